This design comes from an exercise in tuning for small area on the open sky130 flow, not from production work.
Function was checked by simulation only, so behaviour that the tests miss may differ from the original.
Runs are listed by start time; runs that overlapped did not see each other's results, and the first one shown may already differ from the original design.
Not every run is shown, and edits may drop behaviour that the tests do not exercise.
Power is estimated from default activity; no workload was simulated. The clock port is modelled as an ideal driver; clocking choices that lean on that would not hold on a real chip.

$ cat design/flow/constraint.sdc
create_clock -name core_clock -period 5.0 [get_ports {clk}]
set_input_delay 1.0000 -clock core_clock [delete_from_list [all_inputs] [get_ports {clk}]]
set_output_delay 1.0000 -clock core_clock [all_outputs]
set_load 0.01 [all_outputs]
$ cat design/flow/run.sh
#!/bin/bash
# synth_recipe.tcl (not shown) runs the flow's synth.tcl, then flattens the netlist and writes it again
# the make line also repeats each setting of config.mk as NAME=value (left out here)
make -C /OpenROAD-flow-scripts/flow DESIGN_CONFIG=/design/flow/config.mk WORK_HOME=/design/flow/orfs CLKGATE_MAP_FILE= SYNTH_SCRIPT=/design/flow/synth_recipe.tcl finish
$ cat design/flow/design.v
package mcdf_fmt_pkg;
  localparam int DATA_WIDE       = 32;
  localparam int CACHE_PTR_WIDE  = 6;
  localparam int FMT_CACHE_DEPTH = 32;
  typedef enum logic [2:0] {
    ST_CHECK0     = 3'd0,
    ST_CHECK      = 3'd1,
    ST_HAND_SHAKE = 3'd2,
    ST_SENT_START = 3'd3,
    ST_DATA_SENT  = 3'd4,
    ST_SENT_END   = 3'd5,
    ST_FLAG_CLR   = 3'd6
  } fmt_state_e;
  function automatic logic [1:0] len_code(input logic [2:0] code);
    case (code)
      3'd0:    len_code = 2'd0;
      3'd1:    len_code = 2'd1;
      3'd2:    len_code = 2'd2;
      default: len_code = 2'd3;
    endcase
  endfunction
endpackage
module fmt_cache
(
  input  logic                                clk,
  input  logic                                i_shift,
  input  logic [mcdf_fmt_pkg::DATA_WIDE-1:0]  i_wdata,
  input  logic [3:0]                          i_tap,     
  output logic [mcdf_fmt_pkg::DATA_WIDE-1:0]  o_rdata
);
  logic [mcdf_fmt_pkg::DATA_WIDE-1:0] r_mem [mcdf_fmt_pkg::FMT_CACHE_DEPTH];
  always_ff @(posedge clk) begin
    if (i_shift) begin
      r_mem[0] <= i_wdata;
      for (int i = 1; i < mcdf_fmt_pkg::FMT_CACHE_DEPTH; i++) r_mem[i] <= r_mem[i-1];
    end
  end
  assign o_rdata = ({mcdf_fmt_pkg::DATA_WIDE{i_tap[0]}} & r_mem[3])
                 | ({mcdf_fmt_pkg::DATA_WIDE{i_tap[1]}} & r_mem[7])
                 | ({mcdf_fmt_pkg::DATA_WIDE{i_tap[2]}} & r_mem[15])
                 | ({mcdf_fmt_pkg::DATA_WIDE{i_tap[3]}} & r_mem[31]);
endmodule
module mcdf_formatter
(
  input  logic                      clk,
  input  logic                      rst_n,
  input  logic [1:0]                fmt_uplink_chid,
  input  logic [2:0]                fmt_fifo0_length,
  input  logic [2:0]                fmt_fifo1_length,
  input  logic [2:0]                fmt_fifo2_length,
  input  logic                      fmt_grant,
  input  logic                      fmt_uplink_valid,
  input  logic [mcdf_fmt_pkg::DATA_WIDE-1:0]      fmt_data_in,
  output logic                      fmt_uplink_ready,
  output logic [1:0]                fmt_chid,
  output logic [mcdf_fmt_pkg::CACHE_PTR_WIDE-1:0] fmt_length,
  output logic                      fmt_req,
  output logic                      fmt_start,
  output logic                      fmt_end,
  output logic [mcdf_fmt_pkg::DATA_WIDE-1:0]      fmt_data
);
  mcdf_fmt_pkg::fmt_state_e r_state;
  logic [4:0]               r_cnt;     
  logic [1:0]               r_len;     
  logic [1:0]               r_chid;    
  logic       w_ready;
  logic       w_open;
  logic       w_accept;
  logic       w_last;
  logic       w_show;
  logic       w_send;
  logic       w_shift;
  logic [2:0] w_len_code;
  logic [3:0] w_len_oh;
  assign w_ready = (r_state == mcdf_fmt_pkg::ST_CHECK);
  assign w_open  = (r_cnt != 5'd0);
  assign w_accept = fmt_uplink_valid & w_ready & ((fmt_uplink_chid != 2'd0) | w_open);
  always_comb begin
    case (fmt_uplink_chid)
      2'd1:    w_len_code = fmt_fifo0_length;
      2'd2:    w_len_code = fmt_fifo1_length;
      2'd3:    w_len_code = fmt_fifo2_length;
      default: w_len_code = 3'd0;
    endcase
  end
  assign w_len_oh = 4'b0001 << r_len;
  assign w_last = (r_cnt[1:0] == 2'b11)
                & (cnt_ok(r_cnt[2], r_len != 2'd0))
                & (cnt_ok(r_cnt[3], r_len[1]))
                & (cnt_ok(r_cnt[4], r_len == 2'd3));
  function automatic logic cnt_ok(input logic b, input logic need);
    cnt_ok = need ? b : ~b;
  endfunction
  assign w_show = (r_state == mcdf_fmt_pkg::ST_HAND_SHAKE) | w_send;
  assign w_send = (r_state == mcdf_fmt_pkg::ST_SENT_START)
                | (r_state == mcdf_fmt_pkg::ST_DATA_SENT)
                | (r_state == mcdf_fmt_pkg::ST_SENT_END);
  assign w_shift = w_accept
                 | (r_state == mcdf_fmt_pkg::ST_SENT_START)
                 | (r_state == mcdf_fmt_pkg::ST_DATA_SENT);
  fmt_cache u_cache (
    .clk     (clk),
    .i_shift (w_shift),
    .i_wdata (fmt_data_in),
    .i_tap   (w_len_oh & {4{w_send}}),
    .o_rdata (fmt_data)
  );
  always_ff @(posedge clk) begin
    if (w_ready & ~w_open) begin
      r_chid <= fmt_uplink_chid;
      r_len  <= mcdf_fmt_pkg::len_code(w_len_code);
    end
  end
  always_ff @(posedge clk or posedge rst_n) begin
    if (rst_n) begin
      r_state <= mcdf_fmt_pkg::ST_CHECK0;
      r_cnt   <= '0;
    end else begin
      case (r_state)
        mcdf_fmt_pkg::ST_CHECK0: begin
          r_state <= mcdf_fmt_pkg::ST_CHECK;
        end
        mcdf_fmt_pkg::ST_CHECK: begin
          if (w_accept) begin
            r_cnt <= r_cnt + 5'd1;
            if (w_open & w_last) r_state <= mcdf_fmt_pkg::ST_HAND_SHAKE;
          end
        end
        mcdf_fmt_pkg::ST_HAND_SHAKE: begin
          r_cnt <= 5'd1;
          if (fmt_grant) r_state <= mcdf_fmt_pkg::ST_SENT_START;
        end
        mcdf_fmt_pkg::ST_SENT_START: begin
          r_cnt   <= r_cnt + 5'd1;
          r_state <= mcdf_fmt_pkg::ST_DATA_SENT;
        end
        mcdf_fmt_pkg::ST_DATA_SENT: begin
          r_cnt <= r_cnt + 5'd1;
          if (w_last) r_state <= mcdf_fmt_pkg::ST_SENT_END;
        end
        mcdf_fmt_pkg::ST_SENT_END: begin
          r_cnt   <= 5'd0;
          r_state <= mcdf_fmt_pkg::ST_FLAG_CLR;
        end
        default: begin
          r_cnt   <= 5'd0;
          r_state <= mcdf_fmt_pkg::ST_CHECK;
        end
      endcase
    end
  end
  assign fmt_uplink_ready = w_ready;
  assign fmt_req          = (r_state == mcdf_fmt_pkg::ST_HAND_SHAKE);
  assign fmt_start        = (r_state == mcdf_fmt_pkg::ST_SENT_START);
  assign fmt_end          = (r_state == mcdf_fmt_pkg::ST_SENT_END);
  assign fmt_chid         = r_chid & {2{w_show}};
  assign fmt_length       = {w_len_oh & {4{w_show}}, 2'b00};
endmodule
$ cat design/flow/config.mk
export PLATFORM = sky130hd
export DESIGN_NAME = mcdf_formatter
export DESIGN_NICKNAME = mcdf_formatter
export VERILOG_FILES = /design/flow/design.v
export SDC_FILE = /design/flow/constraint.sdc
export NUM_CORES = 4
export LEC_CHECK = 0
export CAP_MARGIN = 20
export CORE_MARGIN = 2
export CORE_UTILIZATION = 40
export SLEW_MARGIN = 20
==> impl_metrics.ini, run 1 <==
[cells_and_area]
multi_input_gate_area_in_the_final_layout_um2 = 1540
area.growth.synth_to_final_pct = 17.4
finish.net_count = 1468
drive_above_1_share_pct = 14.2
fillerInstances = 6457
mostFrequentLayoutCell = edfxtp_1
layout.cells.most_common_list = 1028 x edfxtp_1, 103 x clkbuf_16, 88 x clkdlybuf4s50_1, 34 x nor2b_1, 32 x mux4_2
footprint_of_the_flip_flops_and_latches_um2 = 31100
insertedDiodeCount = 0

[sta]
timing.final.crit_period_ps = 4090
fmax_ghz = 0.244
grt_setup_unrepaired = no
pin_slew_with_the_least_headroom_to_its_limit_ps = 858
whs_ps = 411
finalSetupViolations = 0
timing.clock.skew_ps = 12.7
hold_fails_final_rpt = 0
final_min_period_over_clock_period_pct = 81.8
report.final.slew_viol_count = 0
timing.max_slew.rel_slack_pct = 42.8

[floorplanning]
die_w_um = 290
die-area_um2 = 84100
core_area_um2 = 80700
initial_core_util_pct = 40.5
floorplan.io_pins = 91
placementRows = 104
floorplan.die.height_um = 290

[placement]
io_port_bufs = 88
globalplace.congestion = 0.759
post-dp-hpwl_um = 22500

[global_routing]
track_usage_pct = 10.5
first_global_vias = 11738
grt_start_max_net_pins = 121
aggregate_global_routing_overflow = 0
grt_first_pass_wirelength_um = 68800
initial_antenna_violation_count = 0

[synth]
synthArstFlopShare_pct = 0.772
edff_count_synth = 1028
synth-seq-cells = 1036
netlist_area_um2 = 32700
synth_cell_types = 45
ys_warn_count = 3
ys.flop_type = edfxtp_1
syn-instance-count = 1213
share_of_synthesized_area_occupied_by_flip_flops_and_latches_pct = 95.0
syn_area_per_cell_um2 = 27.0

[clock_tree]
tritoncts_num_sinks = 1036
clk_path_buf_depth = 3
cts_tree = built
cts.clk_slew.worst_paths_ps = 60
cts_root_buffer = clkbuf_16
cts_stage_hold_buffer_count = 0
numCtsBuffers = 100
cts_htree_levels = 3
cts_setup_buffers = 0
cts.repair.resized = 0
clock_insertion_delay_worst_skew_ps = 640

[routing]
detail-route-antenna-nets = 0
via_count = 11907
first_pass_iters = 6
dr.first_iter.drc_count = 1374
drt_wl_total_um = 44800
detail_route.vias_per_cell = 4.65
post-route-drc-count = 0
avgRoutedWirePerCell_um = 17.5

[critical_path]
max_stage_delay_ps = 570
cp_cell_sequence = inv_1 > nor3_1 > a21oi_4 > buf_4 > nor2b_1 > clkdlybuf4s50_1
crit_path_end_kind = primary output
class_of_the_most_critical_setup_path = reg2out
cp.buffers_inverters = 3
worst_path_max_delay_cell = dfrtp_1
worstPathMaxFanout = 32
cp.arrival_ps = 3090
critPathLaunchType = register
cp_data_required_time_ps = 4000
worst_path_dominant_cell_family = buffers and inverters

[power]
peak_supply_drop_uv = 296
power-per-cell-area_nw_per_um2 = 553
cellLeakagePower_uw = 0.0127
fin_total_pwr_uw = 21200

[flow_run]
cap_violations = 0

[min_path]
hold_path.class = reg2reg

[outcome]
status = timing/DRC/antenna clean
## synth_stat cells, types with 3 or more instances
library cell | number | area share, %
buf_4 | 4 | 0.092
mux2_2 | 3 | 0.10
nor3b_1 | 3 | 0.069
o21ai_0 | 9 | 0.14
ha_1 | 3 | 0.11
nand3_1 | 8 | 0.12
edfxtp_1 | 1028 | 94
and2_1 | 5 | 0.096
a21oi_1 | 6 | 0.092
nor3_1 | 3 | 0.046
nor2_1 | 8 | 0.092
mux4_2 | 32 | 2.2
nand2_1 | 8 | 0.092
dfrtp_1 | 8 | 0.61
nor2b_1 | 34 | 0.65
clkbuf_1 | 6 | 0.069
buf_2 | 5 | 0.077
inv_1 | 8 | 0.092
and3_1 | 3 | 0.057
## cell type report
class,count,area share (%)
well taps,1060,3.46
inverters,8,0.0782
clock inverters,55,1.30
multi-input cells,153,4.02
flip-flops and latches,1036,81.0
clock buffers,128,6.96
repair buffers,119,3.23
## routing by layer
layer | vias up | GRT usage, % | wire [µm]
met5 | - | 0 | 0
met1 | 6192 | 16.8 | 23700
met4 | 0 | 3.91 | 995
met3 | 89 | 2.68 | 2050
met2 | 263 | 13.6 | 18100
li1 | 5363 | - | -
## worst register-to-register path, stage by stage (launching register included)
cell	delay, ps
dfrtp_1	660
nor3b_1	530
nand2b_4	560
buf_12	270
buf_4	470
## sequential cells by signal, indices dropped and copies added, names as in the netlist
name           cells
r_state            3
r_cnt              5
u_cache.r_mem   1024
r_len              2
r_chid             2
## through the flow
step                util (%)  setup slack, ps  std cells  cell area (µm²)  setup TNS [ps]
finish                  47.6              910       2559            38400               0
global route            47.6              711       2559            38400               0
CTS                     47.6              844       2559            38400               0
detailed placement      43.6             1490       2376            35200               0
global placement        43.6             1510       2376            35200               0
floorplan                  -            -3840       1214            32700        -3928690
## cell families (layout without fill, tap and decap cells)
family,after synthesis,count (layout),share of synthesized area (%)
mux,35,35,2.31
compound gates,29,29,0.624
simple gates,81,81,1.48
other cells,1,2,0.0115
buf+inv,25,310,0.356
xor+xnor,2,2,0.0536
flops,1036,1036,95.0
fa+ha+maj,4,4,0.145
## worst paths after layout
path                                  startpoint               endpoint  slack (ps)  cells past startpoint
max                                   r_state[1]           fmt_data[14]         910                      6
min                        u_cache.r_mem[11][20]  u_cache.r_mem[12][20]         410                      0
max reg2reg                           r_state[2]  u_cache.r_mem[17][28]        2130                      4
min reg2reg                u_cache.r_mem[11][20]  u_cache.r_mem[12][20]         410                      0
max in group asynchronous                  rst_n             r_state[1]        4110                      2
min in group asynchronous                  rst_n             r_state[2]         630                      2
## report_power, final
group | internal (µW) | leakage [µW] | switching, µW
Sequential | 12200 | 0.0101 | 648
Clock | 4190 | 0.00156 | 3020
Combinational | 327 | 0.00105 | 802
==> inputs of run 2 (changes only) <==
--- a/design/flow/config.mk
+++ b/design/flow/config.mk
@@ -7,5 +7,8 @@
 export LEC_CHECK = 0
+export ABC_AREA = 1
 export CAP_MARGIN = 20
 export CORE_MARGIN = 2
-export CORE_UTILIZATION = 40
+export CORE_UTILIZATION = 60
+export CTS_BUF_LIST = sky130_fd_sc_hd__clkbuf_4 sky130_fd_sc_hd__clkbuf_8
+export CTS_CLUSTER_SIZE = 30
 export SLEW_MARGIN = 20
==> impl_metrics.ini, run 2 <==
[power]
cellInternalPower_uw = 18100
comb_power_share_pct = 12.0
cellLeakagePower_uw = 0.0129
power-per-cell-area_nw_per_um2 = 644
pwr-share-clk_pct = 26.8
power_switching_share_pct = 25.9
fin_total_pwr_uw = 24500
sequential_group_share_of_total_power_pct = 61.1
power.switching_uw = 6340
peak_supply_drop_uv = 473

[sta]
whs_ps = 403
grt_setup_unrepaired = no
hold_fails_final_rpt = 0
fmax_ghz = 0.220
final_min_period_over_clock_period_pct = 90.8
report.final.slew_viol_count = 0
timing.clock.skew_ps = 18.6
finalSetupViolations = 0
timing.max_slew.rel_slack_pct = 45.3
timing.final.crit_period_ps = 4540
worst_slack_ps = 460
pin_slew_with_the_least_headroom_to_its_limit_ps = 821

[cells_and_area]
drive_above_1_share_pct = 14.8
leading_registers_by_flop_count = u_cache.r_mem (1024), r_cnt (5), r_state (3)
largest_register_ff_count = 1024
layout.cells.most_common_list = 1028 x edfxtp_1, 168 x clkbuf_8, 141 x nand3_1, 132 x nand2_1, 90 x inv_1
finalNonFillerCells = 2559
insertedDiodeCount = 0
top_register = u_cache.r_mem
finish.net_count = 1774
fillerInstances = 3451
area.growth.synth_to_final_pct = 15.0
mostFrequentLayoutCell = edfxtp_1

[synth]
synth_cell_types = 21
synthDominantAreaCellType = edfxtp_1
share_of_synthesized_area_occupied_by_flip_flops_and_latches_pct = 94.0
yosys.area.top_type_share_pct = 93.4
netlist_area_um2 = 33100
synthArstFlopShare_pct = 0.772
syn_area_per_cell_um2 = 22.3
edff_count_synth = 1028
ys_warn_count = 3
yosys-top-cells-area = edfxtp_1 93%, nand3_1 2.2%, nand2_1 1.5%
syn-instance-count = 1482
synth-seq-cells = 1036
ys.flop_type = edfxtp_1
post-synth-top-count-cell = edfxtp_1
most_numerous_cell_types_in_the_synthesized_netlist = 1028 x edfxtp_1, 143 x nand3_1, 133 x nand2_1

[clock_tree]
clock_insertion_delay_worst_skew_ps = 750
numCtsBuffers = 158
cts.clk_slew.worst_paths_ps = 60
cts_root_buffer = clkbuf_8
cts_htree_levels = 4
cts.repair.resized = 0
tritoncts_num_sinks = 1036
cts_tree = built
cts_setup_buffers = 0
clk_path_buf_depth = 3
cts_stage_hold_buffer_count = 0

[routing]
via_count = 13288
avgRoutedWirePerCell_um = 18.4
first_pass_iters = 6
drt_wl_total_um = 47100
post-route-drc-count = 0
detail-route-antenna-nets = 0
detail_route.vias_per_cell = 5.19
dr.first_iter.drc_count = 1191

[min_path]
hold_path.class = reg2reg

[critical_path]
crit_path_end_kind = primary output
class_of_the_most_critical_setup_path = reg2out
cp.arrival_ps = 3540
critPathLaunchType = register
cp_data_required_time_ps = 4000
worstPathMaxFanout = 129

[floorplanning]
placementRows = 86
floorplan.io_pins = 91
core_area_um2 = 54800
die-area_um2 = 57000
floorplan.die.height_um = 239
die_w_um = 239
initial_core_util_pct = 60.4

[global_routing]
track_usage_pct = 17.0
initial_antenna_violation_count = 1
first_global_vias = 13044
grt_start_max_net_pins = 162
grt_first_pass_wirelength_um = 72400
aggregate_global_routing_overflow = 0

[placement]
pre_cts_ws_ps = 1250
globalplace.congestion = 0.746
post-place-cells = 2268
io_port_bufs = 88
post-dp-hpwl_um = 23500

[outcome]
status = timing/DRC/antenna clean

[flow_run]
cap_violations = 0
-- run 2: power groups by stage --
stage               logic [µW]  clock network (µW)  registers (µW)
detailed placement        3040                   0           15100
global route              3290                7190           15200
finish                    2950                6570           15000
CTS                       3030                6820           15000
floorplan                 1170                   0           13200
global placement          2930                   0           15000
-- run 2: cells by family (layout without fill, tap and decap cells) --
logic type      Yosys count  after routing  synth area share (%)
fa+ha+maj                 3              3                 0.114
simple gates            306            306                  4.08
other cells               1              2                0.0113
flops                  1036           1036                  94.0
xor+xnor                  1              1                0.0265
compound gates           15             15                 0.269
buf+inv                 120            492                  1.53
-- run 2: path summary, 6_finish.rpt --
path,startpoint,endpoint,slack (ps),cells past startpoint
setup / recovery,r_state[2],fmt_data[17],460,9
hold / removal,u_cache.r_mem[30][28],u_cache.r_mem[31][28],400,0
setup reg to reg,r_state[2],u_cache.r_mem[18][15],2030,7
hold reg to reg,u_cache.r_mem[30][28],u_cache.r_mem[31][28],400,0
max in group asynchronous,rst_n,r_cnt[2],4200,2
min in group asynchronous,rst_n,r_state[0],550,2
-- run 2: cell type report --
| type | instances | area (µm²) | area share, % |
|---|---|---|---|
| clock buffer | 220 | 2700 | 7.11 |
| clock inverter | 71 | 334 | 0.879 |
| inverter | 90 | 338 | 0.888 |
| multi-input combinational | 327 | 1540 | 4.04 |
| sequential | 1036 | 31100 | 81.7 |
| tap | 704 | 881 | 2.32 |
| timing repair buffer | 111 | 1170 | 3.07 |
-- run 2: stage by stage --
stage | cell area (µm²) | util (%) | TNS, ps
floorplan | 33100 | - | -6831430
global placement | 35000 | 63.9 | 0
detailed placement | 35000 | 63.9 | 0
CTS | 38000 | 69.4 | 0
global route | 38000 | 69.4 | 0
finish | 38000 | 69.4 | 0
-- run 2: worst max-delay path, stage by stage, from the launching register on --
cell and delay, ps:
dfrtp_1 440, inv_1 230, nand3_1 280, o211ai_4 180, buf_12 490, nand3_1 240, nand2_1 130, inv_1 70
nand2_1 90, clkdlybuf4s50_1 540
-- run 2: per-layer routing --
metal	track usage, %	vias to the layer above	share of wire [%]	wire (µm)
met5	0	-	0	0
met4	8.33	0	2.3	1070
met3	4.32	87	4.8	2260
met2	21.5	326	42	19800
met1	27.6	6696	51	24000
li1	-	6179	-	-
==> inputs of run 3 (changes only) <==
--- a/design/flow/design.v
+++ b/design/flow/design.v
@@ -63,4 +63,5 @@
   logic [4:0]               r_cnt;     
-  logic [1:0]               r_len;     
+  logic [3:0]               r_len;     
   logic [1:0]               r_chid;    
+  logic [3:0]               r_tap;     
   logic       w_ready;
@@ -70,6 +71,4 @@
   logic       w_show;
-  logic       w_send;
   logic       w_shift;
   logic [2:0] w_len_code;
-  logic [3:0] w_len_oh;
   assign w_ready = (r_state == mcdf_fmt_pkg::ST_CHECK);
@@ -85,14 +84,7 @@
   end
-  assign w_len_oh = 4'b0001 << r_len;
   assign w_last = (r_cnt[1:0] == 2'b11)
-                & (cnt_ok(r_cnt[2], r_len != 2'd0))
-                & (cnt_ok(r_cnt[3], r_len[1]))
-                & (cnt_ok(r_cnt[4], r_len == 2'd3));
-  function automatic logic cnt_ok(input logic b, input logic need);
-    cnt_ok = need ? b : ~b;
-  endfunction
-  assign w_show = (r_state == mcdf_fmt_pkg::ST_HAND_SHAKE) | w_send;
-  assign w_send = (r_state == mcdf_fmt_pkg::ST_SENT_START)
-                | (r_state == mcdf_fmt_pkg::ST_DATA_SENT)
-                | (r_state == mcdf_fmt_pkg::ST_SENT_END);
+                & (r_cnt[2] == ~r_len[0])
+                & (r_cnt[3] == (r_len[2] | r_len[3]))
+                & (r_cnt[4] == r_len[3]);
+  assign w_show  = (r_state == mcdf_fmt_pkg::ST_HAND_SHAKE) | (r_tap != 4'd0);
   assign w_shift = w_accept
@@ -104,3 +96,3 @@
     .i_wdata (fmt_data_in),
-    .i_tap   (w_len_oh & {4{w_send}}),
+    .i_tap   (r_tap),
     .o_rdata (fmt_data)
@@ -110,3 +102,3 @@
       r_chid <= fmt_uplink_chid;
-      r_len  <= mcdf_fmt_pkg::len_code(w_len_code);
+      r_len  <= 4'b0001 << mcdf_fmt_pkg::len_code(w_len_code);
     end
@@ -117,2 +109,3 @@
       r_cnt   <= '0;
+      r_tap   <= '0;
     end else begin
@@ -130,3 +123,6 @@
           r_cnt <= 5'd1;
-          if (fmt_grant) r_state <= mcdf_fmt_pkg::ST_SENT_START;
+          if (fmt_grant) begin
+            r_state <= mcdf_fmt_pkg::ST_SENT_START;
+            r_tap   <= r_len;
+          end
         end
@@ -142,2 +138,3 @@
           r_cnt   <= 5'd0;
+          r_tap   <= 4'd0;
           r_state <= mcdf_fmt_pkg::ST_FLAG_CLR;
@@ -156,3 +153,3 @@
   assign fmt_chid         = r_chid & {2{w_show}};
-  assign fmt_length       = {w_len_oh & {4{w_show}}, 2'b00};
+  assign fmt_length       = {r_len & {4{w_show}}, 2'b00};
 endmodule
==> design/flow/flow/run.sh (new file) <==
#!/bin/bash
# Standard ORFS layout with small port buffers and a clock tree without dummy loads.
set -euo pipefail
bash standard.sh finish \
  "BUFFER_PORTS_ARGS=-buffer_cell sky130_fd_sc_hd__buf_1" \
  "CTS_ARGS=-sink_clustering_enable -repair_clock_nets -dont_use_dummy_load -buf_list sky130_fd_sc_hd__clkbuf_4 -sink_clustering_size 10 -sink_clustering_max_diameter 40" \
  > orfs_flow.log 2>&1
==> design/flow/standard.sh (new file) <==
#!/bin/bash
# synth_recipe.tcl (not shown) runs the flow's synth.tcl, then flattens the netlist and writes it again
# the make line also repeats each setting of config.mk as NAME=value (left out here)
make -C /OpenROAD-flow-scripts/flow DESIGN_CONFIG=/design/flow/config.mk WORK_HOME=/design/flow/orfs CLKGATE_MAP_FILE= SYNTH_SCRIPT=/design/flow/synth_recipe.tcl "${@:-finish}"
==> design/flow/config.mk (replaced) <==
export PLATFORM = sky130hd
export DESIGN_NAME = mcdf_formatter
export DESIGN_NICKNAME = mcdf_formatter
export VERILOG_FILES = /design/flow/design.v
export SDC_FILE = /design/flow/constraint.sdc
export NUM_CORES = 4
export LEC_CHECK = 0
export CAP_MARGIN = 20
export CORE_MARGIN = 2
export CORE_UTILIZATION = 65
export SLEW_MARGIN = 20
removed: design/flow/run.sh
==> impl_metrics.ini, run 3 <==
[synth]
edff_count_synth = 1030
ys.flop_type = edfxtp_1
yosys-top-cells-area = edfxtp_1 95%, a22oi_1 1.5%, dfrtp_1 0.92%
synth-seq-cells = 1042
syn_area_per_cell_um2 = 25.8
synthDominantAreaCellType = edfxtp_1
synth_cell_types = 42
synthArstFlopShare_pct = 1.15
yosys.area.top_type_share_pct = 94.9
syn-instance-count = 1263
most_numerous_cell_types_in_the_synthesized_netlist = 1030 x edfxtp_1, 65 x a22oi_1, 41 x nand2_1
ys_warn_count = 3
netlist_area_um2 = 32600
post-synth-top-count-cell = edfxtp_1
share_of_synthesized_area_occupied_by_flip_flops_and_latches_pct = 95.9

[critical_path]
cp.arrival_ps = 2880
cp.buffers_inverters = 2
worstPathMaxFanout = 20
class_of_the_most_critical_setup_path = reg2out
cp_data_required_time_ps = 4000
worst_path_dominant_cell_family = flip-flops
critPathLaunchType = register
worst_path_max_delay_cell = dfrtp_1
max_stage_delay_ps = 1060
cp_cell_sequence = buf_4 > a22oi_1 > nand2_1 > buf_1
crit_path_end_kind = primary output

[clock_tree]
clock_insertion_delay_worst_skew_ps = 960
cts_setup_buffers = 0
clk_path_buf_depth = 3
tritoncts_num_sinks = 1042
cts_tree = built
cts.clk_slew.worst_paths_ps = 100
cts_root_buffer = clkbuf_4
numCtsBuffers = 131
cts_htree_levels = 4

[placement]
post-place-cells = 2030
io_port_bufs = 88
globalplace.congestion = 0.732
post-dp-hpwl_um = 22200

[cells_and_area]
finalNonFillerCells = 2169
mostFrequentLayoutCell = edfxtp_1
leading_registers_by_flop_count = u_cache.r_mem (1024), r_cnt (5)
area.growth.synth_to_final_pct = 7.55
layout.cells.most_common_list = 1030 x edfxtp_1, 131 x clkbuf_4, 88 x buf_1, 65 x a22oi_1, 41 x nand2_1
largest_register_ff_count = 1024
top_register = u_cache.r_mem
finish.net_count = 1542
fillerInstances = 3088
drive_above_1_share_pct = 11.3

[sta]
timing.max_slew.rel_slack_pct = 28.1
finalSetupViolations = 0
grt_setup_unrepaired = no
pin_slew_with_the_least_headroom_to_its_limit_ps = 1080
final_min_period_over_clock_period_pct = 77.6
timing.clock.skew_ps = 59.2
setup-tns-final_ps = 0
timing.final.crit_period_ps = 3880
report.final.slew_viol_count = 0
fmax_ghz = 0.258
hold_fails_final_rpt = 0

[flow_run]
cap_violations = 0

[routing]
post-route-drc-count = 0
dr.first_iter.drc_count = 966
detail-route-antenna-nets = 0
first_pass_iters = 5
via_count = 12081
drt_wl_total_um = 43700
detail_route.vias_per_cell = 5.57
avgRoutedWirePerCell_um = 20.1

[power]
cellLeakagePower_uw = 0.0116
peak_supply_drop_uv = 291
fin_total_pwr_uw = 18100
power-per-cell-area_nw_per_um2 = 517

[global_routing]
initial_antenna_violation_count = 2
grt_start_max_net_pins = 132
track_usage_pct = 17.3
aggregate_global_routing_overflow = 0
first_global_vias = 11736
grt_first_pass_wirelength_um = 66600

[min_path]
hold_path.class = in2reg

[outcome]
status = timing/DRC/antenna clean

[floorplanning]
initial_core_util_pct = 65.3
floorplan.io_pins = 91
die-area_um2 = 51900
core_area_um2 = 49900
floorplan.die.height_um = 228
die_w_um = 228
placementRows = 82
run 3: worst paths after layout:
kind,start,endpoint,slack [ps],depth (start not counted)
min in group asynchronous,rst_n,r_tap[1],590,3
hold / removal,fmt_data_in[27],u_cache.r_mem[0][27],210,1
setup / recovery,r_tap[2],fmt_data[12],1120,4
max in group asynchronous,rst_n,r_cnt[0],4000,3
hold reg to reg,u_cache.r_mem[13][18],u_cache.r_mem[14][18],400,0
setup reg to reg,r_cnt[1],u_cache.r_mem[15][26],2030,8
run 3: final cells by class:
class                           instances  area (µm²)  share of cell area [%]
Clock buffer                          131         983                    2.81
Multi-Input combinational cell        192        1230                    3.52
Antenna cell                            7        17.5                  0.0500
Timing Repair Buffer                  118         708                    2.02
Inverter                                7        26.3                  0.0750
Sequential cell                      1042       31200                    89.1
Tap cell                              672         841                    2.40
run 3: cell families after synthesis:
kind of cell | Yosys count | share of synthesized area (%)
XOR/XNOR | 1 | 0.0269
buffers and inverters | 30 | 0.430
flip-flops | 1042 | 95.9
AND/OR/NAND/NOR | 85 | 1.27
multiplexers | 7 | 0.227
adder cells (fa/ha/maj) | 3 | 0.115
AO/OA/AOI/OAI | 94 | 2.07
other | 1 | 0.0115
run 3: what timing repair did:
action	in CTS	in global routing
hold endpoints to repair	11	0
hold buffers	1	0
resized for setup	0	0
run 3: metal layers:
metal  up-vias  part of all wire, %  global-route usage, %
met5         -                    0                      0
met3        68                  5.5                   4.63
li1       5531                    -                      -
met1      6172                   50                   27.9
met4         0                  2.0                   7.33
met2       310                   43                   22.7
run 3: through the flow:
stage	hold WS [ps]	setup WS [ps]	instance area (µm²)	utilization [%]
final	213	1120	35000	70.3
after global routing	119	879	35000	70.3
after CTS	82.9	960	35000	70.2
after detailed placement	405	1550	34000	68.2
after global placement	401	1620	34000	68.2
after floorplan	400	-13440	32600	-
run 3: power by group:
part	switching [µW]	internal [µW]	total, µW
clock network	2380	1210	3600
logic	1070	303	1370
registers	710	12400	13100
==> inputs of run 4 (changes only) <==
==> design/flow/flow/run.sh (replaced) <==
#!/bin/bash
# Standard ORFS layout with small port buffers and a clock tree without dummy loads.
set -euo pipefail
bash standard.sh finish \
  "BUFFER_PORTS_ARGS=-buffer_cell sky130_fd_sc_hd__buf_1" \
  "CTS_ARGS=-sink_clustering_enable -repair_clock_nets -dont_use_dummy_load -buf_list sky130_fd_sc_hd__clkbuf_8 -sink_clustering_size 18 -sink_clustering_max_diameter 60" \
  > orfs_flow.log 2>&1
==> impl_metrics.ini, run 4 <==
[clock_tree]
clk_path_buf_depth = 3
cts_setup_buffers = 0
cts_tree = built
cts_root_buffer = clkbuf_8
tritoncts_num_sinks = 1042
clock_insertion_delay_worst_skew_ps = 640
cts_htree_levels = 3
cts.repair.resized = 0
numCtsBuffers = 68
cts.clk_slew.worst_paths_ps = 100
cts_stage_hold_buffer_count = 0

[cells_and_area]
fillerInstances = 3035
finish.net_count = 1478
top_register = u_cache.r_mem
design_area_final_um2 = 35000
area.growth.synth_to_final_pct = 7.32
leading_registers_by_flop_count = u_cache.r_mem (1024), r_cnt (5)
layout.cells.most_common_list = 1030 x edfxtp_1, 88 x buf_1, 68 x clkbuf_8, 65 x a22oi_1, 41 x nand2_1
insertedDiodeCount = 0
mostFrequentLayoutCell = edfxtp_1
finalNonFillerCells = 2098
footprint_of_the_flip_flops_and_latches_um2 = 31200
drive_above_1_share_pct = 7.43
multi_input_gate_area_in_the_final_layout_um2 = 1230
largest_register_ff_count = 1024

[routing]
detail_route.vias_per_cell = 5.57
first_pass_iters = 5
avgRoutedWirePerCell_um = 20.3
via_count = 11696
post-route-drc-count = 0
dr.first_iter.drc_count = 1067
drt_wl_total_um = 42500
detail-route-antenna-nets = 0

[floorplanning]
die_w_um = 228
core_area_um2 = 49900
die-area_um2 = 51900
floorplan.io_pins = 91
initial_core_util_pct = 65.3
floorplan.die.height_um = 228
placementRows = 82

[sta]
fmax_ghz = 0.279
setup-tns-final_ps = 0
pin_slew_with_the_least_headroom_to_its_limit_ps = 1080
finalSetupViolations = 0
grt_setup_unrepaired = no
timing.final.crit_period_ps = 3580
timing.clock.skew_ps = 33.9
hold_fails_final_rpt = 0
worst_slack_ps = 1420
final_min_period_over_clock_period_pct = 71.7
timing.max_slew.rel_slack_pct = 27.9
report.final.slew_viol_count = 0

[power]
pwr-share-clk_pct = 19.4
power_switching_share_pct = 22.4
power.switching_uw = 4030
peak_supply_drop_uv = 319
sequential_group_share_of_total_power_pct = 73.0
cellInternalPower_uw = 14000
comb_power_share_pct = 7.6
power-per-cell-area_nw_per_um2 = 515
cellLeakagePower_uw = 0.0115

[global_routing]
first_global_vias = 11159
initial_antenna_violation_count = 0
grt_most_used_layer = met1
met1_usage_pct = 27.4
grt_first_pass_wirelength_um = 64600
grtUsageMet2_pct = 22.7
grt_start_max_net_pins = 132
track_usage_pct = 16.5
grt.met3_usage_pct = 3.62
aggregate_global_routing_overflow = 0

[synth]
synth_cell_types = 42
synthDominantAreaCellType = edfxtp_1
syn-instance-count = 1263
yosys-top-cells-area = edfxtp_1 95%, a22oi_1 1.5%, dfrtp_1 0.92%
synth-seq-cells = 1042
share_of_synthesized_area_occupied_by_flip_flops_and_latches_pct = 95.9
synthArstFlopShare_pct = 1.15
netlist_area_um2 = 32600
edff_count_synth = 1030
post-synth-top-count-cell = edfxtp_1
most_numerous_cell_types_in_the_synthesized_netlist = 1030 x edfxtp_1, 65 x a22oi_1, 41 x nand2_1
yosys.area.top_type_share_pct = 94.9
ys.flop_type = edfxtp_1
syn_area_per_cell_um2 = 25.8
ys_warn_count = 3

[critical_path]
timing.rr.start = r_cnt[0]
critPathLaunchType = register
r2r-end = u_cache.r_mem[0][27]
cp_data_required_time_ps = 4000
worstPathMaxFanout = 20
reg2reg_setup_slack_ps = 2010
cp-startpoint = r_tap[2]
cell_depth_of_the_worst_flop_to_flop_path = 8
endpoint = fmt_data[12]
crit_path_end_kind = primary output
cp.arrival_ps = 2580
class_of_the_most_critical_setup_path = reg2out

[outcome]
status = timing/DRC/antenna clean

[flow_run]
cap_violations = 0

[placement]
placedInstanceArea_um2 = 34000
globalplace.congestion = 0.732
pre_cts_ws_ps = 1550
io_port_bufs = 88
post-place-cells = 2030
post-dp-hpwl_um = 22200

[min_path]
hold_path.class = in2async
## run 4: cell types whose count changed in the layout (fill, tap and decap cells not counted), sizes merged
cell         previous run  this run
clkbuf                131        68
diode                   7         0
dlygate4sd3             1         0
## run 4: metal layers
metal / vias up / wire [µm] / share of wire, %
li1: 5333 / - / -
met1: 6068 / 21400 / 50
met2: 239 / 18300 / 43
met3: 56 / 1960 / 4.6
met4: 0 / 799 / 1.9
met5: - / 0 / 0
## run 4: worst max-delay path, stage by stage, from the launching register on
cell	delay, ps
dfrtp_1	1070
buf_4	450
a22oi_1	170
nand2_1	90
buf_1	150
## run 4: kinds of logic (layout without fill, tap and decap cells)
| logic type | Yosys count | in the layout | share of synthesized area, % |
|---|---|---|---|
| flops | 1042 | 1042 | 95.9 |
| compound gates | 94 | 94 | 2.07 |
| simple gates | 85 | 85 | 1.27 |
| buf+inv | 30 | 192 | 0.430 |
| mux | 7 | 7 | 0.227 |
| fa+ha+maj | 3 | 3 | 0.115 |
| other cells | 1 | 2 | 0.0115 |
| xor+xnor | 1 | 1 | 0.0269 |
## run 4: power by group through the flow
| stage | Sequential, µW | Combinational [µW] | Clock, µW |
|---|---|---|---|
| global route | 13300 | 1540 | 3980 |
| CTS | 13200 | 1410 | 3690 |
| floorplan | 13100 | 710 | 0 |
| finish | 13100 | 1370 | 3490 |
| global placement | 13300 | 1380 | 0 |
| detailed placement | 13300 | 1420 | 0 |
## run 4: metrics by stage
| stage | power (µW) | util [%] | hold slack [ps] |
|---|---|---|---|
| 2_1_floorplan | 13800 | - | 400 |
| 6_report | 18000 | 70.1 | 346 |
| 4_1_cts | 18300 | 70.1 | 299 |
| 5_1_grt | 18800 | 70.1 | 332 |
| 3_5_place_dp | 14700 | 68.2 | 405 |
| 3_3_place_gp | 14700 | 68.2 | 401 |
## run 4: worst min path at each step
stage / startpoint / to
floorplan: u_cache.r_mem[9][0] / u_cache.r_mem[10][0]
global placement: u_cache.r_mem[23][4] / u_cache.r_mem[24][4]
detailed placement: u_cache.r_mem[9][18] / u_cache.r_mem[10][18]
CTS: rst_n / r_state[2]
global route: rst_n / r_state[0]
finish: rst_n / r_state[2]
## run 4: cell type report
type                       instances  share of cell area, %
clock buffer                      68                   2.68
multi-input combinational        192                   3.52
inverter                           7                 0.0751
tap                              672                   2.40
sequential                      1042                   89.3
timing repair buffer             117                   2.00
==> inputs of run 5 (changes only) <==
--- a/design/flow/design.v
+++ b/design/flow/design.v
@@ -61,8 +61,10 @@
 );
-  mcdf_fmt_pkg::fmt_state_e r_state;
-  logic [4:0]               r_cnt;     
-  logic [3:0]               r_len;     
-  logic [1:0]               r_chid;    
-  logic [3:0]               r_tap;     
-  logic       w_ready;
+  logic       r_check;   
+  logic       r_hs;      
+  logic       r_ss;      
+  logic       r_ds;      
+  logic       r_se;      
+  logic [4:0] r_cnt;     
+  logic [3:0] r_len;     
+  logic [1:0] r_chid;    
   logic       w_open;
@@ -70,2 +72,3 @@
   logic       w_last;
+  logic       w_send;
   logic       w_show;
@@ -73,5 +76,4 @@
   logic [2:0] w_len_code;
-  assign w_ready = (r_state == mcdf_fmt_pkg::ST_CHECK);
-  assign w_open  = (r_cnt != 5'd0);
-  assign w_accept = fmt_uplink_valid & w_ready & ((fmt_uplink_chid != 2'd0) | w_open);
+  assign w_open   = (r_cnt != 5'd0);
+  assign w_accept = fmt_uplink_valid & r_check & ((fmt_uplink_chid != 2'd0) | w_open);
   always_comb begin
@@ -88,6 +90,5 @@
                 & (r_cnt[4] == r_len[3]);
-  assign w_show  = (r_state == mcdf_fmt_pkg::ST_HAND_SHAKE) | (r_tap != 4'd0);
-  assign w_shift = w_accept
-                 | (r_state == mcdf_fmt_pkg::ST_SENT_START)
-                 | (r_state == mcdf_fmt_pkg::ST_DATA_SENT);
+  assign w_send  = r_ss | r_ds | r_se;
+  assign w_show  = r_hs | w_send;
+  assign w_shift = w_accept | r_ss | r_ds;
   fmt_cache u_cache (
@@ -96,3 +97,3 @@
     .i_wdata (fmt_data_in),
-    .i_tap   (r_tap),
+    .i_tap   (r_len & {4{w_send}}),
     .o_rdata (fmt_data)
@@ -100,3 +101,3 @@
   always_ff @(posedge clk) begin
-    if (w_ready & ~w_open) begin
+    if (r_check & ~w_open) begin
       r_chid <= fmt_uplink_chid;
@@ -107,47 +108,24 @@
     if (rst_n) begin
-      r_state <= mcdf_fmt_pkg::ST_CHECK0;
+      r_check <= 1'b0;
+      r_hs    <= 1'b0;
+      r_ss    <= 1'b0;
+      r_ds    <= 1'b0;
+      r_se    <= 1'b0;
       r_cnt   <= '0;
-      r_tap   <= '0;
     end else begin
-      case (r_state)
-        mcdf_fmt_pkg::ST_CHECK0: begin
-          r_state <= mcdf_fmt_pkg::ST_CHECK;
-        end
-        mcdf_fmt_pkg::ST_CHECK: begin
-          if (w_accept) begin
-            r_cnt <= r_cnt + 5'd1;
-            if (w_open & w_last) r_state <= mcdf_fmt_pkg::ST_HAND_SHAKE;
-          end
-        end
-        mcdf_fmt_pkg::ST_HAND_SHAKE: begin
-          r_cnt <= 5'd1;
-          if (fmt_grant) begin
-            r_state <= mcdf_fmt_pkg::ST_SENT_START;
-            r_tap   <= r_len;
-          end
-        end
-        mcdf_fmt_pkg::ST_SENT_START: begin
-          r_cnt   <= r_cnt + 5'd1;
-          r_state <= mcdf_fmt_pkg::ST_DATA_SENT;
-        end
-        mcdf_fmt_pkg::ST_DATA_SENT: begin
-          r_cnt <= r_cnt + 5'd1;
-          if (w_last) r_state <= mcdf_fmt_pkg::ST_SENT_END;
-        end
-        mcdf_fmt_pkg::ST_SENT_END: begin
-          r_cnt   <= 5'd0;
-          r_tap   <= 4'd0;
-          r_state <= mcdf_fmt_pkg::ST_FLAG_CLR;
-        end
-        default: begin
-          r_cnt   <= 5'd0;
-          r_state <= mcdf_fmt_pkg::ST_CHECK;
-        end
-      endcase
+      r_check <= (r_check & ~(w_accept & w_open & w_last))
+               | ~(r_check | r_hs | r_ss | r_ds | r_se);
+      r_hs    <= (r_check & w_accept & w_open & w_last) | (r_hs & ~fmt_grant);
+      r_ss    <= r_hs & fmt_grant;
+      r_ds    <= r_ss | (r_ds & ~w_last);
+      r_se    <= r_ds & w_last;
+      if (w_accept | r_ss | r_ds) r_cnt <= r_cnt + 5'd1;
+      else if (r_hs)              r_cnt <= 5'd1;
+      else if (r_se)              r_cnt <= 5'd0;
     end
   end
-  assign fmt_uplink_ready = w_ready;
-  assign fmt_req          = (r_state == mcdf_fmt_pkg::ST_HAND_SHAKE);
-  assign fmt_start        = (r_state == mcdf_fmt_pkg::ST_SENT_START);
-  assign fmt_end          = (r_state == mcdf_fmt_pkg::ST_SENT_END);
+  assign fmt_uplink_ready = r_check;
+  assign fmt_req          = r_hs;
+  assign fmt_start        = r_ss;
+  assign fmt_end          = r_se;
   assign fmt_chid         = r_chid & {2{w_show}};
==> design/flow/flow/run.sh (replaced) <==
#!/bin/bash
# Standard ORFS layout with small port buffers and a clock tree without dummy loads.
set -euo pipefail
bash standard.sh finish \
  "BUFFER_PORTS_ARGS=-buffer_cell sky130_fd_sc_hd__buf_1" \
  "CTS_ARGS=-sink_clustering_enable -repair_clock_nets -dont_use_dummy_load -buf_list sky130_fd_sc_hd__clkbuf_8 -sink_clustering_size 22 -sink_clustering_max_diameter 50" \
  > orfs_flow.log 2>&1
--- a/design/flow/config.mk
+++ b/design/flow/config.mk
@@ -7,5 +7,5 @@
 export LEC_CHECK = 0
-export CAP_MARGIN = 20
+export CAP_MARGIN = 0
 export CORE_MARGIN = 2
 export CORE_UTILIZATION = 65
-export SLEW_MARGIN = 20
+export SLEW_MARGIN = 0
==> impl_metrics.ini, run 5 <==
[cells_and_area]
drive_above_1_share_pct = 7.49
layout.cells.most_common_list = 1030 x edfxtp_1, 88 x buf_1, 72 x clkbuf_8, 64 x a22oi_1, 33 x nand2_1
insertedDiodeCount = 0
area.growth.synth_to_final_pct = 7.47
design_area_final_um2 = 34800
finalNonFillerCells = 2052
leading_registers_by_flop_count = u_cache.r_mem (1024), r_cnt (5), r_len (4)
multi_input_gate_area_in_the_final_layout_um2 = 1130
footprint_of_the_flip_flops_and_latches_um2 = 31200
fillerInstances = 2879
top_register = u_cache.r_mem
postLayoutCoreUtil_pct = 70.9
finish.net_count = 1439
largest_register_ff_count = 1024
mostFrequentLayoutCell = edfxtp_1

[synth]
edff_count_synth = 1030
netlist_area_um2 = 32400
synth-seq-cells = 1040
most_numerous_cell_types_in_the_synthesized_netlist = 1030 x edfxtp_1, 64 x a22oi_1, 34 x nand2_1
yosys-top-cells-area = edfxtp_1 96%, a22oi_1 1.5%, dfrtp_1 0.77%
post-synth-top-count-cell = edfxtp_1
synth_cell_types = 41
syn_area_per_cell_um2 = 26.4
ys_warn_count = 3
yosys.area.top_type_share_pct = 95.6
synthArstFlopShare_pct = 0.962
ys.flop_type = edfxtp_1
syn-instance-count = 1226
synthDominantAreaCellType = edfxtp_1
share_of_synthesized_area_occupied_by_flip_flops_and_latches_pct = 96.3

[routing]
detail-route-antenna-nets = 0
avgRoutedWirePerCell_um = 20.5
via_count = 11426
drt_wl_total_um = 42000
detail_route.vias_per_cell = 5.57
first_pass_iters = 5
post-route-drc-count = 0
dr.first_iter.drc_count = 1187

[power]
peak_supply_drop_uv = 359
power-per-cell-area_nw_per_um2 = 668
cellLeakagePower_uw = 0.0117

[sta]
worst_slack_ps = 605
finalSetupViolations = 0
fmax_ghz = 0.228
pin_slew_with_the_least_headroom_to_its_limit_ps = 1330
hold_fails_final_rpt = 0
timing.final.crit_period_ps = 4400
timing.clock.skew_ps = 55.2
final_min_period_over_clock_period_pct = 87.9
timing.max_slew.rel_slack_pct = 10.8
report.final.slew_viol_count = 0
grt_setup_unrepaired = no
whs_ps = 292

[floorplanning]
die_w_um = 227
placementRows = 81
initial_core_util_pct = 66.0
core_area_um2 = 49100
floorplan.io_pins = 91
die-area_um2 = 51600
floorplan.die.height_um = 227

[placement]
post-dp-hpwl_um = 22100
globalplace.congestion = 0.732
pre_cts_ws_ps = 1240
io_port_bufs = 88
post-place-cells = 1980
placedInstanceArea_um2 = 33800

[global_routing]
aggregate_global_routing_overflow = 0
grt_start_max_net_pins = 167
initial_antenna_violation_count = 0
track_usage_pct = 16.5
grt_first_pass_wirelength_um = 62400
first_global_vias = 10864

[critical_path]
max_stage_delay_ps = 1080
class_of_the_most_critical_setup_path = reg2out
worst_path_max_delay_cell = nor3_1
crit_path_end_kind = primary output
cp_data_required_time_ps = 4000
critPathLaunchType = register
cp_cell_sequence = nor3_1 > nor2b_4 > buf_4 > a22oi_1 > nand2_1 > buf_1
cp.buffers_inverters = 2
worst_path_dominant_cell_family = simple AND/OR/NAND/NOR gates
worstPathMaxFanout = 18
cp.arrival_ps = 3400

[clock_tree]
clk_path_buf_depth = 3
cts_stage_hold_buffer_count = 0
cts.clk_slew.worst_paths_ps = 90
cts_root_buffer = clkbuf_8
cts_tree = built
tritoncts_num_sinks = 1040
cts_setup_buffers = 0
clock_insertion_delay_worst_skew_ps = 680
cts.repair.resized = 0
numCtsBuffers = 72
cts_htree_levels = 3

[outcome]
status = timing/DRC/antenna clean

[min_path]
hold_path.class = in2async

[flow_run]
cap_violations = 0
-- run 5: where the power goes --
group,total (µW),switching [µW],internal [µW]
Sequential,17400,1550,15800
Combinational,2260,1750,507
Clock,3600,2300,1300
-- run 5: cell type report --
| class | count | area share [%] |
|---|---|---|
| multi-input combinational | 161 | 3.25 |
| timing repair buffer | 109 | 1.80 |
| sequential | 1040 | 89.6 |
| clock buffer | 72 | 2.85 |
| tap | 664 | 2.39 |
| inverter | 6 | 0.0648 |
-- run 5: layer usage --
layer / routed length (µm) / track usage (%) / vias up
met4: 929 / 5.21 / 0
met1: 21200 / 27.9 / 5869
met5: 0 / 0 / -
li1: - / - / 5205
met2: 17300 / 21.5 / 278
met3: 2590 / 3.94 / 74
-- run 5: cells by family after synthesis --
kind of cell	share of synthesized area, %
AO/OA/AOI/OAI	1.93
XOR/XNOR	0.0812
adder cells (fa/ha/maj)	0.0773
buffers and inverters	0.352
flip-flops	96.3
multiplexers	0.131
other	0.0116
AND/OR/NAND/NOR	1.08
-- run 5: final timing paths --
kind	startpoint	to	slack, ps	cells past startpoint
max in group asynchronous	rst_n	r_cnt[2]	4440	2
min in group core_clock	u_cache.r_mem[27][29]	u_cache.r_mem[28][29]	370	0
hold reg to reg	u_cache.r_mem[27][29]	u_cache.r_mem[28][29]	370	0
setup reg to reg	r_cnt[0]	u_cache.r_mem[21][29]	2340	7
setup / recovery	r_ss	fmt_data[6]	600	6
hold / removal	rst_n	r_cnt[4]	290	2
-- run 5: stage by stage --
stage               TNS (ps)  power, µW
finish                     0      23200
detailed placement         0      19800
global placement           0      19700
floorplan           -3971650      18900
CTS                        0      23500
global route               0      24400
==> inputs of run 6 (changes only) <==
==> design/flow/flow/run.sh (replaced) <==
#!/bin/bash
# Standard ORFS layout with small port buffers and a clock tree without dummy loads.
set -euo pipefail
bash standard.sh finish \
  "BUFFER_PORTS_ARGS=-buffer_cell sky130_fd_sc_hd__buf_1" \
  "CTS_ARGS=-sink_clustering_enable -repair_clock_nets -dont_use_dummy_load -buf_list sky130_fd_sc_hd__clkbuf_8 -sink_clustering_size 18 -sink_clustering_max_diameter 60" \
  > orfs_flow.log 2>&1
==> impl_metrics.ini, run 6 <==
[routing]
dr.first_iter.drc_count = 1158
detail_route.vias_per_cell = 5.57
detail-route-antenna-nets = 0
post-route-drc-count = 0
first_pass_iters = 5
avgRoutedWirePerCell_um = 20.6
drt_wl_total_um = 42200
via_count = 11411

[clock_tree]
cts.clk_slew.worst_paths_ps = 100
cts_tree = built
clk_path_buf_depth = 3
cts_htree_levels = 3
cts_stage_hold_buffer_count = 0
clock_insertion_delay_worst_skew_ps = 640
numCtsBuffers = 68
cts_setup_buffers = 0
cts_root_buffer = clkbuf_8
cts.repair.resized = 0
tritoncts_num_sinks = 1040

[global_routing]
grt_first_pass_wirelength_um = 62500
track_usage_pct = 16.5
aggregate_global_routing_overflow = 0
grt_start_max_net_pins = 167
first_global_vias = 10865
initial_antenna_violation_count = 0

[cells_and_area]
multi_input_gate_area_in_the_final_layout_um2 = 1130
drive_above_1_share_pct = 7.23
leading_registers_by_flop_count = u_cache.r_mem (1024), r_cnt (5), r_len (4)
area.growth.synth_to_final_pct = 7.29
layout.cells.most_common_list = 1030 x edfxtp_1, 88 x buf_1, 68 x clkbuf_8, 64 x a22oi_1, 33 x nand2_1
largest_register_ff_count = 1024
design_area_final_um2 = 34700
fillerInstances = 2896
top_register = u_cache.r_mem
finalNonFillerCells = 2048
finish.net_count = 1435
mostFrequentLayoutCell = edfxtp_1
insertedDiodeCount = 0
footprint_of_the_flip_flops_and_latches_um2 = 31200

[critical_path]
cp.arrival_ps = 3370
crit_path_end_kind = primary output
cp_cell_sequence = nor3_1 > nor2b_4 > buf_4 > a22oi_1 > nand2_1 > buf_1
worst_path_max_delay_cell = nor3_1
cp-startpoint = r_ss
worstPathMaxFanout = 18
max_stage_delay_ps = 1060
worst_path_dominant_cell_family = simple AND/OR/NAND/NOR gates
class_of_the_most_critical_setup_path = reg2out
cell_depth_of_the_worst_flop_to_flop_path = 7
worst-path-stages = 6
timing.rr.start = r_cnt[0]
cp.buffers_inverters = 2
cp_data_required_time_ps = 4000
critPathLaunchType = register

[power]
cellLeakagePower_uw = 0.0117
power-per-cell-area_nw_per_um2 = 667
peak_supply_drop_uv = 368
fin_total_pwr_uw = 23200

[floorplanning]
initial_core_util_pct = 66.0
floorplan.die.height_um = 227
placementRows = 81
die-area_um2 = 51600
core_area_um2 = 49100
die_w_um = 227
floorplan.io_pins = 91

[sta]
timing.clock.skew_ps = 53.9
fmax_ghz = 0.229
finalSetupViolations = 0
worst_slack_ps = 631
hold_fails_final_rpt = 0
whs_ps = 287
pin_slew_with_the_least_headroom_to_its_limit_ps = 1310
final_min_period_over_clock_period_pct = 87.4
timing.max_slew.rel_slack_pct = 12.3
report.final.slew_viol_count = 0
grt_setup_unrepaired = no
timing.final.crit_period_ps = 4370

[synth]
share_of_synthesized_area_occupied_by_flip_flops_and_latches_pct = 96.3
edff_count_synth = 1030
ys_warn_count = 3
synth_cell_types = 41
most_numerous_cell_types_in_the_synthesized_netlist = 1030 x edfxtp_1, 64 x a22oi_1, 34 x nand2_1
synthDominantAreaCellType = edfxtp_1
netlist_area_um2 = 32400
synth-seq-cells = 1040
syn_area_per_cell_um2 = 26.4
yosys-top-cells-area = edfxtp_1 96%, a22oi_1 1.5%, dfrtp_1 0.77%
syn-instance-count = 1226
ys.flop_type = edfxtp_1
post-synth-top-count-cell = edfxtp_1
yosys.area.top_type_share_pct = 95.6
synthArstFlopShare_pct = 0.962

[placement]
pre_cts_ws_ps = 1240
placedInstanceArea_um2 = 33800
post-dp-hpwl_um = 22100
io_port_bufs = 88
post-place-cells = 1980
globalplace.congestion = 0.732

[flow_run]
cap_violations = 0

[min_path]
hold_path.class = in2async

[outcome]
status = timing/DRC/antenna clean
run 6: power by group:
group	total (µW)	internal (µW)	switching (µW)
clock	3520	1230	2290
combinational	2260	507	1760
sequential	17400	15800	1560
total	23200	17500	5610
run 6: metrics by stage:
step	util, %	TNS [ps]
floorplan	-	-3971650
global placement	68.9	0
detailed placement	68.9	0
CTS	70.8	0
global route	70.8	0
finish	70.8	0
run 6: worst reg2reg max path, cell delays in order (launching register included):
cell and delay, ps:
dfrtp_1 370, inv_1 80, ha_1 200, nor4b_4 150, a21oi_4 230, or3_4 430
buf_12 390, buf_12 420
run 6: final timing paths:
| kind | to | slack, ps |
|---|---|---|
| min in group core_clock | u_cache.r_mem[22][29] | 370 |
| max in group asynchronous | r_cnt[3] | 4430 |
| worst max-delay path | fmt_data[6] | 630 |
| worst min-delay path | r_cnt[4] | 290 |
| worst max register to register | u_cache.r_mem[21][29] | 2300 |
| worst min register to register | u_cache.r_mem[22][29] | 370 |
run 6: kinds of logic (layout without fill, tap and decap cells):
kind of cell	after synthesis	in the layout	synth area share, %
flops	1040	1040	96.3
compound gates	82	82	1.93
simple gates	68	68	1.08
buf+inv	26	183	0.352
mux	4	4	0.131
xor+xnor	3	3	0.0812
fa+ha+maj	2	2	0.0773
other cells	1	2	0.0116
run 6: metal layers:
layer	routed length, µm	global-route usage [%]	vias up
li1	-	-	5194
met1	21500	28.0	5875
met2	17500	21.6	266
met3	2140	3.79	76
met4	1060	5.27	0
met5	0	0	-
run 6: area by class of cell:
| cell class | instances | area share (%) |
|---|---|---|
| Clock buffer | 68 | 2.70 |
| Inverter | 6 | 0.0649 |
| Multi-Input combinational cell | 161 | 3.26 |
| Sequential cell | 1040 | 89.8 |
| Tap cell | 664 | 2.39 |
| Timing Repair Buffer | 109 | 1.80 |
==> inputs of run 7 (changes only) <==
==> design/flow/flow/run.sh (replaced) <==
#!/bin/bash
# Standard ORFS layout with small port buffers and a clock tree without dummy loads.
set -euo pipefail
bash standard.sh finish \
  "BUFFER_PORTS_ARGS=-buffer_cell sky130_fd_sc_hd__buf_1" \
  "CTS_ARGS=-sink_clustering_enable -repair_clock_nets -dont_use_dummy_load -buf_list sky130_fd_sc_hd__clkbuf_16 -sink_clustering_size 32 -sink_clustering_max_diameter 80" \
  > orfs_flow.log 2>&1
==> impl_metrics.ini, run 7 <==
[floorplanning]
floorplan.die.height_um = 227
floorplan.io_pins = 91
die-area_um2 = 51600
placementRows = 81
initial_core_util_pct = 66.0
die_w_um = 227
core_area_um2 = 49100

[sta]
timing.clock.skew_ps = 62.5
report.final.slew_viol_count = 0
whs_ps = 350
grt_setup_unrepaired = no
pin_slew_with_the_least_headroom_to_its_limit_ps = 1320
worst_slack_ps = 712
timing.final.crit_period_ps = 4290
timing.max_slew.rel_slack_pct = 11.1
final_min_period_over_clock_period_pct = 85.8
fmax_ghz = 0.233
finalSetupViolations = 0
hold_fails_final_rpt = 0

[synth]
yosys.area.top_type_share_pct = 95.6
syn-instance-count = 1226
synth_cell_types = 41
synthArstFlopShare_pct = 0.962
netlist_area_um2 = 32400
synth-seq-cells = 1040
synthDominantAreaCellType = edfxtp_1
syn_area_per_cell_um2 = 26.4
edff_count_synth = 1030
ys.flop_type = edfxtp_1
share_of_synthesized_area_occupied_by_flip_flops_and_latches_pct = 96.3
most_numerous_cell_types_in_the_synthesized_netlist = 1030 x edfxtp_1, 64 x a22oi_1, 34 x nand2_1
post-synth-top-count-cell = edfxtp_1
yosys-top-cells-area = edfxtp_1 96%, a22oi_1 1.5%, dfrtp_1 0.77%
ys_warn_count = 3

[cells_and_area]
insertedDiodeCount = 0
largest_register_ff_count = 1024
area.growth.synth_to_final_pct = 7.42
finish.net_count = 1406
layout.cells.most_common_list = 1030 x edfxtp_1, 88 x buf_1, 64 x a22oi_1, 39 x clkbuf_16, 33 x nand2_1
postLayoutCoreUtil_pct = 70.9
leading_registers_by_flop_count = u_cache.r_mem (1024), r_cnt (5), r_len (4)
top_register = u_cache.r_mem
mostFrequentLayoutCell = edfxtp_1
drive_above_1_share_pct = 5.24
fillerInstances = 2886

[critical_path]
cp_data_required_time_ps = 4000
critPathLaunchType = register
class_of_the_most_critical_setup_path = reg2out
crit_path_end_kind = primary output
max_stage_delay_ps = 1070
worst_path_dominant_cell_family = simple AND/OR/NAND/NOR gates
cp.arrival_ps = 3290
worstPathMaxFanout = 18
worst_path_max_delay_cell = nor3_1
cp.buffers_inverters = 2
cp_cell_sequence = nor3_1 > nor2b_4 > buf_4 > a22oi_1 > nand2_1 > buf_1

[placement]
pre_cts_ws_ps = 1240
globalplace.congestion = 0.732
io_port_bufs = 88
post-dp-hpwl_um = 22100

[flow_run]
cap_violations = 0

[min_path]
hold_path.class = in2async

[clock_tree]
cts_stage_hold_buffer_count = 0
numCtsBuffers = 39
clk_path_buf_depth = 3
cts_tree = built
tritoncts_num_sinks = 1040
clock_insertion_delay_worst_skew_ps = 600
cts_htree_levels = 2
cts.repair.resized = 0
cts.clk_slew.worst_paths_ps = 110
cts_root_buffer = clkbuf_16
cts_setup_buffers = 0

[routing]
via_count = 11301
post-route-drc-count = 0
detail-route-antenna-nets = 0
drt_wl_total_um = 41500
avgRoutedWirePerCell_um = 20.5
first_pass_iters = 6
dr.first_iter.drc_count = 1096
detail_route.vias_per_cell = 5.60

[global_routing]
first_global_vias = 10551
grt_first_pass_wirelength_um = 61200
aggregate_global_routing_overflow = 0
grt_start_max_net_pins = 167
initial_antenna_violation_count = 0
track_usage_pct = 16.0

[power]
cellLeakagePower_uw = 0.0117
power-per-cell-area_nw_per_um2 = 669
peak_supply_drop_uv = 357
fin_total_pwr_uw = 23300

[outcome]
status = timing/DRC/antenna clean
## run 7: final cells by class
| cell class | instances | area, µm² | area share (%) |
|---|---|---|---|
| inverter | 6 | 22.5 | 0.0648 |
| sequential | 1040 | 31200 | 89.7 |
| timing repair buffer | 109 | 626 | 1.80 |
| clock buffer | 39 | 976 | 2.81 |
| tap | 664 | 831 | 2.39 |
| multi-input combinational | 161 | 1130 | 3.25 |
## run 7: where the power goes
group          switching, µW  internal [µW]  leakage, µW
registers               1550          15800       0.0105
clock network           2240           1420     0.000481
logic                   1750            507     0.000742
## run 7: per-stage QoR
| stage | area (µm²) | setup TNS, ps | instances |
|---|---|---|---|
| after global placement | 33800 | 0 | 1980 |
| after floorplan | 32400 | -3971650 | 1227 |
| after global routing | 34800 | 0 | 2019 |
| after detailed placement | 33800 | 0 | 1980 |
| final | 34800 | 0 | 2019 |
| after CTS | 34800 | 0 | 2019 |
## run 7: path summary, 6_finish.rpt
kind | endpoint | cells past startpoint | startpoint | slack, ps
hold reg to reg | u_cache.r_mem[11][4] | 0 | u_cache.r_mem[10][4] | 380
setup reg to reg | u_cache.r_mem[19][27] | 7 | r_cnt[0] | 2410
min in group core_clock | u_cache.r_mem[11][4] | 0 | u_cache.r_mem[10][4] | 380
hold / removal | r_cnt[2] | 2 | rst_n | 350
setup / recovery | fmt_data[6] | 6 | r_ss | 710
max in group asynchronous | r_cnt[3] | 2 | rst_n | 4330
## run 7: kinds of logic (layout without fill, tap and decap cells)
logic type | after synthesis | in the layout | synth area share (%)
buffers and inverters | 26 | 154 | 0.352
AOI/OAI and AO/OA | 82 | 82 | 1.93
and+or+nand+nor | 68 | 68 | 1.08
DFF | 1040 | 1040 | 96.3
adders and majority gates | 2 | 2 | 0.0773
xor gates and xnor gates | 3 | 3 | 0.0812
other | 1 | 2 | 0.0116
muxes | 4 | 4 | 0.131
## run 7: layer usage
metal,share of wire (%),vias up,GRT usage [%]
met5,0,-,0
met3,4.5,48,2.67
li1,-,5157,-
met2,42,228,21.4
met4,1.8,0,4.72
met1,52,5868,27.7
==> inputs of run 8 (changes only) <==
==> design/flow/flow/run.sh (replaced) <==
#!/bin/bash
# Standard ORFS layout with small port buffers and a clock tree without dummy loads.
set -euo pipefail
bash standard.sh finish \
  "BUFFER_PORTS_ARGS=-buffer_cell sky130_fd_sc_hd__buf_1" \
  "CTS_ARGS=-sink_clustering_enable -repair_clock_nets -dont_use_dummy_load -buf_list sky130_fd_sc_hd__clkbuf_8 -sink_clustering_size 18 -sink_clustering_max_diameter 60" \
  > orfs_flow.log 2>&1
--- a/design/flow/config.mk
+++ b/design/flow/config.mk
@@ -10,2 +10,3 @@
 export CORE_UTILIZATION = 65
+export GPL_TIMING_DRIVEN = 0
 export SLEW_MARGIN = 0
==> impl_metrics.ini, run 8 <==
[outcome]
status = timing/DRC/antenna clean

[synth]
synth_cell_types = 41
edff_count_synth = 1030
syn_area_per_cell_um2 = 26.4
ys_warn_count = 3
netlist_area_um2 = 32400
synthDominantAreaCellType = edfxtp_1
syn-instance-count = 1226
yosys.area.top_type_share_pct = 95.6
yosys-top-cells-area = edfxtp_1 96%, a22oi_1 1.5%, dfrtp_1 0.77%
share_of_synthesized_area_occupied_by_flip_flops_and_latches_pct = 96.3
ys.flop_type = edfxtp_1
synthArstFlopShare_pct = 0.962
most_numerous_cell_types_in_the_synthesized_netlist = 1030 x edfxtp_1, 64 x a22oi_1, 34 x nand2_1
post-synth-top-count-cell = edfxtp_1
synth-seq-cells = 1040

[placement]
post-dp-hpwl_um = 22900
globalplace.congestion = 0.741
io_port_bufs = 88

[sta]
fmax_ghz = 0.217
report.final.slew_viol_count = 0
hold_fails_final_rpt = 0
finalSetupViolations = 0
timing.final.crit_period_ps = 4610
grt_setup_unrepaired = no
timing.max_slew.rel_slack_pct = 20.5
final_min_period_over_clock_period_pct = 92.2
pin_slew_with_the_least_headroom_to_its_limit_ps = 1190
timing.clock.skew_ps = 44.6

[routing]
detail-route-antenna-nets = 0
dr.first_iter.drc_count = 1151
detail_route.vias_per_cell = 5.55
via_count = 11465
avgRoutedWirePerCell_um = 20.4
post-route-drc-count = 0
first_pass_iters = 5
drt_wl_total_um = 42000

[cells_and_area]
largest_register_ff_count = 1024
footprint_of_the_flip_flops_and_latches_um2 = 31200
drive_above_1_share_pct = 6.72
postLayoutCoreUtil_pct = 71.1
top_register = u_cache.r_mem
leading_registers_by_flop_count = u_cache.r_mem (1024), r_cnt (5), r_len (4)
finish.net_count = 1449
multi_input_gate_area_in_the_final_layout_um2 = 1100
layout.cells.most_common_list = 1030 x edfxtp_1, 88 x buf_1, 68 x clkbuf_8, 64 x a22oi_1, 33 x nand2_1
area.growth.synth_to_final_pct = 7.82
mostFrequentLayoutCell = edfxtp_1
fillerInstances = 2890

[critical_path]
reg2reg_setup_slack_ps = 390
r2r-end = u_cache.r_mem[23][13]
crit_path_end_kind = register
class_of_the_most_critical_setup_path = reg2reg
cp.buffers_inverters = 8
cp_data_required_time_ps = 5310
timing.rr.start = r_cnt[0]
cell_depth_of_the_worst_flop_to_flop_path = 12
critPathMostFrequentCell = buf_16
max_stage_delay_ps = 740
worst_path_dominant_cell_family = buffers and inverters
worst_path_max_delay_cell = or3_4
critPathLaunchType = register
cp.arrival_ps = 4910
cp_cell_sequence = inv_1 > ha_1 > nor4b_4 > a21oi_4 > or3_4 > buf_16 > buf_16 > buf_16 > buf_12 > buf_16 > buf_16 > buf_16
worstPathMaxFanout = 80

[clock_tree]
cts_tree = built
cts.clk_slew.worst_paths_ps = 100
cts_root_buffer = clkbuf_8
clk_path_buf_depth = 3
numCtsBuffers = 68
clock_insertion_delay_worst_skew_ps = 660
cts.repair.resized = 0
tritoncts_num_sinks = 1040
cts_setup_buffers = 0
cts_stage_hold_buffer_count = 0
cts_htree_levels = 3

[global_routing]
aggregate_global_routing_overflow = 0
initial_antenna_violation_count = 1
track_usage_pct = 16.4
first_global_vias = 10669
grt_start_max_net_pins = 81
grt_first_pass_wirelength_um = 61700

[floorplanning]
floorplan.io_pins = 91
placementRows = 81
die-area_um2 = 51600
floorplan.die.height_um = 227
core_area_um2 = 49100
initial_core_util_pct = 66.0
die_w_um = 227

[power]
power_switching_share_pct = 24.2
sequential_group_share_of_total_power_pct = 74.2
cellLeakagePower_uw = 0.0118
peak_supply_drop_uv = 344
cellInternalPower_uw = 17600
power-per-cell-area_nw_per_um2 = 666
power.switching_uw = 5610
comb_power_share_pct = 10.7
fin_total_pwr_uw = 23200
pwr-share-clk_pct = 15.1

[min_path]
hold_path.class = in2async

[flow_run]
cap_violations = 0
-- run 8: kinds of logic after synthesis --
kind of cell	share of synthesized area, %
AO/OA/AOI/OAI	1.93
XOR/XNOR	0.0812
adder cells (fa/ha/maj)	0.0773
buffers and inverters	0.352
flip-flops	96.3
multiplexers	0.131
other	0.0116
AND/OR/NAND/NOR	1.08
-- run 8: how the worst max path moves through the flow --
stage,start,to,slack (ps),depth (start not counted)
floorplan,fmt_uplink_valid,r_cnt[1],-4070,4
global placement,fmt_uplink_chid[0],u_cache.r_mem[27][13],-6420,4
detailed placement,fmt_uplink_chid[0],u_cache.r_mem[26][13],-190,11
CTS,r_cnt[0],u_cache.r_mem[27][13],360,12
global route,r_cnt[0],u_cache.r_mem[2][12],50,12
finish,r_cnt[0],u_cache.r_mem[23][13],390,12
-- run 8: layer usage --
metal / up-vias / global-route usage [%] / share of wire, %
li1: 5232 / - / -
met1: 5916 / 28.2 / 52
met2: 239 / 21.2 / 41
met3: 78 / 3.56 / 4.7
met4: 0 / 5.12 / 2.5
met5: - / 0 / 0
-- run 8: area by class of cell --
class / instances / area share, %
inverter: 6 / 0.0645
clock buffer: 68 / 2.68
tap: 664 / 2.38
antenna: 2 / 0.0143
timing repair buffer: 103 / 2.09
buffer: 20 / 0.262
multi-input combinational: 161 / 3.16
sequential: 1040 / 89.4
-- run 8: power by group through the flow --
| stage | sequential, µW | clock [µW] | combinational [µW] |
|---|---|---|---|
| floorplan | 17400 | 0 | 1430 |
| global placement | 17000 | 0 | 1950 |
| detailed placement | 17400 | 0 | 2560 |
| CTS | 17300 | 3690 | 2560 |
| global route | 17600 | 3950 | 2760 |
| finish | 17200 | 3520 | 2480 |
-- run 8: through the flow --
step	setup slack (ps)	hold WS (ps)	setup TNS, ps	area, µm²	std cells
floorplan	-4070	400	-3971650	32400	1227
global placement	-6420	400	-6451890	33600	1979
detailed placement	-194	405	-14770	34000	1994
CTS	363	270	0	34900	2062
global route	46.5	301	0	34900	2063
finish	392	321	0	34900	2064
==> inputs of run 9 (changes only) <==
--- a/design/flow/config.mk
+++ b/design/flow/config.mk
@@ -9,4 +9,4 @@
 export CORE_MARGIN = 2
-export CORE_UTILIZATION = 65
-export GPL_TIMING_DRIVEN = 0
+export CORE_UTILIZATION = 80
+export PLACE_DENSITY = 0.85
 export SLEW_MARGIN = 0
==> impl_metrics.ini, run 9 <==
[outcome]
status = did not finish
stop_stage = detailed placement
first-error = [ERROR DPL-0033] detailed placement checks failed during check placement.

[synth]
synth-seq-cells = 1040
synthDominantAreaCellType = edfxtp_1
most_numerous_cell_types_in_the_synthesized_netlist = 1030 x edfxtp_1, 64 x a22oi_1, 34 x nand2_1
synth_cell_types = 41
ys.flop_type = edfxtp_1
syn-instance-count = 1226
edff_count_synth = 1030
share_of_synthesized_area_occupied_by_flip_flops_and_latches_pct = 96.3
syn_area_per_cell_um2 = 26.4
netlist_area_um2 = 32400
yosys-top-cells-area = edfxtp_1 96%, a22oi_1 1.5%, dfrtp_1 0.77%
post-synth-top-count-cell = edfxtp_1
yosys.area.top_type_share_pct = 95.6
synthArstFlopShare_pct = 0.962
ys_warn_count = 3

[floorplanning]
placementRows = 73
floorplan.io_pins = 91
initial_core_util_pct = 81.3
floorplan.die.height_um = 205
die_w_um = 205

[placement]
io_port_bufs = 88
globalplace.congestion = 0.772
post-dp-hpwl_um = 37200
## run 9: cell counts after synthesis
Identical to the previous run, type by type.
## run 9: logic make-up after synthesis
kind of cell	after synthesis	share of synthesized area (%)
AO/OA/AOI/OAI	82	1.93
XOR/XNOR	3	0.0812
adder cells (fa/ha/maj)	2	0.0773
buffers and inverters	26	0.352
flip-flops	1040	96.3
multiplexers	4	0.131
other	1	0.0116
AND/OR/NAND/NOR	68	1.08
## run 9: stage by stage
stage | instance area, µm² | instances | power [µW]
after floorplan | 32400 | 1227 | 18900
after global placement | 33600 | 1840 | 19500
## run 9: how the worst min path moves through the flow
stage                                  start              endpoint  slack (ps)  depth (start not counted)
after floorplan          u_cache.r_mem[9][0]  u_cache.r_mem[10][0]         400                          0
after global placement  u_cache.r_mem[1][28]  u_cache.r_mem[2][28]         400                          0
## run 9: power groups by stage
stage	sequential, µW	clock (µW)	combinational (µW)
3_3_place_gp	17300	0	2150
2_1_floorplan	17400	0	1430
==> inputs of run 10 (changes only) <==
--- a/design/flow/config.mk
+++ b/design/flow/config.mk
@@ -9,4 +9,4 @@
 export CORE_MARGIN = 2
-export CORE_UTILIZATION = 80
-export PLACE_DENSITY = 0.85
+export CORE_UTILIZATION = 70
+export PLACE_DENSITY = 0.75
 export SLEW_MARGIN = 0
==> impl_metrics.ini, run 10 <==
[outcome]
status = timing/DRC/antenna clean

[cells_and_area]
design_area_final_um2 = 34700
layout.cells.most_common_list = 1030 x edfxtp_1, 88 x buf_1, 68 x clkbuf_8, 64 x a22oi_1, 33 x nand2_1
finish.net_count = 1441
top_register = u_cache.r_mem
drive_above_1_share_pct = 7.63
area.growth.synth_to_final_pct = 7.23
insertedDiodeCount = 0
fillerInstances = 2276
mostFrequentLayoutCell = edfxtp_1
largest_register_ff_count = 1024
leading_registers_by_flop_count = u_cache.r_mem (1024), r_cnt (5), r_len (4)
postLayoutCoreUtil_pct = 76.3

[critical_path]
cp_cell_sequence = nor3_1 > clkbuf_4 > nor2b_4 > buf_4 > a22oi_1 > nand2_1 > buf_1
timing.rr.start = r_cnt[0]
worstPathMaxFanout = 18
cp_data_required_time_ps = 4000
cp.buffers_inverters = 3
class_of_the_most_critical_setup_path = reg2out
critPathLaunchType = register
crit_path_end_kind = primary output
max_stage_delay_ps = 550
reg2reg_setup_slack_ps = 2020
worst_path_dominant_cell_family = simple AND/OR/NAND/NOR gates
r2r-end = u_cache.r_mem[31][24]
worst_path_max_delay_cell = nor2b_4
cp.arrival_ps = 2880
cell_depth_of_the_worst_flop_to_flop_path = 7

[synth]
synth_cell_types = 41
post-synth-top-count-cell = edfxtp_1
yosys.area.top_type_share_pct = 95.6
most_numerous_cell_types_in_the_synthesized_netlist = 1030 x edfxtp_1, 64 x a22oi_1, 34 x nand2_1
synth_simple_gate_area_share_pct = 1.08
synth_xor_xnor_area_share_pct = 0.0812
synthDominantAreaCellType = edfxtp_1
syn-instance-count = 1226
edff_count_synth = 1030
share_of_synthesized_area_occupied_by_flip_flops_and_latches_pct = 96.3
largest_family_of_logic_cells_by_synthesized_area = compound AO/OA/AOI/OAI gates
post_synth_fa_ha_maj_area_fraction_pct = 0.0773
syn_area_per_cell_um2 = 26.4
synthArstFlopShare_pct = 0.962
synth-seq-cells = 1040
yosys-top-cells-area = edfxtp_1 96%, a22oi_1 1.5%, dfrtp_1 0.77%
ys.flop_type = edfxtp_1
netlist_area_um2 = 32400
ys_warn_count = 3
portion_of_netlist_area_occupied_by_mux_cells_pct = 0.131
synth-compound-area-share_pct = 1.93

[placement]
io_port_bufs = 88
post-dp-hpwl_um = 23300
pre_cts_ws_ps = 1170
placedInstanceArea_um2 = 33800
globalplace.congestion = 0.742

[global_routing]
initial_antenna_violation_count = 0
grt_start_max_net_pins = 147
track_usage_pct = 17.8
first_global_vias = 10990
grt_first_pass_wirelength_um = 62500
aggregate_global_routing_overflow = 0

[sta]
timing.clock.skew_ps = 38.6
hold_fails_final_rpt = 0
pin_slew_with_the_least_headroom_to_its_limit_ps = 964
timing.max_slew.rel_slack_pct = 34.1
worst_slack_ps = 1120
fmax_ghz = 0.258
finalSetupViolations = 0
timing.final.crit_period_ps = 3880
report.final.slew_viol_count = 0
final_min_period_over_clock_period_pct = 77.6
grt_setup_unrepaired = no

[clock_tree]
cts_stage_hold_buffer_count = 0
cts.repair.resized = 0
numCtsBuffers = 68
cts_htree_levels = 3
clock_insertion_delay_worst_skew_ps = 660
cts_root_buffer = clkbuf_8
tritoncts_num_sinks = 1040
cts.clk_slew.worst_paths_ps = 100
cts_setup_buffers = 0
clk_path_buf_depth = 3
cts_tree = built

[routing]
detail_route.vias_per_cell = 5.81
dr.first_iter.drc_count = 1084
post-route-drc-count = 0
first_pass_iters = 5
via_count = 11559
avgRoutedWirePerCell_um = 21.2
drt_wl_total_um = 42100
detail-route-antenna-nets = 0

[power]
power-per-cell-area_nw_per_um2 = 668
peak_supply_drop_uv = 384
cellLeakagePower_uw = 0.0118
fin_total_pwr_uw = 23200

[floorplanning]
die_w_um = 219
floorplan.io_pins = 91
die-area_um2 = 48000
core_area_um2 = 45500
placementRows = 78
floorplan.die.height_um = 219
initial_core_util_pct = 71.2

[flow_run]
cap_violations = 0

[min_path]
hold_path.class = in2async
==> run 10: cell counts after synthesis <==
Identical to the previous run, type by type.
==> run 10: where the power goes <==
group | internal [µW] | switching, µW | leakage [µW]
registers | 15800 | 1590 | 0.0105
logic | 539 | 1780 | 0.000775
clock network | 1230 | 2240 | 0.000489
==> run 10: kinds of logic (layout without fill, tap and decap cells) <==
family,Yosys count,after routing
mux,4,4
simple gates,68,68
other cells,1,2
xor+xnor,3,3
flops,1040,1040
buf+inv,26,189
compound gates,82,82
fa+ha+maj,2,2
==> run 10: how the worst max path moves through the flow <==
stage / from / to / depth (start not counted)
6_report: r_ds / fmt_data[30] / 7
5_1_grt: r_ds / fmt_data[7] / 7
4_1_cts: r_ss / fmt_data[15] / 6
3_5_place_dp: r_ss / fmt_data[15] / 6
3_3_place_gp: r_ss / fmt_data[15] / 6
2_1_floorplan: fmt_uplink_valid / r_cnt[1] / 4
==> run 10: final cells by class <==
| class | count | area, µm² | share of cell area [%] |
|---|---|---|---|
| inverters | 6 | 22.5 | 0.0649 |
| well taps | 600 | 751 | 2.16 |
| multi-input cells | 161 | 1130 | 3.26 |
| flip-flops and latches | 1040 | 31200 | 89.8 |
| repair buffers | 115 | 683 | 1.97 |
| clock buffers | 68 | 936 | 2.70 |
==> run 10: stage by stage <==
step / std cells / hold WS (ps) / setup TNS [ps]
global placement: 1921 / 400 / 0
CTS: 1989 / 238 / 0
global route: 1990 / 266 / 0
detailed placement: 1921 / 405 / 0
floorplan: 1227 / 400 / -3971650
finish: 1990 / 273 / 0
==> run 10: layer usage <==
| metal | part of all wire [%] | vias up | GRT usage, % |
|---|---|---|---|
| met5 | 0 | - | 0 |
| met1 | 49 | 5958 | 29.5 |
| met4 | 1.9 | 0 | 5.99 |
| li1 | - | 5223 | - |
| met3 | 5.9 | 51 | 3.60 |
| met2 | 43 | 327 | 24.4 |
==> inputs of run 11 (changes only) <==
==> design/flow/flow/run.sh (replaced) <==
#!/bin/bash
# Standard ORFS layout with three changes: small port buffers (buf_1), a clock tree without
# dummy loads, and, after global placement, the cache's shift-enable net driven by a tree of
# buf_2 cells placed at the centroids of their load clusters (flow/de_tree.py).
set -euo pipefail
R=$PWD/orfs/results/sky130hd/mcdf_formatter/base
ARGS=(
  "BUFFER_PORTS_ARGS=-buffer_cell sky130_fd_sc_hd__buf_1"
  "CTS_ARGS=-sink_clustering_enable -repair_clock_nets -dont_use_dummy_load -buf_list sky130_fd_sc_hd__clkbuf_8 -sink_clustering_size 18 -sink_clustering_max_diameter 60"
)
bash standard.sh "${ARGS[@]}" "$R/3_3_place_gp.odb" > orfs_to_gp.log 2>&1
openroad -python -no_init -exit flow/de_tree.py "$R/3_3_place_gp.odb" "$R/3_3_place_gp.odb" 16 sky130_fd_sc_hd__buf_2 > de_tree.log 2>&1
bash standard.sh "${ARGS[@]}" finish > orfs_finish.log 2>&1
==> design/flow/flow/de_tree.py (new file) <==
# Rebuild the buffer tree of the net that drives the cache's shift-enable (DE) pins:
# remove existing buffers on it, then drive the DE pins from K buffers placed at the
# centroids of K location clusters (recursive median bisection).
import sys, odb
src, dst, K, cell = sys.argv[1], sys.argv[2], int(sys.argv[3]), sys.argv[4]
db = odb.dbDatabase.create()
odb.read_db(db, src)
block = db.getChip().getBlock()

def is_buf(inst):
    n = inst.getMaster().getName()
    return any(n.startswith('sky130_fd_sc_hd__' + p) for p in ('buf_', 'clkbuf_'))

def driver(net):
    for it in net.getITerms():
        if it.isOutputSignal():
            return it
    return None

de_nets = set()
for inst in block.getInsts():
    if inst.getMaster().getName().startswith('sky130_fd_sc_hd__edfxtp'):
        de_nets.add(inst.findITerm('DE').getNet().getName())
# walk up through buffers to the root net
import collections
roots = collections.Counter(); bufs_of = collections.defaultdict(set)
for inst in block.getInsts():
    if not inst.getMaster().getName().startswith('sky130_fd_sc_hd__edfxtp'):
        continue
    net = inst.findITerm('DE').getNet()
    chain = []
    while True:
        d = driver(net)
        if d is None or not is_buf(d.getInst()) or d.getInst().getName().startswith(('input', 'output')):
            break
        chain.append(d.getInst().getName())
        net = d.getInst().findITerm('A').getNet()
    roots[net.getName()] += 1
    bufs_of[net.getName()].update(chain)
rname = roots.most_common(1)[0][0]
print('roots', roots)
bufs = bufs_of[rname]
root = block.findNet(rname)
# collect all sinks reachable through the buffers
sinks = []
def collect(net):
    for it in list(net.getITerms()):
        if it.isOutputSignal():
            continue
        inst = it.getInst()
        if inst.getName() in bufs:
            collect(inst.findITerm('X').getNet())
        else:
            sinks.append(it)
collect(root)
print('root', root.getName(), 'buffers removed', len(bufs), 'sinks', len(sinks))
for it in sinks:
    it.disconnect()
for b in bufs:
    inst = block.findInst(b)
    nets = [it.getNet() for it in inst.getITerms() if it.getNet() is not None and it.getSigType() not in ('POWER', 'GROUND')]
    odb.dbInst.destroy(inst)
    for n in nets:
        if n.getName() != root.getName() and len(list(n.getITerms())) == 0 and len(list(n.getBTerms())) == 0:
            odb.dbNet.destroy(n)

def loc(it):
    b = it.getInst().getBBox()
    return ((b.xMin() + b.xMax()) // 2, (b.yMin() + b.yMax()) // 2)

groups = [sinks]
while len(groups) < K:
    groups.sort(key=len, reverse=True)
    g = groups.pop(0)
    xs = [loc(i)[0] for i in g]; ys = [loc(i)[1] for i in g]
    axis = 0 if (max(xs) - min(xs)) >= (max(ys) - min(ys)) else 1
    g = sorted(g, key=lambda i: loc(i)[axis])
    h = len(g) // 2
    groups += [g[:h], g[h:]]
master = db.findMaster(cell)
for k, g in enumerate(groups):
    cx = sum(loc(i)[0] for i in g) // len(g); cy = sum(loc(i)[1] for i in g) // len(g)
    inst = odb.dbInst.create(block, master, 'de_buf_%d' % k)
    net = odb.dbNet.create(block, 'de_net_%d' % k)
    inst.findITerm('A').connect(root)
    inst.findITerm('X').connect(net)
    for it in g:
        it.connect(net)
    inst.setLocation(cx, cy)
    inst.setPlacementStatus('PLACED')
    print('group', k, len(g))
odb.write_db(db, dst)
--- a/design/flow/config.mk
+++ b/design/flow/config.mk
@@ -9,4 +9,3 @@
 export CORE_MARGIN = 2
-export CORE_UTILIZATION = 70
-export PLACE_DENSITY = 0.75
+export CORE_UTILIZATION = 65
 export SLEW_MARGIN = 0
==> impl_metrics.ini, run 11 <==
[outcome]
status = timing/DRC/antenna clean

[synth]
synth_cell_types = 41
syn-instance-count = 1226
most_numerous_cell_types_in_the_synthesized_netlist = 1030 x edfxtp_1, 64 x a22oi_1, 34 x nand2_1
share_of_synthesized_area_occupied_by_flip_flops_and_latches_pct = 96.3
ys_warn_count = 3
yosys-top-cells-area = edfxtp_1 96%, a22oi_1 1.5%, dfrtp_1 0.77%
synth-seq-cells = 1040
syn_area_per_cell_um2 = 26.4
ys.flop_type = edfxtp_1
edff_count_synth = 1030
synthArstFlopShare_pct = 0.962
yosys.area.top_type_share_pct = 95.6
synthDominantAreaCellType = edfxtp_1
netlist_area_um2 = 32400
post-synth-top-count-cell = edfxtp_1

[cells_and_area]
drive_above_1_share_pct = 7.49
fillerInstances = 2916
layout.cells.most_common_list = 1030 x edfxtp_1, 88 x buf_1, 68 x clkbuf_8, 64 x a22oi_1, 33 x nand2_1
mostFrequentLayoutCell = edfxtp_1
insertedDiodeCount = 0
top_register = u_cache.r_mem
largest_register_ff_count = 1024
area.growth.synth_to_final_pct = 7.07
finish.net_count = 1439
leading_registers_by_flop_count = u_cache.r_mem (1024), r_cnt (5), r_len (4)
finalNonFillerCells = 2052

[clock_tree]
tritoncts_num_sinks = 1040
numCtsBuffers = 68
clk_path_buf_depth = 3
cts.repair.resized = 0
cts_tree = built
cts_stage_hold_buffer_count = 0
cts_htree_levels = 3
cts_setup_buffers = 0
cts.clk_slew.worst_paths_ps = 100
clock_insertion_delay_worst_skew_ps = 630
cts_root_buffer = clkbuf_8

[routing]
first_pass_iters = 5
avgRoutedWirePerCell_um = 20.4
dr.first_iter.drc_count = 1102
drt_wl_total_um = 41900
detail_route.vias_per_cell = 5.54
via_count = 11376
detail-route-antenna-nets = 0
post-route-drc-count = 0

[floorplanning]
initial_core_util_pct = 66.0
die_w_um = 227
floorplan.die.height_um = 227
die-area_um2 = 51600
placementRows = 81
core_area_um2 = 49100
floorplan.io_pins = 91

[critical_path]
cp.arrival_ps = 3440
class_of_the_most_critical_setup_path = reg2out
critPathLaunchType = register
cp_cell_sequence = nor3_1 > nor2b_4 > buf_4 > a22oi_1 > nand2_1 > buf_1
worst_path_dominant_cell_family = simple AND/OR/NAND/NOR gates
worstPathMaxFanout = 18
crit_path_end_kind = primary output
cp.buffers_inverters = 2
cp_data_required_time_ps = 4000
max_stage_delay_ps = 1120
reg2reg_setup_slack_ps = 2000
worst_path_max_delay_cell = nor3_1

[sta]
timing.clock.skew_ps = 46.8
final_min_period_over_clock_period_pct = 88.8
timing.max_slew.rel_slack_pct = 6.60
grt_setup_unrepaired = no
timing.final.crit_period_ps = 4440
finalSetupViolations = 0
fmax_ghz = 0.225
hold_fails_final_rpt = 0
whs_ps = 297
pin_slew_with_the_least_headroom_to_its_limit_ps = 1390
setup-tns-final_ps = 0
report.final.slew_viol_count = 0

[power]
cellLeakagePower_uw = 0.0117
peak_supply_drop_uv = 358
power-per-cell-area_nw_per_um2 = 666

[placement]
io_port_bufs = 88
post-dp-hpwl_um = 21600
globalplace.congestion = 0.732
post-place-cells = 1979

[global_routing]
track_usage_pct = 16.4
first_global_vias = 10844
grt_start_max_net_pins = 66
initial_antenna_violation_count = 0
aggregate_global_routing_overflow = 0
grt_first_pass_wirelength_um = 62000

[min_path]
hold_path.class = in2async

[flow_run]
cap_violations = 0
run 11: cell types whose count changed in the layout (fill, tap and decap cells not counted):
| cell | previous run | this run |
|---|---|---|
| buf_4 | 14 | 9 |
| buf_12 | 12 | 5 |
| clkbuf_4 | 1 | 0 |
| buf_2 | 0 | 11 |
run 11: path summary, 6_finish.rpt:
check                                       from               endpoint  cells after the start
max                                         r_ss           fmt_data[26]                      6
min                                        rst_n               r_cnt[4]                      2
max reg2reg                             r_cnt[0]   u_cache.r_mem[25][9]                      6
min reg2reg                u_cache.r_mem[22][29]  u_cache.r_mem[23][29]                      0
max in group asynchronous                  rst_n               r_cnt[2]                      2
min in group core_clock    u_cache.r_mem[22][29]  u_cache.r_mem[23][29]                      0
run 11: final cells by class:
class	count	area [µm²]	share of cell area [%]
plain buffers	16	92.6	0.267
clock buffers	68	936	2.70
inverters	6	22.5	0.0650
multi-input cells	161	1130	3.26
flip-flops and latches	1040	31200	90.0
well taps	664	831	2.40
repair buffers	97	460	1.33
run 11: stage by stage:
stage | instance area (µm²) | worst slack (ps) | utilization [%] | power [µW]
3_3_place_gp | 33800 | 1270 | 68.9 | 19700
3_5_place_dp | 33600 | 1230 | 68.5 | 19700
2_1_floorplan | 32400 | -4070 | - | 18900
6_report | 34700 | 560 | 70.6 | 23100
4_1_cts | 34500 | 499 | 70.4 | 23400
5_1_grt | 34700 | 334 | 70.6 | 24200
run 11: metal layers:
metal,wire length [µm],GRT usage [%],vias up
met1,21500,27.2,5870
met3,1910,4.01,70
li1,-,-,5201
met5,0,0,-
met2,17600,22.1,235
met4,954,4.85,0
run 11: power by group:
group | internal (µW) | switching (µW) | leakage [µW] | total, µW
clock | 1230 | 2280 | 0.000489 | 3510
combinational | 454 | 1740 | 0.000716 | 2200
sequential | 15800 | 1550 | 0.0105 | 17400
run 11: kinds of logic after synthesis:
family / after synthesis / synth area share (%)
xor+xnor: 3 / 0.0812
fa+ha+maj: 2 / 0.0773
mux: 4 / 0.131
other cells: 1 / 0.0116
flops: 1040 / 96.3
simple gates: 68 / 1.08
buf+inv: 26 / 0.352
compound gates: 82 / 1.93
==> inputs of run 12 (changes only) <==
--- a/design/flow/flow/run.sh
+++ b/design/flow/flow/run.sh
@@ -11,3 +11,3 @@
 bash standard.sh "${ARGS[@]}" "$R/3_3_place_gp.odb" > orfs_to_gp.log 2>&1
-openroad -python -no_init -exit flow/de_tree.py "$R/3_3_place_gp.odb" "$R/3_3_place_gp.odb" 16 sky130_fd_sc_hd__buf_2 > de_tree.log 2>&1
+openroad -python -no_init -exit flow/de_tree.py "$R/3_3_place_gp.odb" "$R/3_3_place_gp.odb" 16 sky130_fd_sc_hd__buf_4 > de_tree.log 2>&1
 bash standard.sh "${ARGS[@]}" finish > orfs_finish.log 2>&1
==> impl_metrics.ini, run 12 <==
[synth]
syn-instance-count = 1226
post-synth-top-count-cell = edfxtp_1
share_of_synthesized_area_occupied_by_flip_flops_and_latches_pct = 96.3
edff_count_synth = 1030
synthArstFlopShare_pct = 0.962
ys.flop_type = edfxtp_1
synth_xor_xnor_area_share_pct = 0.0812
portion_of_netlist_area_occupied_by_mux_cells_pct = 0.131
largest_family_of_logic_cells_by_synthesized_area = compound AO/OA/AOI/OAI gates
netlist_area_um2 = 32400
synth-seq-cells = 1040
most_numerous_cell_types_in_the_synthesized_netlist = 1030 x edfxtp_1, 64 x a22oi_1, 34 x nand2_1
synthDominantAreaCellType = edfxtp_1
post_synth_fa_ha_maj_area_fraction_pct = 0.0773
synth_simple_gate_area_share_pct = 1.08
yosys.area.top_type_share_pct = 95.6
ys_warn_count = 3
syn_area_per_cell_um2 = 26.4
yosys-top-cells-area = edfxtp_1 96%, a22oi_1 1.5%, dfrtp_1 0.77%
synth_cell_types = 41
synth-compound-area-share_pct = 1.93

[sta]
timing.max_slew.rel_slack_pct = 7.27
pin_slew_with_the_least_headroom_to_its_limit_ps = 1380
setup-tns-final_ps = 0
hold_fails_final_rpt = 0
report.final.slew_viol_count = 0
timing.clock.skew_ps = 82.4
finalSetupViolations = 0
timing.final.crit_period_ps = 4450
fmax_ghz = 0.225
worst_slack_ps = 549
final_min_period_over_clock_period_pct = 89.0
grt_setup_unrepaired = no

[placement]
globalplace.congestion = 0.732
io_port_bufs = 88
placedInstanceArea_um2 = 33600
pre_cts_ws_ps = 1200
post-place-cells = 1979
post-dp-hpwl_um = 21800

[critical_path]
worst_path_dominant_cell_family = simple AND/OR/NAND/NOR gates
cp.buffers_inverters = 2
crit_path_end_kind = primary output
cp_cell_sequence = nor3_1 > nor2b_4 > buf_4 > a22oi_1 > nand2_1 > buf_1
timing.rr.start = r_cnt[1]
cp-startpoint = r_ss
max_stage_delay_ps = 1120
worst_path_max_delay_cell = nor3_1
critPathLaunchType = register
class_of_the_most_critical_setup_path = reg2out
cp_data_required_time_ps = 4000
worstPathMaxFanout = 20
cp.arrival_ps = 3450

[floorplanning]
floorplan.io_pins = 91
placementRows = 81
floorplan.die.height_um = 227
die-area_um2 = 51600
initial_core_util_pct = 66.0
core_area_um2 = 49100
die_w_um = 227

[cells_and_area]
area.growth.synth_to_final_pct = 6.85
finalNonFillerCells = 2047
finish.net_count = 1434
drive_above_1_share_pct = 7.16
layout.cells.most_common_list = 1030 x edfxtp_1, 88 x buf_1, 68 x clkbuf_8, 64 x a22oi_1, 33 x nand2_1
postLayoutCoreUtil_pct = 70.5
largest_register_ff_count = 1024
top_register = u_cache.r_mem
footprint_of_the_flip_flops_and_latches_um2 = 31200
fillerInstances = 2931
design_area_final_um2 = 34600
multi_input_gate_area_in_the_final_layout_um2 = 1130
leading_registers_by_flop_count = u_cache.r_mem (1024), r_cnt (5), r_len (4)
mostFrequentLayoutCell = edfxtp_1
insertedDiodeCount = 0

[routing]
via_count = 11387
first_pass_iters = 5
post-route-drc-count = 0
avgRoutedWirePerCell_um = 20.5
detail_route.vias_per_cell = 5.56
drt_wl_total_um = 42000
dr.first_iter.drc_count = 1183
detail-route-antenna-nets = 0

[flow_run]
cap_violations = 0

[clock_tree]
cts.clk_slew.worst_paths_ps = 100
cts_stage_hold_buffer_count = 0
clk_path_buf_depth = 3
clock_insertion_delay_worst_skew_ps = 680
cts_setup_buffers = 0
cts_htree_levels = 3
tritoncts_num_sinks = 1040
cts.repair.resized = 0
cts_root_buffer = clkbuf_8
cts_tree = built
numCtsBuffers = 68

[power]
cellLeakagePower_uw = 0.0117
power-per-cell-area_nw_per_um2 = 667
peak_supply_drop_uv = 367

[outcome]
status = timing/DRC/antenna clean

[global_routing]
grt_start_max_net_pins = 66
aggregate_global_routing_overflow = 0
track_usage_pct = 16.4
grt_first_pass_wirelength_um = 61500
first_global_vias = 10688
initial_antenna_violation_count = 1

[min_path]
hold_path.class = in2async
==> run 12: cell counts after synthesis <==
No cell type changed its count.
==> run 12: worst register-to-register path, stage by stage (launching register included) <==
cell and delay (ps):
dfrtp_1 390, inv_1 60, ha_1 180, nor4b_4 150, a21oi_4 230, or3_4 470, buf_4 750
==> run 12: metal layers <==
metal	vias to the layer above	share of wire (%)	global-route usage (%)
met2	220	42	21.4
met3	63	4.4	3.78
met5	-	0	0
met4	0	2.1	5.23
li1	5189	-	-
met1	5915	52	27.8
==> run 12: metrics by stage <==
step / total power, µW / hold WS, ps
floorplan: 18900 / 400
global placement: 19700 / 400
detailed placement: 19700 / 405
CTS: 23300 / 212
global route: 24200 / 259
finish: 23000 / 281
==> run 12: worst paths after layout <==
check | cells past startpoint | slack [ps] | endpoint
hold reg to reg | 0 | 400 | u_cache.r_mem[20][20]
hold / removal | 2 | 280 | r_cnt[1]
min in group core_clock | 0 | 400 | u_cache.r_mem[20][20]
setup / recovery | 6 | 550 | fmt_data[8]
max in group asynchronous | 2 | 4380 | r_check
setup reg to reg | 6 | 2390 | u_cache.r_mem[20][23]
==> run 12: area by class of cell <==
cell class / count / area share (%)
plain buffers: 16 / 0.347
multi-input cells: 161 / 3.27
well taps: 664 / 2.40
repair buffers: 92 / 1.04
inverters: 6 / 0.0651
clock buffers: 68 / 2.71
flip-flops and latches: 1040 / 90.2
==> run 12: kinds of logic (layout without fill, tap and decap cells) <==
kind of cell               after synthesis  after routing
buffers and inverters                   26            182
muxes                                    4              4
xor gates and xnor gates                 3              3
DFF                                   1040           1040
AOI/OAI and AO/OA                       82             82
adders and majority gates                2              2
other                                    1              2
and+or+nand+nor                         68             68
==> run 12: where the power goes <==
group	internal, µW	switching [µW]	leakage (µW)
registers	15800	1550	0.0105
clock network	1230	2290	0.000489
logic	414	1730	0.000680
==> inputs of run 13 (changes only) <==
--- a/design/flow/flow/run.sh
+++ b/design/flow/flow/run.sh
@@ -3,3 +3,3 @@
 # dummy loads, and, after global placement, the cache's shift-enable net driven by a tree of
-# buf_2 cells placed at the centroids of their load clusters (flow/de_tree.py).
+# buf_4 cells placed at the centroids of their load clusters (flow/de_tree.py).
 set -euo pipefail
==> impl_metrics.ini, run 13 <==
[outcome]
status = timing/DRC/antenna clean

[min_path]
hold_path.class = in2async

[critical_path]
cp_data_required_time_ps = 4000
worst_path_max_delay_cell = nor3_1
max_stage_delay_ps = 1110
cell_depth_of_the_worst_flop_to_flop_path = 6
class_of_the_most_critical_setup_path = reg2out
critPathLaunchType = register
worstPathMaxFanout = 20
cp_cell_sequence = nor3_1 > nor2b_4 > buf_4 > a22oi_1 > nand2_1 > buf_1
reg2reg_setup_slack_ps = 2390
r2r-end = u_cache.r_mem[2][23]
cp.arrival_ps = 3450
timing.rr.start = r_cnt[1]
crit_path_end_kind = primary output

[sta]
report.final.slew_viol_count = 0
timing.clock.skew_ps = 79.7
worst_slack_ps = 548
timing.final.crit_period_ps = 4450
timing.max_slew.rel_slack_pct = 7.74
final_min_period_over_clock_period_pct = 89.0
finalSetupViolations = 0
grt_setup_unrepaired = no
setup-tns-final_ps = 0
hold_fails_final_rpt = 0
fmax_ghz = 0.225
pin_slew_with_the_least_headroom_to_its_limit_ps = 1370

[floorplanning]
floorplan.io_pins = 91
placementRows = 81
core_area_um2 = 49100
initial_core_util_pct = 66.0
die_w_um = 227
die-area_um2 = 51600
floorplan.die.height_um = 227

[power]
cellLeakagePower_uw = 0.0117
peak_supply_drop_uv = 367
power-per-cell-area_nw_per_um2 = 666

[cells_and_area]
mostFrequentLayoutCell = edfxtp_1
top_register = u_cache.r_mem
finish.net_count = 1434
postLayoutCoreUtil_pct = 70.5
largest_register_ff_count = 1024
drive_above_1_share_pct = 7.16
fillerInstances = 2931
insertedDiodeCount = 0
layout.cells.most_common_list = 1030 x edfxtp_1, 88 x buf_1, 68 x clkbuf_8, 64 x a22oi_1, 33 x nand2_1
leading_registers_by_flop_count = u_cache.r_mem (1024), r_cnt (5), r_len (4)
area.growth.synth_to_final_pct = 6.85

[clock_tree]
tritoncts_num_sinks = 1040
cts_tree = built
cts_htree_levels = 3
clock_insertion_delay_worst_skew_ps = 680
cts_setup_buffers = 0
numCtsBuffers = 68
cts.clk_slew.worst_paths_ps = 100
clk_path_buf_depth = 3
cts.repair.resized = 0
cts_stage_hold_buffer_count = 0
cts_root_buffer = clkbuf_8

[synth]
synth-seq-cells = 1040
most_numerous_cell_types_in_the_synthesized_netlist = 1030 x edfxtp_1, 64 x a22oi_1, 34 x nand2_1
post-synth-top-count-cell = edfxtp_1
netlist_area_um2 = 32400
share_of_synthesized_area_occupied_by_flip_flops_and_latches_pct = 96.3
syn-instance-count = 1226
synth_cell_types = 41
ys_warn_count = 3
edff_count_synth = 1030
yosys.area.top_type_share_pct = 95.6
ys.flop_type = edfxtp_1
yosys-top-cells-area = edfxtp_1 96%, a22oi_1 1.5%, dfrtp_1 0.77%
syn_area_per_cell_um2 = 26.4
synthArstFlopShare_pct = 0.962
synthDominantAreaCellType = edfxtp_1

[routing]
detail-route-antenna-nets = 0
detail_route.vias_per_cell = 5.56
drt_wl_total_um = 41900
dr.first_iter.drc_count = 1154
via_count = 11391
avgRoutedWirePerCell_um = 20.5
post-route-drc-count = 0
first_pass_iters = 5

[global_routing]
aggregate_global_routing_overflow = 0
first_global_vias = 10688
grt_first_pass_wirelength_um = 61500
initial_antenna_violation_count = 1
grt_start_max_net_pins = 66
track_usage_pct = 16.4

[placement]
globalplace.congestion = 0.732
post-dp-hpwl_um = 21800
io_port_bufs = 88
pre_cts_ws_ps = 1200

[flow_run]
cap_violations = 0
## run 13: cell counts after synthesis
No cell type changed its count.
## run 13: power breakdown
group	switching, µW	total (µW)	internal, µW
Clock	2290	3520	1230
Sequential	1550	17400	15800
Combinational	1730	2140	414
## run 13: final cells by class
cell class	count	area, µm²	area share (%)
flip-flops and latches	1040	31200	90.2
multi-input cells	161	1130	3.27
clock buffers	68	936	2.71
well taps	664	831	2.40
repair buffers	92	360	1.04
plain buffers	16	120	0.347
inverters	6	22.5	0.0651
## run 13: critical path, delay by kind of cell (launching register included)
family,cells,cell delay [ps]
buffers and inverters,2,490
AO/OA/AOI/OAI,1,190
flip-flops,1,470
AND/OR/NAND/NOR,3,1640
## run 13: metrics by stage
step | hold slack (ps) | power, µW | cell area (µm²) | cells
finish | 275 | 23000 | 34600 | 2047
detailed placement | 405 | 19700 | 33600 | 1979
global placement | 400 | 19700 | 33800 | 1980
global route | 259 | 24200 | 34600 | 2047
CTS | 212 | 23300 | 34600 | 2047
floorplan | 400 | 18900 | 32400 | 1227
## run 13: how the worst max path moves through the flow
stage                              end        startpoint  slack [ps]
after global routing       fmt_data[8]              r_ss         270
final                      fmt_data[8]              r_ss         550
after CTS                  fmt_data[6]              r_ss         460
after detailed placement   fmt_data[8]              r_ss        1200
after global placement    fmt_data[29]              r_ss        1270
after floorplan               r_cnt[1]  fmt_uplink_valid       -4070
## run 13: cells by family (layout without fill, tap and decap cells)
kind of cell	Yosys count	in the layout	share of synthesized area (%)
other cells	1	2	0.0116
flops	1040	1040	96.3
fa+ha+maj	2	2	0.0773
mux	4	4	0.131
buf+inv	26	182	0.352
compound gates	82	82	1.93
xor+xnor	3	3	0.0812
simple gates	68	68	1.08
## run 13: per-layer routing
layer / part of all wire (%) / up-vias / GRT usage [%]
li1: - / 5193 / -
met1: 51 / 5879 / 27.8
met5: 0 / - / 0
met3: 5.0 / 68 / 3.78
met4: 2.2 / 0 / 5.23
met2: 42 / 251 / 21.4
==> inputs of run 14 (changes only) <==
--- a/design/flow/flow/run.sh
+++ b/design/flow/flow/run.sh
@@ -8,3 +8,3 @@
   "BUFFER_PORTS_ARGS=-buffer_cell sky130_fd_sc_hd__buf_1"
-  "CTS_ARGS=-sink_clustering_enable -repair_clock_nets -dont_use_dummy_load -buf_list sky130_fd_sc_hd__clkbuf_8 -sink_clustering_size 18 -sink_clustering_max_diameter 60"
+  "CTS_ARGS=-sink_clustering_enable -repair_clock_nets -dont_use_dummy_load -buf_list sky130_fd_sc_hd__clkbuf_8 -sink_clustering_size 19 -sink_clustering_max_diameter 60"
 )
==> impl_metrics.ini, run 14 <==
[outcome]
status = timing/DRC/antenna clean

[critical_path]
cell_depth_of_the_worst_flop_to_flop_path = 7
worstPathMaxFanout = 18
worst_path_dominant_cell_family = simple AND/OR/NAND/NOR gates
cp_data_required_time_ps = 4000
cp.arrival_ps = 3470
cp_cell_sequence = nor3_1 > nor2b_4 > buf_4 > a22oi_1 > nand2_1 > buf_1
worst-path-stages = 6
worst_path_max_delay_cell = nor3_1
crit_path_end_kind = primary output
critPathLaunchType = register
cp.buffers_inverters = 2
class_of_the_most_critical_setup_path = reg2out
max_stage_delay_ps = 1110

[floorplanning]
die-area_um2 = 51600
die_w_um = 227
placementRows = 81
floorplan.die.height_um = 227
initial_core_util_pct = 66.0
floorplan.io_pins = 91
core_area_um2 = 49100

[sta]
pin_slew_with_the_least_headroom_to_its_limit_ps = 1380
timing.final.crit_period_ps = 4470
grt_setup_unrepaired = no
finalSetupViolations = 0
timing.max_slew.rel_slack_pct = 7.22
setup-tns-final_ps = 0
timing.clock.skew_ps = 47.5
report.final.slew_viol_count = 0
final_min_period_over_clock_period_pct = 89.4
fmax_ghz = 0.224
hold_fails_final_rpt = 0

[synth]
ys_warn_count = 3
synth_cell_types = 41
synthArstFlopShare_pct = 0.962
ys.flop_type = edfxtp_1
syn-instance-count = 1226
yosys.area.top_type_share_pct = 95.6
edff_count_synth = 1030
synthDominantAreaCellType = edfxtp_1
post-synth-top-count-cell = edfxtp_1
share_of_synthesized_area_occupied_by_flip_flops_and_latches_pct = 96.3
syn_area_per_cell_um2 = 26.4
netlist_area_um2 = 32400
synth-seq-cells = 1040
most_numerous_cell_types_in_the_synthesized_netlist = 1030 x edfxtp_1, 64 x a22oi_1, 34 x nand2_1
yosys-top-cells-area = edfxtp_1 96%, a22oi_1 1.5%, dfrtp_1 0.77%

[routing]
detail_route.vias_per_cell = 5.56
detail-route-antenna-nets = 0
first_pass_iters = 5
avgRoutedWirePerCell_um = 20.6
drt_wl_total_um = 41900
via_count = 11333
post-route-drc-count = 0
dr.first_iter.drc_count = 1134

[placement]
post-place-cells = 1979
post-dp-hpwl_um = 21800
globalplace.congestion = 0.732
placedInstanceArea_um2 = 33600
io_port_bufs = 88

[power]
power-per-cell-area_nw_per_um2 = 663
peak_supply_drop_uv = 353
cellLeakagePower_uw = 0.0116

[cells_and_area]
top_register = u_cache.r_mem
design_area_final_um2 = 34500
largest_register_ff_count = 1024
layout.cells.most_common_list = 1030 x edfxtp_1, 88 x buf_1, 64 x a22oi_1, 61 x clkbuf_8, 33 x nand2_1
fillerInstances = 2926
drive_above_1_share_pct = 6.69
mostFrequentLayoutCell = edfxtp_1
finalNonFillerCells = 2040
insertedDiodeCount = 0
area.growth.synth_to_final_pct = 6.55
leading_registers_by_flop_count = u_cache.r_mem (1024), r_cnt (5), r_len (4)
finish.net_count = 1427
postLayoutCoreUtil_pct = 70.3

[clock_tree]
cts_tree = built
clock_insertion_delay_worst_skew_ps = 700
cts_htree_levels = 2
cts.repair.resized = 0
cts_stage_hold_buffer_count = 0
tritoncts_num_sinks = 1040
cts_root_buffer = clkbuf_8
numCtsBuffers = 61
cts.clk_slew.worst_paths_ps = 90
cts_setup_buffers = 0
clk_path_buf_depth = 3

[global_routing]
track_usage_pct = 16.1
initial_antenna_violation_count = 1
aggregate_global_routing_overflow = 0
grt_start_max_net_pins = 66
grt_first_pass_wirelength_um = 61100
first_global_vias = 10630

[min_path]
hold_path.class = in2async

[flow_run]
cap_violations = 0
==> run 14: cell counts after synthesis <==
No cell type changed its count.
==> run 14: final cells by class <==
| cell class | count | area, µm² | share of cell area [%] |
|---|---|---|---|
| sequential | 1040 | 31200 | 90.4 |
| multi-input combinational | 161 | 1130 | 3.28 |
| clock buffer | 61 | 840 | 2.43 |
| tap | 664 | 831 | 2.41 |
| timing repair buffer | 92 | 360 | 1.04 |
| buffer | 16 | 120 | 0.348 |
| inverter | 6 | 22.5 | 0.0653 |
==> run 14: worst paths after layout <==
check                      slack, ps             startpoint                    end
hold / removal                   270                  rst_n               r_cnt[1]
min in group core_clock          400  u_cache.r_mem[19][20]  u_cache.r_mem[20][20]
setup reg to reg                2370               r_cnt[0]               r_cnt[1]
hold reg to reg                  400  u_cache.r_mem[19][20]  u_cache.r_mem[20][20]
setup / recovery                 530                   r_ss            fmt_data[6]
max in group asynchronous       4450                  rst_n               r_cnt[2]
==> run 14: cell families (layout without fill, tap and decap cells) <==
| family | after synthesis | in the layout | share of synthesized area [%] |
|---|---|---|---|
| compound gates | 82 | 82 | 1.93 |
| xor+xnor | 3 | 3 | 0.0812 |
| fa+ha+maj | 2 | 2 | 0.0773 |
| buf+inv | 26 | 175 | 0.352 |
| flops | 1040 | 1040 | 96.3 |
| mux | 4 | 4 | 0.131 |
| other cells | 1 | 2 | 0.0116 |
| simple gates | 68 | 68 | 1.08 |
==> run 14: report_power, final <==
group / internal (µW) / switching (µW)
combinational: 414 / 1740
clock: 1090 / 2240
sequential: 15800 / 1550
total: 17300 / 5530
==> run 14: worst register-to-register path: stages (launching register included) <==
cell and delay (ps):
dfrtp_1 400, inv_1 100, ha_1 160, nor4b_4 350, a21oi_4 140, or3_4 600, buf_4 480, a22o_1 310
==> run 14: layer usage <==
| metal | vias up | GRT usage, % | part of all wire, % |
|---|---|---|---|
| li1 | 5182 | - | - |
| met1 | 5899 | 27.5 | 52 |
| met2 | 200 | 21.5 | 42 |
| met3 | 52 | 3.52 | 4.7 |
| met4 | 0 | 4.05 | 1.6 |
| met5 | - | 0 | 0 |
==> run 14: per-stage QoR <==
| step | power [µW] | hold slack, ps | setup slack (ps) |
|---|---|---|---|
| finish | 22900 | 267 | 531 |
| global route | 24000 | 253 | 268 |
| CTS | 23200 | 217 | 468 |
| detailed placement | 19700 | 405 | 1200 |
| global placement | 19700 | 400 | 1270 |
| floorplan | 18900 | 400 | -4070 |
==> inputs of run 15 (changes only) <==
--- a/design/flow/flow/run.sh
+++ b/design/flow/flow/run.sh
@@ -8,3 +8,3 @@
   "BUFFER_PORTS_ARGS=-buffer_cell sky130_fd_sc_hd__buf_1"
-  "CTS_ARGS=-sink_clustering_enable -repair_clock_nets -dont_use_dummy_load -buf_list sky130_fd_sc_hd__clkbuf_8 -sink_clustering_size 19 -sink_clustering_max_diameter 60"
+  "CTS_ARGS=-sink_clustering_enable -repair_clock_nets -dont_use_dummy_load -buf_list sky130_fd_sc_hd__clkbuf_8 -sink_clustering_size 21 -sink_clustering_max_diameter 60"
 )
==> impl_metrics.ini, run 15 <==
[floorplanning]
placementRows = 81
floorplan.io_pins = 91
initial_core_util_pct = 66.0
die_w_um = 227
die-area_um2 = 51600
floorplan.die.height_um = 227
core_area_um2 = 49100

[routing]
topRoutingLayerUsed = met4
wl_met3_um = 1930
detail_route.wirelength.met1_um = 21500
detail-route-antenna-nets = 0
detail_route.vias_per_cell = 5.58
avgRoutedWirePerCell_um = 20.5
met2WireLength_um = 17400
first_pass_iters = 5
post-route-drc-count = 0
dr.first_iter.drc_count = 1112
drt_wl_total_um = 41800
via_count = 11351

[cells_and_area]
insertedDiodeCount = 0
finalNonFillerCells = 2036
leading_registers_by_flop_count = u_cache.r_mem (1024), r_cnt (5), r_len (4)
finish.net_count = 1423
layout.cells.most_common_list = 1030 x edfxtp_1, 88 x buf_1, 64 x a22oi_1, 57 x clkbuf_8, 33 x nand2_1
drive_above_1_share_pct = 6.41
design_area_final_um2 = 34400
largest_register_ff_count = 1024
top_register = u_cache.r_mem
area.growth.synth_to_final_pct = 6.38
mostFrequentLayoutCell = edfxtp_1

[clock_tree]
numCtsBuffers = 57
tritoncts_num_sinks = 1040
clock_insertion_delay_worst_skew_ps = 700
cts.clk_slew.worst_paths_ps = 80
cts_stage_hold_buffer_count = 0
cts_setup_buffers = 0
cts_tree = built
cts_root_buffer = clkbuf_8
cts_htree_levels = 2
clk_path_buf_depth = 3
cts.repair.resized = 0

[sta]
timing.final.crit_period_ps = 4410
report.final.slew_viol_count = 0
pin_slew_with_the_least_headroom_to_its_limit_ps = 1380
fmax_ghz = 0.227
setup-tns-final_ps = 0
timing.clock.skew_ps = 80.3
timing.max_slew.rel_slack_pct = 7.09
final_min_period_over_clock_period_pct = 88.3
grt_setup_unrepaired = no
finalSetupViolations = 0
whs_ps = 287
hold_fails_final_rpt = 0

[global_routing]
initial_antenna_violation_count = 1
first_global_vias = 10634
track_usage_pct = 16.1
grt_start_max_net_pins = 66
aggregate_global_routing_overflow = 0
grt_first_pass_wirelength_um = 60900

[critical_path]
critPathLaunchType = register
worstPathMaxFanout = 20
cp.arrival_ps = 3410
crit_path_end_kind = primary output
class_of_the_most_critical_setup_path = reg2out
cp_data_required_time_ps = 4000

[synth]
yosys-top-cells-area = edfxtp_1 96%, a22oi_1 1.5%, dfrtp_1 0.77%
post-synth-top-count-cell = edfxtp_1
syn_area_per_cell_um2 = 26.4
most_numerous_cell_types_in_the_synthesized_netlist = 1030 x edfxtp_1, 64 x a22oi_1, 34 x nand2_1
synthDominantAreaCellType = edfxtp_1
edff_count_synth = 1030
ys_warn_count = 3
synthArstFlopShare_pct = 0.962
ys.flop_type = edfxtp_1
share_of_synthesized_area_occupied_by_flip_flops_and_latches_pct = 96.3
synth_cell_types = 41
synth-seq-cells = 1040
yosys.area.top_type_share_pct = 95.6
netlist_area_um2 = 32400
syn-instance-count = 1226

[placement]
post-dp-hpwl_um = 21800
post-place-cells = 1979
io_port_bufs = 88
globalplace.congestion = 0.732
placedInstanceArea_um2 = 33600

[power]
power-per-cell-area_nw_per_um2 = 661
power.switching_uw = 5500
power_switching_share_pct = 24.2
cellLeakagePower_uw = 0.0116
fin_total_pwr_uw = 22800
sequential_group_share_of_total_power_pct = 76.3
peak_supply_drop_uv = 324
pwr-share-clk_pct = 14.2
cellInternalPower_uw = 17300
comb_power_share_pct = 9.4

[min_path]
hold_path.class = in2async

[flow_run]
cap_violations = 0

[outcome]
status = timing/DRC/antenna clean
[run 15: changes by cell type in the layout (fill, tap and decap cells not counted)]
cell / delta
clkbuf_8: -4
[run 15: path summary, 6_finish.rpt]
check	start	endpoint	slack, ps	depth (start not counted)
max reg2reg	r_cnt[0]	r_cnt[1]	2370	7
min in group core_clock	u_cache.r_mem[9][7]	u_cache.r_mem[10][7]	400	0
min	rst_n	r_cnt[1]	290	2
max	r_ss	fmt_data[8]	590	6
max in group asynchronous	rst_n	r_cnt[2]	4410	2
min reg2reg	u_cache.r_mem[9][7]	u_cache.r_mem[10][7]	400	0
[run 15: through the flow]
step	setup WS, ps	utilization (%)
after floorplan	-4070	-
after global placement	1270	68.9
after detailed placement	1200	68.6
after CTS	501	70.2
after global routing	322	70.2
final	586	70.2
[run 15: layout make-up]
class / instances / area (µm²)
clock buffer: 57 / 785
fill: 2934 / 14600
inverter: 6 / 22.5
timing repair buffer: 92 / 360
multi-input combinational: 161 / 1130
buffer: 16 / 120
sequential: 1040 / 31200
tap: 664 / 831
[run 15: worst max-delay path, stage by stage (launching register included)]
cell,delay [ps]
dfrtp_1,450
nor3_1,1110
nor2b_4,410
buf_4,350
a22oi_1,190
nand2_1,110
buf_1,140
[run 15: cell families after synthesis]
family                   count (synthesis)  share of synthesized area [%]
adder cells (fa/ha/maj)                  2                         0.0773
AO/OA/AOI/OAI                           82                           1.93
other                                    1                         0.0116
flip-flops                            1040                           96.3
XOR/XNOR                                 3                         0.0812
buffers and inverters                   26                          0.352
multiplexers                             4                          0.131
AND/OR/NAND/NOR                         68                           1.08
[run 15: metal layers]
metal / GRT usage, % / up-vias
li1: - / 5173
met1: 27.5 / 5906
met2: 21.5 / 209
met3: 2.84 / 63
met4: 5.08 / 0
met5: 0 / -
[run 15: power groups by stage]
stage	registers, µW	clock network, µW	logic, µW
6_report	17400	3240	2150
5_1_grt	17800	3680	2420
4_1_cts	17400	3420	2200
3_5_place_dp	17500	0	2220
3_3_place_gp	17400	0	2270
2_1_floorplan	17400	0	1430
==> inputs of run 16 (changes only) <==
--- a/design/flow/flow/run.sh
+++ b/design/flow/flow/run.sh
@@ -3,3 +3,3 @@
 # dummy loads, and, after global placement, the cache's shift-enable net driven by a tree of
-# buf_4 cells placed at the centroids of their load clusters (flow/de_tree.py).
+# buf_2 cells placed at the centroids of their load clusters (flow/de_tree.py).
 set -euo pipefail
@@ -11,3 +11,3 @@
 bash standard.sh "${ARGS[@]}" "$R/3_3_place_gp.odb" > orfs_to_gp.log 2>&1
-openroad -python -no_init -exit flow/de_tree.py "$R/3_3_place_gp.odb" "$R/3_3_place_gp.odb" 16 sky130_fd_sc_hd__buf_4 > de_tree.log 2>&1
+openroad -python -no_init -exit flow/de_tree.py "$R/3_3_place_gp.odb" "$R/3_3_place_gp.odb" 20 sky130_fd_sc_hd__buf_2 > de_tree.log 2>&1
 bash standard.sh "${ARGS[@]}" finish > orfs_finish.log 2>&1
==> impl_metrics.ini, run 16 <==
[critical_path]
max_stage_delay_ps = 1100
worstPathMaxFanout = 18
worst_path_max_delay_cell = nor3_1
worst_path_dominant_cell_family = simple AND/OR/NAND/NOR gates
critPathLaunchType = register
crit_path_end_kind = primary output
class_of_the_most_critical_setup_path = reg2out
cp.arrival_ps = 3460
cp_cell_sequence = nor3_1 > nor2b_4 > buf_4 > a22oi_1 > nand2_1 > buf_1
cp_data_required_time_ps = 4000
cp.buffers_inverters = 2

[power]
comb_power_share_pct = 9.5
cellInternalPower_uw = 17300
fin_total_pwr_uw = 22800
pwr-share-clk_pct = 14.2
power_switching_share_pct = 24.2
sequential_group_share_of_total_power_pct = 76.3
power.switching_uw = 5520
cellLeakagePower_uw = 0.0116
power-per-cell-area_nw_per_um2 = 662
peak_supply_drop_uv = 363

[cells_and_area]
mostFrequentLayoutCell = edfxtp_1
area.growth.synth_to_final_pct = 6.47
leading_registers_by_flop_count = u_cache.r_mem (1024), r_cnt (5), r_len (4)
finalNonFillerCells = 2043
drive_above_1_share_pct = 6.82
finish.net_count = 1429
largest_register_ff_count = 1024
layout.cells.most_common_list = 1030 x edfxtp_1, 88 x buf_1, 64 x a22oi_1, 57 x clkbuf_8, 33 x nand2_1
top_register = u_cache.r_mem
design_area_final_um2 = 34500

[floorplanning]
die-area_um2 = 51600
core_area_um2 = 49100
floorplan.die.height_um = 227
floorplan.io_pins = 91
initial_core_util_pct = 66.0
die_w_um = 227
placementRows = 81

[routing]
via_count = 11329
detail-route-antenna-nets = 0
detail_route.vias_per_cell = 5.55
avgRoutedWirePerCell_um = 20.5
dr.first_iter.drc_count = 1068
post-route-drc-count = 0
first_pass_iters = 5
drt_wl_total_um = 41800

[outcome]
status = timing/DRC/antenna clean

[sta]
fmax_ghz = 0.224
report.final.slew_viol_count = 0
pin_slew_with_the_least_headroom_to_its_limit_ps = 1360
hold_fails_final_rpt = 0
setup-tns-final_ps = 0
timing.clock.skew_ps = 28.9
grt_setup_unrepaired = no
final_min_period_over_clock_period_pct = 89.1
finalSetupViolations = 0
timing.final.crit_period_ps = 4460
timing.max_slew.rel_slack_pct = 8.91

[min_path]
hold_path.class = in2async

[global_routing]
initial_antenna_violation_count = 0
grt_first_pass_wirelength_um = 61700
first_global_vias = 10758
aggregate_global_routing_overflow = 0
track_usage_pct = 16.2
grt_start_max_net_pins = 65

[synth]
netlist_area_um2 = 32400
post-synth-top-count-cell = edfxtp_1
synth_cell_types = 41
synthDominantAreaCellType = edfxtp_1
share_of_synthesized_area_occupied_by_flip_flops_and_latches_pct = 96.3
ys.flop_type = edfxtp_1
edff_count_synth = 1030
synth-seq-cells = 1040
syn_area_per_cell_um2 = 26.4
synthArstFlopShare_pct = 0.962
most_numerous_cell_types_in_the_synthesized_netlist = 1030 x edfxtp_1, 64 x a22oi_1, 34 x nand2_1
syn-instance-count = 1226
yosys-top-cells-area = edfxtp_1 96%, a22oi_1 1.5%, dfrtp_1 0.77%
yosys.area.top_type_share_pct = 95.6
ys_warn_count = 3

[placement]
placedInstanceArea_um2 = 33600
post-place-cells = 1983
io_port_bufs = 88
post-dp-hpwl_um = 21900
globalplace.congestion = 0.732

[flow_run]
cap_violations = 0

[clock_tree]
cts_htree_levels = 2
numCtsBuffers = 57
clk_path_buf_depth = 3
cts_tree = built
tritoncts_num_sinks = 1040
cts_root_buffer = clkbuf_8
cts_stage_hold_buffer_count = 0
cts.clk_slew.worst_paths_ps = 110
clock_insertion_delay_worst_skew_ps = 690
cts.repair.resized = 0
cts_setup_buffers = 0
run 16: final timing paths:
check | slack, ps | depth (start not counted) | end | start
min | 260 | 2 | r_cnt[4] | rst_n
max | 540 | 6 | fmt_data[6] | r_ss
max reg2reg | 1960 | 6 | u_cache.r_mem[25][3] | r_cnt[0]
max in group asynchronous | 4460 | 2 | r_ss | rst_n
min reg2reg | 410 | 0 | u_cache.r_mem[11][7] | u_cache.r_mem[10][7]
min in group core_clock | 410 | 0 | u_cache.r_mem[11][7] | u_cache.r_mem[10][7]
run 16: logic make-up after synthesis:
| logic type | after synthesis | share of synthesized area [%] |
|---|---|---|
| adders and majority gates | 2 | 0.0773 |
| AOI/OAI and AO/OA | 82 | 1.93 |
| buffers and inverters | 26 | 0.352 |
| muxes | 4 | 0.131 |
| DFF | 1040 | 96.3 |
| xor gates and xnor gates | 3 | 0.0812 |
| other | 1 | 0.0116 |
| and+or+nand+nor | 68 | 1.08 |
run 16: area by class of cell:
class,count,area [µm²]
diodes,1,2.50
plain buffers,20,108
clock buffers,57,785
fillers,2958,14600
inverters,6,22.5
multi-input cells,161,1130
flip-flops and latches,1040,31200
well taps,664,831
repair buffers,94,400
run 16: stage by stage:
stage,worst slack [ps],utilization [%],hold slack [ps]
detailed placement,1230,68.5,405
global route,277,70.2,261
CTS,466,70.1,193
floorplan,-4070,-,400
finish,543,70.3,257
global placement,1270,68.9,400
run 16: power groups by stage:
stage	combinational (µW)	clock (µW)	sequential [µW]
2_1_floorplan	1430	0	17400
3_3_place_gp	2270	0	17400
3_5_place_dp	2200	0	17500
4_1_cts	2190	3430	17500
5_1_grt	2430	3710	17800
6_report	2170	3250	17400
run 16: per-layer routing:
metal  up-vias  part of all wire (%)  global-route usage, %
met5         -                     0                      0
met4         0                   1.5                   3.96
met3        40                   4.8                   3.59
met2       225                    43                   21.7
met1      5878                    51                   27.8
li1       5186                     -                      -
==> inputs of run 17 (changes only) <==
--- a/design/flow/design.v
+++ b/design/flow/design.v
@@ -67,2 +67,3 @@
   logic [4:0] r_cnt;     
+  logic [2:0] r_len3;    
   logic [3:0] r_len;     
@@ -76,2 +77,3 @@
   logic [2:0] w_len_code;
+  assign r_len = {~|r_len3, r_len3};
   assign w_open   = (r_cnt != 5'd0);
@@ -103,3 +105,3 @@
       r_chid <= fmt_uplink_chid;
-      r_len  <= 4'b0001 << mcdf_fmt_pkg::len_code(w_len_code);
+      r_len3 <= 3'b001 << mcdf_fmt_pkg::len_code(w_len_code);
     end
==> design/flow/flow/run.sh (replaced) <==
#!/bin/bash
# Standard ORFS layout with three changes: small port buffers (buf_1), a clock tree without
# dummy loads, and, after global placement, the cache's shift-enable net driven by a tree of
# buf_4 cells placed at the centroids of their load clusters (flow/de_tree.py).
set -euo pipefail
R=$PWD/orfs/results/sky130hd/mcdf_formatter/base
ARGS=(
  "BUFFER_PORTS_ARGS=-buffer_cell sky130_fd_sc_hd__buf_1"
  "RECOVER_POWER=100"
  "CTS_ARGS=-sink_clustering_enable -repair_clock_nets -dont_use_dummy_load -buf_list sky130_fd_sc_hd__clkbuf_8 -sink_clustering_size 21 -sink_clustering_max_diameter 60"
)
bash standard.sh "${ARGS[@]}" "$R/3_3_place_gp.odb" > orfs_to_gp.log 2>&1
openroad -python -no_init -exit flow/de_tree.py "$R/3_3_place_gp.odb" "$R/3_3_place_gp.odb" 16 sky130_fd_sc_hd__buf_4 > de_tree.log 2>&1
bash standard.sh "${ARGS[@]}" finish > orfs_finish.log 2>&1
==> impl_metrics.ini, run 17 <==
[outcome]
status = finished with violations
check-failures = capacitance limit, slew limit

[power]
cellLeakagePower_uw = 0.0115
fin_total_pwr_uw = 22900
peak_supply_drop_uv = 412
power-per-cell-area_nw_per_um2 = 666

[routing]
drt_wl_total_um = 42200
dr.first_iter.drc_count = 1237
post-route-drc-count = 0
via_count = 11339
avgRoutedWirePerCell_um = 20.8
detail-route-antenna-nets = 0
first_pass_iters = 5
detail_route.vias_per_cell = 5.57

[clock_tree]
cts.clk_slew.worst_paths_ps = 120
cts.repair.resized = 0
clock_insertion_delay_worst_skew_ps = 690
cts_htree_levels = 2
numCtsBuffers = 57
cts_root_buffer = clkbuf_8
cts_stage_hold_buffer_count = 0
clk_path_buf_depth = 3
tritoncts_num_sinks = 1039
cts_tree = built
cts_setup_buffers = 0

[sta]
grt_setup_unrepaired = no
timing.final.crit_period_ps = 4290
finalSetupViolations = 0
hold_fails_final_rpt = 0
report.final.slew_viol_count = 65
timing.clock.skew_ps = 39.9
timing.max_slew.rel_slack_pct = -1.28
pin_slew_with_the_least_headroom_to_its_limit_ps = 1520
final_min_period_over_clock_period_pct = 85.9
fmax_ghz = 0.233

[placement]
post-dp-hpwl_um = 22100
io_port_bufs = 88
post-place-cells = 1978
globalplace.congestion = 0.709

[cells_and_area]
postLayoutCoreUtil_pct = 70.0
layout.cells.most_common_list = 1029 x edfxtp_1, 87 x buf_1, 66 x a22oi_1, 57 x clkbuf_8, 33 x nand2_1
multi_input_gate_area_in_the_final_layout_um2 = 1110
mostFrequentLayoutCell = edfxtp_1
finish.net_count = 1422
footprint_of_the_flip_flops_and_latches_um2 = 31100
top_register = u_cache.r_mem
insertedDiodeCount = 0
leading_registers_by_flop_count = u_cache.r_mem (1024), r_cnt (5), r_len3 (3)
fillerInstances = 2985
largest_register_ff_count = 1024
finalNonFillerCells = 2035
area.growth.synth_to_final_pct = 6.25
drive_above_1_share_pct = 6.64

[critical_path]
worstPathMaxFanout = 20
cell_depth_of_the_worst_flop_to_flop_path = 6
reg2reg_setup_slack_ps = 790
cp_data_required_time_ps = 4000
crit_path_end_kind = primary output
timing.rr.start = r_cnt[0]
class_of_the_most_critical_setup_path = reg2out
critPathLaunchType = register
cp.arrival_ps = 3290
r2r-end = u_cache.r_mem[15][10]

[synth]
syn_area_per_cell_um2 = 26.5
syn-instance-count = 1222
synth_cell_types = 39
share_of_synthesized_area_occupied_by_flip_flops_and_latches_pct = 96.3
ys.flop_type = edfxtp_1
yosys.area.top_type_share_pct = 95.6
synthArstFlopShare_pct = 0.962
edff_count_synth = 1029
netlist_area_um2 = 32300
yosys-top-cells-area = edfxtp_1 96%, a22oi_1 1.5%, dfrtp_1 0.77%
post-synth-top-count-cell = edfxtp_1
synthDominantAreaCellType = edfxtp_1
most_numerous_cell_types_in_the_synthesized_netlist = 1029 x edfxtp_1, 66 x a22oi_1, 34 x nand2_1
ys_warn_count = 3
synth-seq-cells = 1039

[global_routing]
aggregate_global_routing_overflow = 0
grt_start_max_net_pins = 66
first_global_vias = 10806
grt_most_used_layer = met1
initial_antenna_violation_count = 1
grtUsageMet2_pct = 22.9
grt_first_pass_wirelength_um = 62800
met1_usage_pct = 27.5
grt.met3_usage_pct = 3.50
track_usage_pct = 16.5

[floorplanning]
initial_core_util_pct = 65.9
die-area_um2 = 51500
core_area_um2 = 49100
die_w_um = 227
floorplan.io_pins = 91
floorplan.die.height_um = 227
placementRows = 81

[flow_run]
cap_violations = 7

[min_path]
hold_path.class = in2async
run 17: cell count changes in the layout (fill, tap and decap cells not counted), sizes merged, moves of 2 or more:
cell | previous run | this run
buf | 114 | 92
a22oi | 64 | 66
nor4 | 3 | 5
clkbuf | 57 | 75
nor2b | 8 | 5
run 17: how the worst max path moves through the flow:
stage | from | end | slack (ps) | cells after the start
after floorplan | fmt_uplink_valid | r_cnt[1] | -4070 | 4
after global placement | fmt_uplink_chid[0] | u_cache.r_mem[28][19] | 1710 | 5
after detailed placement | fmt_uplink_chid[0] | u_cache.r_mem[25][26] | 1690 | 5
after CTS | r_ss | fmt_data[4] | 990 | 6
after global routing | r_ss | fmt_data[4] | 500 | 6
final | r_ss | fmt_data[4] | 710 | 6
run 17: worst max-delay path, stage by stage (launching register included):
cell and delay [ps]:
dfrtp_1 520, nor3_2 170, nor2b_2 1010, buf_4 420, a22oi_1 130, nand2_1 140, buf_1 180
run 17: layer usage:
metal	vias up	wire length, µm
li1	5177	-
met1	5873	21000
met2	222	18400
met3	67	1970
met4	0	876
met5	-	0
run 17: power by group:
| part | switching, µW | total [µW] | internal [µW] |
|---|---|---|---|
| Clock | 2220 | 3240 | 1030 |
| Combinational | 1790 | 2140 | 351 |
| Sequential | 1520 | 17500 | 16000 |
run 17: cell type report:
| class | instances | share of cell area (%) |
|---|---|---|
| Timing Repair Buffer | 94 | 1.08 |
| Sequential cell | 1039 | 90.7 |
| Clock buffer | 57 | 2.28 |
| Buffer | 16 | 0.233 |
| Inverter | 6 | 0.0656 |
| Multi-Input combinational cell | 159 | 3.24 |
| Tap cell | 664 | 2.42 |
run 17: through the flow:
| stage | area, µm² | hold WS [ps] | setup TNS [ps] | setup slack (ps) |
|---|---|---|---|---|
| 3_5_place_dp | 33600 | 405 | 0 | 1690 |
| 5_1_grt | 34400 | 229 | 0 | 499 |
| 6_report | 34400 | 251 | 0 | 707 |
| 2_1_floorplan | 32400 | 400 | -3972190 | -4070 |
| 3_3_place_gp | 33800 | 401 | 0 | 1710 |
| 4_1_cts | 34400 | 216 | 0 | 990 |
run 17: cells by family (layout without fill, tap and decap cells):
group / after synthesis / count (layout) / share of synthesized area [%]
buffers and inverters: 25 / 173 / 0.321
AO/OA/AOI/OAI: 81 / 81 / 1.94
adder cells (fa/ha/maj): 2 / 2 / 0.0774
AND/OR/NAND/NOR: 67 / 67 / 1.09
multiplexers: 4 / 4 / 0.135
flip-flops: 1039 / 1039 / 96.3
other: 1 / 2 / 0.0116
XOR/XNOR: 3 / 3 / 0.0813
==> inputs of run 18 (changes only) <==
--- a/design/flow/flow/run.sh
+++ b/design/flow/flow/run.sh
@@ -8,3 +8,2 @@
   "BUFFER_PORTS_ARGS=-buffer_cell sky130_fd_sc_hd__buf_1"
-  "RECOVER_POWER=100"
   "CTS_ARGS=-sink_clustering_enable -repair_clock_nets -dont_use_dummy_load -buf_list sky130_fd_sc_hd__clkbuf_8 -sink_clustering_size 21 -sink_clustering_max_diameter 60"
==> impl_metrics.ini, run 18 <==
[outcome]
status = timing/DRC/antenna clean

[synth]
synthDominantAreaCellType = edfxtp_1
syn_area_per_cell_um2 = 26.5
syn-instance-count = 1222
ys.flop_type = edfxtp_1
share_of_synthesized_area_occupied_by_flip_flops_and_latches_pct = 96.3
post-synth-top-count-cell = edfxtp_1
synth-seq-cells = 1039
yosys.area.top_type_share_pct = 95.6
most_numerous_cell_types_in_the_synthesized_netlist = 1029 x edfxtp_1, 66 x a22oi_1, 34 x nand2_1
edff_count_synth = 1029
yosys-top-cells-area = edfxtp_1 96%, a22oi_1 1.5%, dfrtp_1 0.77%
synth_cell_types = 39
netlist_area_um2 = 32300
synthArstFlopShare_pct = 0.962
ys_warn_count = 3

[sta]
whs_ps = 249
worst_slack_ps = 1040
pin_slew_with_the_least_headroom_to_its_limit_ps = 815
timing.final.crit_period_ps = 3960
report.final.slew_viol_count = 0
fmax_ghz = 0.253
final_min_period_over_clock_period_pct = 79.2
finalSetupViolations = 0
grt_setup_unrepaired = no
hold_fails_final_rpt = 0
setup-tns-final_ps = 0
timing.clock.skew_ps = 40.5
timing.max_slew.rel_slack_pct = 45.6

[clock_tree]
clock_insertion_delay_worst_skew_ps = 690
cts.repair.resized = 0
cts_root_buffer = clkbuf_8
numCtsBuffers = 57
clk_path_buf_depth = 3
cts_setup_buffers = 0
cts_stage_hold_buffer_count = 0
cts_htree_levels = 2
cts_tree = built
cts.clk_slew.worst_paths_ps = 120
tritoncts_num_sinks = 1039

[cells_and_area]
drive_above_1_share_pct = 6.93
finalNonFillerCells = 2035
top_register = u_cache.r_mem
layout.cells.most_common_list = 1029 x edfxtp_1, 88 x buf_1, 66 x a22oi_1, 57 x clkbuf_8, 33 x nand2_1
largest_register_ff_count = 1024
area.growth.synth_to_final_pct = 6.47
mostFrequentLayoutCell = edfxtp_1
design_area_final_um2 = 34400
fillerInstances = 2976
finish.net_count = 1422
leading_registers_by_flop_count = u_cache.r_mem (1024), r_cnt (5), r_len3 (3)
insertedDiodeCount = 0

[floorplanning]
initial_core_util_pct = 65.9
die_w_um = 227
placementRows = 81
floorplan.die.height_um = 227
core_area_um2 = 49100
die-area_um2 = 51500
floorplan.io_pins = 91

[placement]
io_port_bufs = 88
placedInstanceArea_um2 = 33600
pre_cts_ws_ps = 1690
post-place-cells = 1978
post-dp-hpwl_um = 22100
globalplace.congestion = 0.709

[critical_path]
cp.arrival_ps = 2960
timing.rr.start = r_cnt[0]
critPathLaunchType = register
reg2reg_setup_slack_ps = 2350
cp-startpoint = r_ss
crit_path_end_kind = primary output
worstPathMaxFanout = 20
class_of_the_most_critical_setup_path = reg2out
cp_data_required_time_ps = 4000

[routing]
first_pass_iters = 6
avgRoutedWirePerCell_um = 20.7
dr.first_iter.drc_count = 1282
post-route-drc-count = 0
detail_route.vias_per_cell = 5.57
drt_wl_total_um = 42100
detail-route-antenna-nets = 0
via_count = 11334

[power]
peak_supply_drop_uv = 410
power-per-cell-area_nw_per_um2 = 664
cellLeakagePower_uw = 0.0116

[global_routing]
initial_antenna_violation_count = 1
track_usage_pct = 16.5
first_global_vias = 10806
aggregate_global_routing_overflow = 0
grt_start_max_net_pins = 66
grt_first_pass_wirelength_um = 62800

[flow_run]
cap_violations = 0

[min_path]
hold_path.class = in2async
## run 18: power by group
part | internal [µW] | switching, µW | total, µW
clock network | 1030 | 2220 | 3250
logic | 394 | 1800 | 2190
registers | 15900 | 1520 | 17400
## run 18: layout make-up
cell class                      instances  area, µm²  share of cell area [%]
Sequential cell                      1039      31100                    90.5
Inverter                                6       22.5                  0.0654
Tap cell                              664        831                    2.41
Timing Repair Buffer                   94        375                    1.09
Clock buffer                           57        785                    2.28
Buffer                                 16        120                   0.349
Multi-Input combinational cell        159       1140                    3.31
## run 18: critical path, cell delays in order, from the launching register on
cell and delay (ps):
dfrtp_1 500, nor3_2 620, nor2b_4 310, buf_4 310, a22oi_1 210, nand2_1 140, buf_1 160
## run 18: worst paths after layout
| kind | to | cells past startpoint |
|---|---|---|
| worst max-delay path | fmt_data[4] | 6 |
| worst min register to register | u_cache.r_mem[25][7] | 0 |
| worst min-delay path | r_ss | 2 |
| max in group asynchronous | r_check | 2 |
| min in group core_clock | u_cache.r_mem[25][7] | 0 |
| worst max register to register | r_cnt[1] | 7 |
## run 18: through the flow
step / power (µW) / utilization [%]
3_3_place_gp: 19800 / 68.9
2_1_floorplan: 18900 / -
4_1_cts: 23200 / 70.2
3_5_place_dp: 19800 / 68.6
5_1_grt: 24000 / 70.2
6_report: 22900 / 70.2
## run 18: cells by family (layout without fill, tap and decap cells)
kind of cell	after synthesis	count (layout)	synth area share, %
flops	1039	1039	96.3
xor+xnor	3	3	0.0813
mux	4	4	0.135
buf+inv	25	173	0.321
fa+ha+maj	2	2	0.0774
compound gates	81	81	1.94
other cells	1	2	0.0116
simple gates	67	67	1.09
## run 18: layer usage
| metal | up-vias | wire, µm | global-route usage (%) |
|---|---|---|---|
| li1 | 5173 | - | - |
| met1 | 5876 | 21000 | 27.5 |
| met2 | 220 | 18200 | 22.9 |
| met3 | 65 | 2100 | 3.50 |
| met4 | 0 | 865 | 4.41 |
| met5 | - | 0 | 0 |

## what the ideal ports hide
The flow's constraints put no driver on any port. The routed layouts listed below were extracted and timed again, unchanged, in two steps.
Step 1, drivers: a clkbuf_16 drives clk and a buf_2 each remaining input, both assumed.
Step 2 also shifts input and output timing later by t, the mid clock arrival at the registers, as if the neighbouring blocks saw the same clock.
a / b / c = no drivers / after step 1 / after step 2; a / b = the first two.
run | shift t [ns] | slack for setup (ns) | hold slack, ns
run 1 | 0.691 | 0.910 / 0.853 / 1.490 | 0.411 / 0.411 / 0.411
run 2 | 0.804 | 0.460 / 0.406 / 1.210 | 0.403 / 0.403 / 0.403
run 3 | 0.985 | 1.122 / 1.068 / 1.562 | 0.213 / 0.185 / 0.396
run 4 | 0.681 | 1.417 / 1.363 / 1.584 | 0.346 / 0.313 / 0.383
run 5 | 0.698 | 0.605 / 0.553 / 1.251 | 0.292 / 0.260 / 0.373
run 6 | 0.676 | 0.631 / 0.578 / 1.254 | 0.287 / 0.254 / 0.368
run 7 | 0.624 | 0.712 / 0.654 / 1.278 | 0.350 / 0.310 / 0.379
run 8 | 0.696 | 0.392 / 0.392 / -0.143 | 0.321 / 0.280 / 0.387
run 10 | 0.696 | 1.121 / 1.070 / 1.490 | 0.273 / 0.241 / 0.389
run 11 | 0.674 | 0.560 / 0.506 / 1.180 | 0.297 / 0.264 / 0.385
run 12 | 0.687 | 0.549 / 0.496 / 1.183 | 0.281 / 0.249 / 0.402
run 13 | 0.690 | 0.548 / 0.495 / 1.185 | 0.275 / 0.244 / 0.399
run 14 | 0.728 | 0.531 / 0.478 / 1.206 | 0.267 / 0.235 / 0.403
run 15 | 0.712 | 0.586 / 0.533 / 1.245 | 0.287 / 0.255 / 0.404
run 16 | 0.724 | 0.543 / 0.490 / 1.214 | 0.257 / 0.224 / 0.409
run 17 | 0.722 | 0.707 / 0.655 / 0.467 | 0.251 / 0.220 / 0.375
run 18 | 0.722 | 1.041 / 0.989 / 1.711 | 0.249 / 0.218 / 0.374
With both steps, setup timing fails in run 8, where it was met with ideal ports. The setup slack of run 8, which loses most, moves by 0.000 ns with the drivers and by -0.535 ns with both steps.
